Source: an optimization exercise on an open RTL-to-GDS flow (aim: small area). Production flows keep margins and buffers that such runs may drop. In this exercise RTL edits were held to simulation tests only and were not proved equivalent to the original. The runs stand in the order in which they began. Some may have run side by side, so a run need not build on the results above it, and the first need not be the original design. Some runs may be left out. An edit can pass the tests and still lose a function that they never use. No activity file was given, so power comes from the tool's default toggle rates.

===== flow/design.v =====
`default_nettype none
package cpu_stack_pkg;
  localparam int STACK_TAG_W   = 3;
  localparam int STACK_VALUE_W = 32;
  localparam int STACK_WIDTH   = STACK_TAG_W + STACK_VALUE_W;   
  localparam int STACK_POP_W   = 11;
  localparam int STACK_DEPTH   = 64;
  typedef enum logic [STACK_TAG_W-1:0] {
    TAG_NONE  = 3'd0,
    TAG_INT   = 3'd1,
    TAG_ADDR  = 3'd2,
    TAG_RET   = 3'd3,
    TAG_FRAME = 3'd4,
    TAG_CONST = 3'd5
  } stack_tag_e;
  function automatic logic [STACK_WIDTH-1:0] stack_entry(
    input stack_tag_e                 tag,
    input logic [STACK_VALUE_W-1:0]   value
  );
    stack_entry = {tag, value};
  endfunction
  function automatic stack_tag_e stack_tag(input logic [STACK_WIDTH-1:0] entry);
    stack_tag = stack_tag_e'(entry[STACK_WIDTH-1 -: STACK_TAG_W]);
  endfunction
endpackage
`default_nettype wire
`default_nettype none
module cpu_operand_stack
#(
  parameter int WIDTH = cpu_stack_pkg::STACK_WIDTH,
  parameter int DEPTH = cpu_stack_pkg::STACK_DEPTH,
  parameter int TOPS  = 2,
  parameter int POP_W = cpu_stack_pkg::STACK_POP_W
) (
  input  logic                       clk,
  input  logic                       rst,
  input  logic                       st__pop,
  input  logic [POP_W-1:0]           st__to_pop,
  input  logic                       st__push,
  input  logic [WIDTH-1:0]           st__to_push,
  input  logic                       st__flush,
  input  logic                       st__err_clr,
  output logic [TOPS*WIDTH-1:0]      st__top,
  output logic [$clog2(DEPTH+1)-1:0] st__count,
  output logic                       st__empty,
  output logic                       st__full,
  output logic                       st__err_overflow,
  output logic                       st__err_underflow
);
  localparam int CNT_W  = $clog2(DEPTH+1);
  localparam int ADDR_W = (DEPTH > 1) ? $clog2(DEPTH) : 1;
  localparam int CMP_W  = (POP_W > CNT_W) ? POP_W : CNT_W;
  localparam logic [CNT_W-1:0] C_DEPTH = CNT_W'(DEPTH);
  logic [WIDTH-1:0] r_mem [DEPTH];
  logic [CNT_W-1:0] r_count;
  logic             r_err_overflow;
  logic             r_err_underflow;
  logic [CMP_W-1:0] w_pop_n;
  logic [CMP_W-1:0] w_count_ext;
  logic             w_underflow;
  logic [CNT_W-1:0] w_c1;
  logic             w_push_ok;
  logic             w_overflow;
  logic [CNT_W-1:0] w_next_count;
  always_comb begin
    w_pop_n      = st__pop ? CMP_W'(st__to_pop) : '0;
    w_count_ext  = CMP_W'(r_count);
    w_underflow  = (w_pop_n > w_count_ext);
    w_c1         = w_underflow ? '0 : (r_count - CNT_W'(w_pop_n));
    w_push_ok    = st__push && (w_c1 < C_DEPTH);
    w_overflow   = st__push && !w_push_ok;
    w_next_count = w_push_ok ? (w_c1 + CNT_W'(1)) : w_c1;
  end
  always_ff @(posedge clk or posedge rst) begin
    if (rst) begin
      r_count         <= '0;
      r_err_overflow  <= 1'b0;
      r_err_underflow <= 1'b0;
    end else begin
      if (st__flush) begin
        r_count <= '0;
      end else begin
        r_count <= w_next_count;
      end
      r_err_overflow  <= (r_err_overflow  & ~st__err_clr) | (w_overflow  & ~st__flush);
      r_err_underflow <= (r_err_underflow & ~st__err_clr) | (w_underflow & ~st__flush);
    end
  end
  always_ff @(posedge clk) begin
    if (!st__flush && w_push_ok) begin
      r_mem[w_c1[ADDR_W-1:0]] <= st__to_push;
    end
  end
  for (genvar k = 0; k < TOPS; k++) begin : g_top
    logic             w_valid;
    logic [CNT_W-1:0] w_idx;
    assign w_valid = (r_count > CNT_W'(k));
    assign w_idx   = r_count - CNT_W'(k + 1);
    assign st__top[k*WIDTH +: WIDTH] = w_valid ? r_mem[w_idx[ADDR_W-1:0]] : '0;
  end
  assign st__count         = r_count;
  assign st__empty         = (r_count == '0);
  assign st__full          = (r_count == C_DEPTH);
  assign st__err_overflow  = r_err_overflow;
  assign st__err_underflow = r_err_underflow;
endmodule
`default_nettype wire

===== flow/run.sh =====
#!/bin/bash
# synth_recipe.tcl (not shown) runs the flow's synth.tcl, then flattens the netlist and writes it again
# the make line also repeats each setting of config.mk as NAME=value (left out here)
make -C /OpenROAD-flow-scripts/flow DESIGN_CONFIG=/design/flow/config.mk WORK_HOME=/design/flow/orfs CLKGATE_MAP_FILE= SYNTH_SCRIPT=/design/flow/synth_recipe.tcl finish

===== flow/config.mk =====
export PLATFORM = sky130hd
export DESIGN_NAME = cpu_operand_stack
export DESIGN_NICKNAME = cpu_operand_stack
export VERILOG_FILES = /design/flow/design.v
export SDC_FILE = /design/flow/constraint.sdc
export NUM_CORES = 4
export LEC_CHECK = 0
export CAP_MARGIN = 20
export CORE_MARGIN = 2
export CORE_UTILIZATION = 40
export SLEW_MARGIN = 20

===== flow/constraint.sdc =====
create_clock -name core_clock -period 10.0 [get_ports {clk}]
set_input_delay 2.0000 -clock core_clock [delete_from_list [all_inputs] [get_ports {clk}]]
set_output_delay 2.0000 -clock core_clock [all_outputs]
set_load 0.01 [all_outputs]

==> metrics.yaml, run 1 <==
synth_comb_area_leader: "multiplexers"
start_kind: "flip-flop"
syn_to_final_growth_pct: 13.2
core_mm2: 0.262
synth_edf_count: 2240
viasPerCell: 6.76
wl_met3_mm: 46.4
ys_seq_area_share_pct: 64.1
synth_cell_type_count: 74
cts_made_buffers: 228
cts_tree: "built"
postSynth.asyncResetShare_pct: 0.400
period_needed_ns: 9.10
reg2reg_to: "r_mem[35][28]$_DFFE_PP_"
synth_mux_area_share_pct: 26.1
synth_nets: 5607
met2_length_mm: 163
synthTopCellsByArea: "edfxtp_1 64%, mux4_2 25%, nand2_1 2.4%"
hold_depth: 1
layout.nets: 5766
hold_end: "r_err_overflow$_DFF_PP0_"
dr.pass1.iters: 6
wl_met1_mm: 137
antenna_found_initial: 25
layout_common_cells: "2240 x edfxtp_1, 1190 x mux4_2, 659 x nand2_1"
clk_latency_ns: 0.89
top_layer_used: "met5"
hold_violations: 0
peakVddDrop_mv: 0.270
cts.sinks: 2249
slew_headroom_pct: 13.7
power.switching_mw: 9.78
synth_cells: 5535
hold-worst-slack_ns: 0.517
power_density_mw_per_mm2: 244
num_vias: 63700
synthDominantCellAreaShare_pct: 63.9
die-height_um: 517
multi_input_area_mm2: 0.0362
internal_power_mw: 19.3
crit_slowest_cell: "nand2_2"
outcome: "complete, no violations"
p_comb_share_pct: 33.7
synth_top_cell_by_area: "edfxtp_1"
crit_chain: "inv_4, ha_1, a21boi_2, xnor2_2, buf_4, nand2_2, buf_4, o22ai_1, a221o_1, clkdlybuf4s50_1"
r2r_cells: 12
min_from: "r_err_overflow$_DFF_PP0_"
start_util_pct: 40.2
syn_avg_cell_area_um2: 19.0
synthFlopType: "edfxtp_1"
fin_setup_tns_ns: 0
layout.area.seq_mm2: 0.0675
drcViolationCount: 0
switching_share_pct: 33.6
clock_skew_ns: 0.0609
cp-end-kind: "output port"
wl_mm: 363
synthAdderAreaFrac_pct: 0.245
final_max_slew_viol_count: 0
synth_warnings: 1
cp_top_family: "buffers and inverters"
path_class: "flip-flop to output port"
htree_levels: 4
postCtsHoldBufs: 0
antenna_left: 0
synth_simple_gate_area_share_pct: 4.38
groute.usage.overall_pct: 27.1
setup_viol: 0
drive_gt1_share_pct: 32.1
crit_path_max_fanout: 40
fp.dieW_um: 517
grt_max_degree: 122
clk_pin_slew_ns: 0.06
ctsResizeCount: 0
worstPathRequired_ns: 8.00
worstPathArrival_ns: 7.10
grt_overflow_total: 0
n_fill_cell: 22200
drv_cap: 0
rsz0062_at_grt: "false"
routedWlPerCell_um: 38.6
leakagePower_nw: 36.3
grt_pass1_wl_mm: 500
clockBufferDepth: 3
netlist_area_mm2: 0.105
place_hpwl_mm: 212
r2r_slack_ns: 3.91
regToRegStartpoint: "r_count[0]$_DFF_PP0_"
hp-class: "flip-flop to flip-flop"
fin_crit_sh_pct: 91.0
clkPwrFrac_pct: 30.4
worst_slew_pin_slew_ns: 1.29
layout_commonest_cell: "edfxtp_1"
max_freq_ghz: 0.110
port_buffers: 132
clockRootBuffer: "clkbuf_16"
ys_seq_elements: 2249
gp_congestion: 0.898
rows: 188
max_stage_delay_ns: 0.88
io_pins: 133
synth_xor_area_share_pct: 0.131
path_buf_inv: 4
postCtsSetupRepairBufs: 0
drt_iter0_drc: 9528
cpMostUsedCell: "buf_4"
seqPwrFrac_pct: 36.0
synth_compound_area_share_pct: 2.86
grt_pass1_vias: 61800
dieArea_mm2: 0.267
[kinds of logic (layout without fill, tap and decap cells)]
logic type / count (synthesis) / in the layout
adders and majority gates: 20 / 20
AOI/OAI and AO/OA: 462 / 462
other: 0 / 9
buffers and inverters: 450 / 805
xor gates and xnor gates: 14 / 14
DFF: 2249 / 2249
muxes: 1261 / 1261
and+or+nand+nor: 1079 / 1079
[cells in the mapped netlist, types with 25 or more instances]
library cell	n
a21oi_1	178
buf_6	25
a31oi_1	55
buf_2	192
a221o_1	35
clkbuf_1	123
nor2_1	137
nand2_1	660
nand3_1	104
o22ai_1	63
edfxtp_1	2240
and3_1	38
buf_4	29
buf_1	58
nor4_1	26
nor3_1	55
mux2i_1	71
mux4_2	1190
[power groups by stage]
stage / Combinational [mW] / Sequential (mW) / Clock (mW)
global route: 10.2 / 10.5 / 9.31
floorplan: 5.71 / 10.6 / 0
detailed placement: 9.70 / 10.7 / 0
global placement: 9.71 / 10.7 / 0
finish: 9.80 / 10.5 / 8.84
CTS: 9.75 / 10.5 / 8.95
[state kept, by name (all words and copies together) (netlist names)]
signal	cells
r_mem	2240
r_count	7
r_err_underflow	1
r_err_overflow	1
[worst max path at each step]
stage,cells after the start,slack [ns],startpoint,to
5_1_grt,10,1.0,r_count[1]$_DFF_PP0_,st__top[16]
3_3_place_gp,10,2.00,r_count[1]$_DFF_PP0_,st__top[16]
4_1_cts,10,1.03,r_count[1]$_DFF_PP0_,st__top[16]
6_report,10,0.90,r_count[1]$_DFF_PP0_,st__top[16]
2_1_floorplan,12,1.82,st__pop,r_mem[30][0]$_DFFE_PP_
3_5_place_dp,10,1.96,r_count[1]$_DFF_PP0_,st__top[16]
[cell type report]
| class | count | share of cell area (%) |
|---|---|---|
| Inverter | 22 | 0.0735 |
| Sequential cell | 2249 | 56.7 |
| Clock buffer | 279 | 5.03 |
| Tap cell | 3515 | 3.69 |
| Clock inverter | 147 | 1.43 |
| Multi-Input combinational cell | 2836 | 30.3 |
| Antenna cell | 9 | 0.0189 |
| Timing Repair Buffer | 357 | 2.75 |
[per-stage QoR]
stage / worst slack, ns / utilization, % / instances / power (mW) / instance area (µm²)
after CTS: 1.03 / 45.4 / 9405 / 29.2 / 119000
final: 0.903 / 45.5 / 9414 / 29.1 / 119000
after global placement: 2.00 / 42.5 / 8976 / 20.4 / 111000
after detailed placement: 1.96 / 42.5 / 8979 / 20.4 / 111000
after global routing: 0.999 / 45.5 / 9411 / 29.9 / 119000
after floorplan: 1.82 / - / 5535 / 16.3 / 105000
[routing by layer]
layer | up-vias | track usage [%]
met5 | - | 0
met4 | 14 | 10.9
met3 | 756 | 7.42
met2 | 4555 | 40.2
met1 | 34500 | 37.8
li1 | 23800 | -
==> run 2: changes to the inputs <==
--- a/flow/design.v
+++ b/flow/design.v
@@ -48,27 +48,27 @@
   output logic                       st__err_underflow
 );
-  localparam int CNT_W  = $clog2(DEPTH+1);
-  localparam int ADDR_W = (DEPTH > 1) ? $clog2(DEPTH) : 1;
-  localparam int CMP_W  = (POP_W > CNT_W) ? POP_W : CNT_W;
-  localparam logic [CNT_W-1:0] C_DEPTH = CNT_W'(DEPTH);
-  logic [WIDTH-1:0] r_mem [DEPTH];
+  localparam int CNT_W = $clog2(DEPTH+1);
+  localparam int HALF  = DEPTH / 2;
   logic [CNT_W-1:0] r_count;
   logic             r_err_overflow;
   logic             r_err_underflow;
-  logic [CMP_W-1:0] w_pop_n;
-  logic [CMP_W-1:0] w_count_ext;
+  logic             r_phase;
   logic             w_underflow;
   logic [CNT_W-1:0] w_c1;
   logic             w_push_ok;
   logic             w_overflow;
-  logic [CNT_W-1:0] w_next_count;
+  logic             w_wen;
+  logic [WIDTH-1:0] w_x;
   always_comb begin
-    w_pop_n      = st__pop ? CMP_W'(st__to_pop) : '0;
-    w_count_ext  = CMP_W'(r_count);
-    w_underflow  = (w_pop_n > w_count_ext);
-    w_c1         = w_underflow ? '0 : (r_count - CNT_W'(w_pop_n));
-    w_push_ok    = st__push && (w_c1 < C_DEPTH);
-    w_overflow   = st__push && !w_push_ok;
-    w_next_count = w_push_ok ? (w_c1 + CNT_W'(1)) : w_c1;
+    w_underflow = st__pop && (st__to_pop > POP_W'(r_count));
+    if (w_underflow)
+      w_c1 = '0;
+    else if (st__pop)
+      w_c1 = r_count - st__to_pop[CNT_W-1:0];
+    else
+      w_c1 = r_count;
+    w_push_ok  = st__push && !w_c1[CNT_W-1];    
+    w_overflow = st__push && w_c1[CNT_W-1];
+    w_wen      = w_push_ok && !st__flush;
   end
   always_ff @(posedge clk or posedge rst) begin
@@ -77,29 +77,51 @@
       r_err_overflow  <= 1'b0;
       r_err_underflow <= 1'b0;
+      r_phase         <= 1'b0;
     end else begin
-      if (st__flush) begin
-        r_count <= '0;
-      end else begin
-        r_count <= w_next_count;
-      end
+      r_count         <= st__flush ? '0 : (w_c1 + CNT_W'(w_push_ok));
       r_err_overflow  <= (r_err_overflow  & ~st__err_clr) | (w_overflow  & ~st__flush);
       r_err_underflow <= (r_err_underflow & ~st__err_clr) | (w_underflow & ~st__flush);
+      r_phase         <= ~r_phase;
     end
   end
-  always_ff @(posedge clk) begin
-    if (!st__flush && w_push_ok) begin
-      r_mem[w_c1[ADDR_W-1:0]] <= st__to_push;
+  assign w_x = st__to_push ^ {WIDTH{r_phase}};
+  logic [DEPTH-1:0] w_wr;      
+  logic [DEPTH-1:0] w_hold;    
+  logic [HALF-1:0]  w_sel_e;   
+  logic [HALF-1:0]  w_sel_o;   
+  logic [WIDTH-1:0] r_row [DEPTH];
+  for (genvar i = 0; i < DEPTH; i++) begin : g_row
+    assign w_wr[i]   = w_wen && (w_c1 == CNT_W'(i));
+    assign w_hold[i] = (w_c1 > CNT_W'(i));
+    always_ff @(posedge clk) begin
+      r_row[i] <= ~((r_row[i] | {WIDTH{w_wr[i]}}) & ({WIDTH{w_hold[i]}} | w_x));
     end
   end
-  for (genvar k = 0; k < TOPS; k++) begin : g_top
-    logic             w_valid;
-    logic [CNT_W-1:0] w_idx;
-    assign w_valid = (r_count > CNT_W'(k));
-    assign w_idx   = r_count - CNT_W'(k + 1);
-    assign st__top[k*WIDTH +: WIDTH] = w_valid ? r_mem[w_idx[ADDR_W-1:0]] : '0;
+  for (genvar j = 0; j < HALF; j++) begin : g_sel
+    assign w_sel_e[j] = (r_count == CNT_W'(2*j+1)) || (r_count == CNT_W'(2*j+2));
+    assign w_sel_o[j] = (r_count == CNT_W'(2*j+2)) || (r_count == CNT_W'(2*j+3));
   end
+  logic [WIDTH-1:0] w_rd_e, w_rd_o;
+  always_comb begin
+    w_rd_e = '0;
+    w_rd_o = '0;
+    for (int j = 0; j < HALF; j++) begin
+      w_rd_e = w_rd_e | (r_row[2*j]   & {WIDTH{w_sel_e[j]}});
+      w_rd_o = w_rd_o | (r_row[2*j+1] & {WIDTH{w_sel_o[j]}});
+    end
+  end
+  logic [WIDTH-1:0] w_e, w_o;
+  logic             w_ge2, w_ge3;
+  assign w_e   = w_rd_e ^ {WIDTH{r_phase}};
+  assign w_o   = w_rd_o ^ {WIDTH{r_phase}};
+  assign w_ge2 = (r_count >= CNT_W'(2));
+  assign w_ge3 = (r_count >= CNT_W'(3));
+  assign st__top[WIDTH-1:0]       = ({WIDTH{r_count[0]}}           & w_e) |
+                                    ({WIDTH{!r_count[0] && w_ge2}} & w_o);
+  assign st__top[2*WIDTH-1:WIDTH] = ({WIDTH{!r_count[0] && w_ge2}} & w_e) |
+                                    ({WIDTH{r_count[0] && w_ge3}}  & w_o);
   assign st__count         = r_count;
   assign st__empty         = (r_count == '0);
-  assign st__full          = (r_count == C_DEPTH);
+  assign st__full          = r_count[CNT_W-1];
   assign st__err_overflow  = r_err_overflow;
   assign st__err_underflow = r_err_underflow;
==> flow/flow/run.sh (new file) <==
#!/bin/bash
# Standard ORFS layout, with ABC's area script replaced by an area-only
# mapping (flow/abc_area.script). Everything else is standard.sh.
set -euo pipefail
rm -rf scripts_mod
cp -r "$FLOW_HOME/scripts" scripts_mod
cp flow/abc_area.script scripts_mod/abc_area.script
bash standard.sh SCRIPTS_DIR="$PWD/scripts_mod" ABC_AREA=1 finish > standard_make.log 2>&1
==> flow/flow/abc_area.script (new file) <==
strash
dch -f
map -a
strash
dch -f
map -a
==> flow/standard.sh (new file) <==
#!/bin/bash
# synth_recipe.tcl (not shown) runs the flow's synth.tcl, then flattens the netlist and writes it again
# the make line also repeats each setting of config.mk as NAME=value (left out here)
make -C /OpenROAD-flow-scripts/flow DESIGN_CONFIG=/design/flow/config.mk WORK_HOME=/design/flow/orfs CLKGATE_MAP_FILE= SYNTH_SCRIPT=/design/flow/synth_recipe.tcl "${@:-finish}"
--- a/flow/config.mk
+++ b/flow/config.mk
@@ -8,4 +8,4 @@
 export CAP_MARGIN = 20
 export CORE_MARGIN = 2
-export CORE_UTILIZATION = 40
+export CORE_UTILIZATION = 50
 export SLEW_MARGIN = 20
removed: flow/run.sh
==> run 2 against run 1 <==
Die area down 44%. Utilization up 16 points. Sequential cell count rose by 1. Combinational power fell by 56%. First-iteration DRC count up 36%. Global-route usage is 20 points higher. Count of clock-buffer cells in the layout is 54 higher. Largest power group unchanged.
==> metrics.yaml, run 2 <==
synthFlopType: "dfxtp_1"
clockRootBuffer: "clkbuf_16"
cpMostUsedCell: "a221oi_1"
synth_top_cell_by_area: "dfxtp_1"
synth_nets: 6890  # +23%
gp_congestion: 1.06  # +18%
clkPwrFrac_pct: 33.7  # +3.3 points
ys_seq_elements: 2250  # +0.044%
crit_chain: "clkinv_1, nor2_1, clkinv_1, nor2_1, clkinv_1, a21oi_1, clkinv_1, nor2_4, a22oi_1, nand4_1, a221oi_1, nand4_1, a221oi_1, nand3_1, a221oi_1, nand4_1, a221oi_1, nand4_1, a221oi_1, nand2_1, xor2_1, o22ai_1, clkdlybuf4s50_1"
setup_viol: 0  # unchanged
worst_slew_pin_slew_ns: 1.27  # -0.0244 ns
postCtsHoldBufs: 0  # unchanged
p_comb_share_pct: 17.4  # -16 points
start_util_pct: 50.5  # +10 points
place_hpwl_mm: 212  # about the same
power_density_mw_per_mm2: 276  # +13%
grt_pass1_wl_mm: 518  # +3.6%
outcome: "complete, no violations"
synth_cells: 6822  # +23%
dieArea_mm2: 0.150  # -44%
cp-end-kind: "output port"
layout.nets: 7550  # +31%
final_cells: 9573  # +1.7%
period_needed_ns: 9.80  # +0.706 ns
rows: 140  # -26%
cts_tree: "built"
drt_iter0_drc: 13000  # +36%
worstPathRequired_ns: 8.00  # about the same
peakVddDrop_mv: 0.182  # -33%
antenna_found_initial: 8  # -68%
layout_common_cells: "2311 x o22ai_1, 2240 x dfxtp_1, 708 x a22oi_1"
io_pins: 133  # unchanged
ctsResizeCount: 0  # unchanged
start_kind: "flip-flop"
drv_cap: 0  # unchanged
clk_pin_slew_ns: 0.06  # about the same
switching_share_pct: 30.1  # -3.5 points
hold_violations: 0  # unchanged
die-height_um: 388  # -25%
syn_avg_cell_area_um2: 10.8  # -43%
layout_commonest_cell: "o22ai_1"
ys_seq_area_share_pct: 61.2  # -2.9 points
worstPathArrival_ns: 7.80  # +0.70 ns
crit_path_max_fanout: 20  # -50%
synthDominantCellAreaShare_pct: 60.9  # -3.1 points
hp-class: "flip-flop to flip-flop"
postSynth.asyncResetShare_pct: 0.444  # +0.044 points
clk_latency_ns: 0.85  # -0.04 ns
crit_slowest_cell: "nor2_4"
cts.sinks: 2250  # +0.044%
wl_mm: 373  # +2.6%
path_buf_inv: 5  # +1
antenna_left: 0  # unchanged
fin_setup_tns_ns: 0  # unchanged
clockBufferDepth: 3  # unchanged
grt_overflow_total: 0  # unchanged
internal_power_mw: 17.2  # -11%
final_max_slew_viol_count: 0  # unchanged
grt_pass1_vias: 69200  # +12%
port_buffers: 132  # unchanged
path_class: "flip-flop to output port"
max_freq_ghz: 0.102  # -7.2%
routedWlPerCell_um: 38.9  # +0.93%
drive_gt1_share_pct: 11.7  # -20 points
rsz0062_at_grt: "false"
synth_warnings: 2  # +1
viasPerCell: 7.74  # +15%
netlist_area_mm2: 0.0737  # -30%
slew_headroom_pct: 15.4  # +1.6 points
dr.pass1.iters: 10  # +4
yosys-top-cells-count: "2315 x o22ai_1, 2240 x dfxtp_1, 708 x a22oi_1, 387 x nand2_1, 207 x a221oi_1"
clock_skew_ns: 0.0362  # -0.0247 ns
core_mm2: 0.146  # -44%
syn_to_final_growth_pct: 20.9
cts_made_buffers: 216  # -5.3%
grt_max_degree: 71  # -42%
fp.dieW_um: 388  # -25%
max_stage_delay_ns: 0.81  # -0.07 ns
num_vias: 74100  # +16%
largest_register_ffs: 2240  # unchanged
placedCellCount: 9177  # +2.2%
drcViolationCount: 0  # unchanged
synthMostInstantiatedCell: "o22ai_1"
power.switching_mw: 7.39  # -24%
synth_edf_count: 0  # -100%
n_fill_cell: 12200  # -45%
synthTopCellsByArea: "dfxtp_1 61%, o22ai_1 20%, a22oi_1 7.2%"
cp_top_family: "simple AND/OR/NAND/NOR gates"
leakagePower_nw: 32.6  # -10%
htree_levels: 4  # unchanged
synth_cell_type_count: 32  # -57%
postCtsSetupRepairBufs: 0  # unchanged
groute.usage.overall_pct: 47.4  # +20 points
fin_crit_sh_pct: 98.0  # +7.1 points
seqPwrFrac_pct: 48.9  # +13 points
==> run 2: final timing paths <==
| path | startpoint | end | slack (ns) | depth (start not counted) |
|---|---|---|---|---|
| setup / recovery | r_count[3]$_DFF_PP0_ | st__top[33] | 0.20 | 23 |
| hold / removal | r_row[53][22]$_DFF_P_ | r_row[53][22]$_DFF_P_ | 0.45 | 1 |
| setup reg to reg | r_count[0]$_DFF_PP0_ | r_row[23][28]$_DFF_P_ | 3.50 | 17 |
| hold reg to reg | r_row[53][22]$_DFF_P_ | r_row[53][22]$_DFF_P_ | 0.45 | 1 |
| max in group asynchronous | rst | r_phase$_DFF_PP0_ | 8.20 | 2 |
| min in group asynchronous | rst | r_err_overflow$_DFF_PP0_ | 1.47 | 2 |
==> run 2: layout make-up <==
| type | instances | area, µm² | area share (%) |
|---|---|---|---|
| multi-input combinational | 4470 | 30300 | 34.1 |
| tap | 1917 | 2400 | 2.69 |
| clock inverter | 55 | 638 | 0.716 |
| inverter | 101 | 379 | 0.426 |
| timing repair buffer | 443 | 3770 | 4.23 |
| clock buffer | 333 | 6440 | 7.23 |
| antenna | 4 | 10.0 | 0.0112 |
| sequential | 2250 | 45100 | 50.6 |
==> run 2: cell families (layout without fill, tap and decap cells) <==
group | after synthesis | in the layout | synth area share (%)
flip-flops | 2250 | 2250 | 61.2
buffers and inverters | 102 | 932 | 0.525
other | 0 | 4 | 0
AO/OA/AOI/OAI | 3402 | 3402 | 31.0
AND/OR/NAND/NOR | 944 | 944 | 5.76
XOR/XNOR | 108 | 108 | 1.28
adder cells (fa/ha/maj) | 16 | 16 | 0.282
==> run 2: per-layer routing <==
metal / vias to the layer above / track usage, % / part of all wire (%)
li1: 29800 / - / -
met1: 36100 / 59.8 / 36
met2: 6620 / 66.5 / 40
met3: 1636 / 17.0 / 15
met4: 8 / 34.9 / 8.9
met5: - / 0 / 0.016
==> run 2: power groups by stage <==
| stage | clock, mW | sequential, mW | combinational (mW) |
|---|---|---|---|
| after global routing | 8.58 | 12.2 | 4.36 |
| after global placement | 0 | 12.1 | 3.92 |
| after detailed placement | 0 | 12.1 | 4.03 |
| after floorplan | 0 | 11.9 | 2.22 |
| after CTS | 8.22 | 11.9 | 4.03 |
| final | 8.27 | 12.0 | 4.27 |
==> run 2: through the flow <==
step	util, %	power [mW]	cell area, µm²	hold slack, ns	setup WS [ns]
6_report	61.0	24.5	89100	0.446	0.197
5_1_grt	61.0	25.1	89100	0.457	0.280
4_1_cts	61.0	24.2	89000	0.444	0.650
3_5_place_dp	56.1	16.1	81900	0.434	1.53
3_3_place_gp	56.1	16.0	81800	0.427	1.52
2_1_floorplan	-	14.1	73700	0.417	0.705
==> run 3: changes to the inputs <==
--- a/flow/design.v
+++ b/flow/design.v
@@ -102,12 +102,27 @@
     assign w_sel_o[j] = (r_count == CNT_W'(2*j+2)) || (r_count == CNT_W'(2*j+3));
   end
+  localparam int NGRP = (HALF + 2) / 3;
   logic [WIDTH-1:0] w_rd_e, w_rd_o;
+  logic [WIDTH-1:0] w_grp_e [NGRP];
+  logic [WIDTH-1:0] w_grp_o [NGRP];
   always_comb begin
-    w_rd_e = '0;
-    w_rd_o = '0;
-    for (int j = 0; j < HALF; j++) begin
-      w_rd_e = w_rd_e | (r_row[2*j]   & {WIDTH{w_sel_e[j]}});
-      w_rd_o = w_rd_o | (r_row[2*j+1] & {WIDTH{w_sel_o[j]}});
+    for (int g = 0; g < NGRP; g++) begin
+      w_grp_e[g] = '0;
+      w_grp_o[g] = '0;
+      for (int k = 0; k < 3; k++) begin
+        if (3*g+k < HALF) begin
+          w_grp_e[g] = w_grp_e[g] | (r_row[2*(3*g+k)]   & {WIDTH{w_sel_e[3*g+k]}});
+          w_grp_o[g] = w_grp_o[g] | (r_row[2*(3*g+k)+1] & {WIDTH{w_sel_o[3*g+k]}});
+        end
+      end
     end
+    w_rd_e = '1;
+    w_rd_o = '1;
+    for (int g = 0; g < NGRP; g++) begin
+      w_rd_e = w_rd_e & ~w_grp_e[g];
+      w_rd_o = w_rd_o & ~w_grp_o[g];
+    end
+    w_rd_e = ~w_rd_e;
+    w_rd_o = ~w_rd_o;
   end
   logic [WIDTH-1:0] w_e, w_o;
==> flow/flow/run.sh (replaced) <==
#!/bin/bash
# standard.sh layout with these changes:
#  - ABC's area script is replaced by an area-only mapping (flow/abc_area.script)
#  - CTS clusters up to 25 sinks (50 um) per leaf buffer and inserts no dummy loads
#  - the port buffers are buf_1 cells
set -euo pipefail
rm -rf scripts_mod
cp -r "$FLOW_HOME/scripts" scripts_mod
cp flow/abc_area.script scripts_mod/abc_area.script
bash standard.sh SCRIPTS_DIR="$PWD/scripts_mod" ABC_AREA=1 \
  "CTS_ARGS=-sink_clustering_enable -repair_clock_nets -dont_use_dummy_load -sink_clustering_size 25 -sink_clustering_max_diameter 50" \
  "BUFFER_PORTS_ARGS=-buffer_cell sky130_fd_sc_hd__buf_1" \
  finish > standard_make.log 2>&1
==> flow/flow/abc_area.script (replaced) <==
strash
&get -n
&dch -f
&nf -a -R 1000
&put
--- a/flow/config.mk
+++ b/flow/config.mk
@@ -6,6 +6,6 @@
 export NUM_CORES = 4
 export LEC_CHECK = 0
-export CAP_MARGIN = 20
+export CAP_MARGIN = 10
 export CORE_MARGIN = 2
 export CORE_UTILIZATION = 50
-export SLEW_MARGIN = 20
+export SLEW_MARGIN = 10
==> run 3 against run 2 <==
Clock power shrank 28%. Sequential cell count unchanged. Cell count down 11%. Non-clock buffer count decreased by 79. Routed wire length down 23%. Sequential share of layout area rose by 4.0 points. Critical path type unchanged. Critical endpoint is now st__top[52]. Cell area fell by 7.2%. Maximum frequency up 15%. Total power shrank 21%. Synthesized cell count shrank 11%. Still clean. Synthesized area fell by 2.4%. Critical path depth down 9.
==> metrics.yaml, run 3 <==
syn_avg_cell_area_um2: 11.9  # +10%
layout.area.seq_mm2: 0.0451  # about the same
start_util_pct: 50.3  # -0.25 points
max_stage_delay_ns: 0.79  # -0.02 ns
io_pins: 133  # unchanged
synth_edf_count: 0  # unchanged
drcViolationCount: 0  # unchanged
ctsResizeCount: 0  # unchanged
outcome: "complete, no violations"
groute.usage.overall_pct: 37.2  # -10 points
clockBufferDepth: 3  # unchanged
dieArea_mm2: 0.147  # -2.4%
postSynth.asyncResetShare_pct: 0.444  # unchanged
cts_tree: "built"
ys_seq_area_share_pct: 62.7  # +1.5 points
cts_made_buffers: 167  # -23%
htree_levels: 4  # unchanged
crit_chain: "clkinv_1, nand3_1, buf_4, nor2_4, a22o_1, buf_4, a222oi_1, nand4_1, and4b_1, nand4_1, a221oi_1, xnor2_1, a22o_1, buf_1"
cp-end-kind: "output port"
synth_warnings: 4  # +2
max_freq_ghz: 0.117  # +15%
yosys-top-cells-count: "2242 x o22ai_1, 2240 x dfxtp_1, 700 x a222oi_1, 131 x nand4_1, 90 x nor3_1"
path_buf_inv: 4  # -1
antenna_found_initial: 22  # +14
largest_register_ffs: 2240  # unchanged
ys_seq_elements: 2250  # unchanged
multi_input_area_mm2: 0.0286  # -5.7%
netlist_area_mm2: 0.0719  # -2.4%
viasPerCell: 7.72  # -0.34%
synthMostInstantiatedCell: "o22ai_1"
dr.pass1.iters: 13  # +3
clock_skew_ns: 0.0830  # +0.0468 ns
synth_cells: 6056  # -11%
period_needed_ns: 8.51  # -1.29 ns
hp-class: "flip-flop to flip-flop"
fp.dieW_um: 383  # -1.2%
grt_pass1_vias: 60100  # -13%
synth_cell_type_count: 34  # +6.3%
crit_path_max_fanout: 36  # +80%
fin_setup_tns_ns: 0  # unchanged
drv_cap: 0  # unchanged
grtUsageMet3_pct: 7.87  # -9.1 points
worst_slew_pin_slew_ns: 1.31  # +0.0416 ns
cts.sinks: 2250  # unchanged
synthFlopType: "dfxtp_1"
n_fill_cell: 12100  # -1.3%
postCtsSetupRepairBufs: 0  # unchanged
hold_violations: 0  # unchanged
wl_mm: 287  # -23%
top_usage_layer: "met2"
worstPathArrival_ns: 6.51  # -1.29 ns
antenna_left: 0  # unchanged
power_density_mw_per_mm2: 235  # -15%
drive_gt1_share_pct: 9.37  # -2.4 points
final_max_slew_viol_count: 0  # unchanged
use_met2_pct: 52.9  # -14 points
met1_usage_pct: 52.0  # -7.8 points
gp_congestion: 0.954  # -10%
layout.nets: 6655  # -12%
peakVddDrop_mv: 0.178  # -2.4%
synthTopCellsByArea: "dfxtp_1 62%, o22ai_1 19%, a222oi_1 9.7%"
postCtsHoldBufs: 0  # unchanged
cp_top_family: "compound AO/OA/AOI/OAI gates"
rows: 139  # -0.71%
syn_to_final_growth_pct: 14.8
worstPathRequired_ns: 8.00  # about the same
path_class: "flip-flop to output port"
clockRootBuffer: "clkbuf_16"
synth_nets: 6123  # -11%
layout_commonest_cell: "o22ai_1"
clk_pin_slew_ns: 0.05  # about the same
num_vias: 65600  # -12%
fin_crit_sh_pct: 85.1  # -13 points
place_hpwl_mm: 166  # -22%
routedWlPerCell_um: 33.8  # -13%
setup_viol: 0  # unchanged
layout_common_cells: "2242 x o22ai_1, 2240 x dfxtp_1, 700 x a222oi_1"
finalPower_mw: 19.4  # -21%
core_mm2: 0.143  # -1.9%
crit_slowest_cell: "a222oi_1"
slew_headroom_pct: 12.5  # -2.9 points
rsz0062_at_grt: "false"
drt_iter0_drc: 12700  # -2.2%
synthDominantCellAreaShare_pct: 62.3  # +1.5 points
grt_overflow_total: 0  # unchanged
clk_latency_ns: 0.82  # -0.03 ns
synth_top_cell_by_area: "dfxtp_1"
die-height_um: 383  # -1.2%
grt_max_degree: 87  # +23%
start_kind: "flip-flop"
grt_pass1_wl_mm: 414  # -20%
port_buffers: 132  # unchanged
leakagePower_nw: 28.6  # -12%
run 3: cell types whose count changed in the layout (fill, tap and decap cells not counted), sizes merged, moves of 137 or more:
cell | before | now
a22oi | 708 | 0
a222oi | 0 | 700
nand2 | 387 | 80
clkbuf | 334 | 167
nand3 | 149 | 10
a221oi | 207 | 70
run 3: logic make-up (layout without fill, tap and decap cells):
logic type,Yosys count,after routing,synth area share [%]
compound gates,3181,3181,31.7
flops,2250,2250,62.7
simple gates,475,475,3.87
xor+xnor,111,111,1.35
buf+inv,23,553,0.125
fa+ha+maj,15,15,0.271
mux,1,1,0.0139
other cells,0,9,0
run 3: final cells by class:
type / instances / share of cell area (%)
Multi-Input combinational cell: 3783 / 34.6
Tap cell: 1903 / 2.88
Clock buffer: 167 / 5.06
Antenna cell: 9 / 0.0273
Timing Repair Buffer: 364 / 2.72
Sequential cell: 2250 / 54.6
Inverter: 22 / 0.100
run 3: power breakdown:
part / internal [mW] / total (mW) / switching (mW) / leakage [nW]
Combinational: 0.866 / 2.55 / 1.69 / 7.52
Sequential: 10.2 / 10.9 / 0.675 / 19.0
Clock: 2.94 / 5.92 / 2.98 / 2.06
Total: 14.1 / 19.4 / 5.34 / 28.6
run 3: worst paths after layout:
path,from,endpoint,slack (ns),cells past startpoint
min in group asynchronous,rst,r_phase$_DFF_PP0_,1.42,2
hold / removal,r_row[37][6]$_DFF_P_,r_row[37][6]$_DFF_P_,0.43,1
hold reg to reg,r_row[37][6]$_DFF_P_,r_row[37][6]$_DFF_P_,0.43,1
setup reg to reg,r_count[0]$_DFF_PP0_,r_row[8][18]$_DFF_P_,3.86,17
max in group asynchronous,rst,r_count[0]$_DFF_PP0_,8.29,2
setup / recovery,r_count[6]$_DFF_PP0_,st__top[52],1.49,14
run 3: per-stage QoR:
stage | cells | instance area, µm² | hold slack (ns) | setup slack (ns) | util [%]
floorplan | 6056 | 71900 | 0.411 | 0.144 | -
global placement | 8322 | 78400 | 0.417 | 2.51 | 54.8
detailed placement | 8322 | 78400 | 0.426 | 2.44 | 54.8
CTS | 8489 | 82600 | 0.433 | 1.68 | 57.7
global route | 8496 | 82600 | 0.438 | 1.50 | 57.7
finish | 8498 | 82600 | 0.433 | 1.49 | 57.7
run 3: routing by layer:
layer,wire [µm],up-vias
met3,31700,610
met4,18200,20
met1,115000,32800
met5,127,-
met2,122000,4230
li1,-,27900
==> run 4: changes to the inputs <==
==> flow/flow/run.sh (replaced) <==
#!/bin/bash
# standard.sh layout with these changes:
#  - ABC's area script is replaced by an area-only mapping (flow/abc_area.script)
#  - CTS clusters up to 28 sinks (65 um) per leaf buffer and inserts no dummy loads
#  - the port buffers are buf_1 cells
set -euo pipefail
rm -rf scripts_mod
cp -r "$FLOW_HOME/scripts" scripts_mod
cp flow/abc_area.script scripts_mod/abc_area.script
bash standard.sh SCRIPTS_DIR="$PWD/scripts_mod" ABC_AREA=1 \
  "CTS_ARGS=-sink_clustering_enable -repair_clock_nets -dont_use_dummy_load -sink_clustering_size 28 -sink_clustering_max_diameter 65" \
  "BUFFER_PORTS_ARGS=-buffer_cell sky130_fd_sc_hd__buf_1" \
  finish > standard_make.log 2>&1
--- a/flow/config.mk
+++ b/flow/config.mk
@@ -8,4 +8,4 @@
 export CAP_MARGIN = 10
 export CORE_MARGIN = 2
-export CORE_UTILIZATION = 50
+export CORE_UTILIZATION = 62
 export SLEW_MARGIN = 10
==> run 4 against run 3 <==
Non-clock buffer count grew 11. Sequential share of layout area grew 1.2 points. Via count up 1.8%. Combinational power shrank 3%. Clock power down 17%. Cell area fell by 2.2%. Total power fell by 5.4%. Largest cell class unchanged. Synthesized cell count did not move. Global-route usage rose by 6.8 points. Sequential power is essentially flat. Largest power group unchanged. Critical path type unchanged. Setup slack better by 0.21 ns. Critical endpoint is now st__top[19].
==> metrics.yaml, run 4 <==
synth_top_cell_by_area: "dfxtp_1"
antenna_found_initial: 8  # -64%
grt_max_degree: 71  # -18%
synthDominantCellAreaShare_pct: 62.3  # unchanged
layout_common_cells: "2242 x o22ai_1, 2240 x dfxtp_1, 700 x a222oi_1"
routedWlPerCell_um: 33.9  # +0.41%
grt_pass1_wl_mm: 399  # -3.7%
io_pins: 133  # unchanged
syn_avg_cell_area_um2: 11.9  # unchanged
hold-worst-slack_ns: 0.435  # +0.00129 ns
dr.pass1.iters: 11  # -2
rsz0062_at_grt: "false"
top_layer_used: "met5"
hold_end: "r_row[61][18]$_DFF_P_"
cts.sinks: 2250  # unchanged
postSynth.asyncResetShare_pct: 0.444  # unchanged
drive_gt1_share_pct: 8.84  # -0.53 points
reg2reg_to: "r_row[15][31]$_DFF_P_"
drcViolationCount: 0  # unchanged
fp.dieW_um: 345  # -10%
clk_latency_ns: 0.74  # -0.08 ns
grt_overflow_total: 0  # unchanged
cts_tree: "built"
syn_to_final_growth_pct: 12.3
wl_met1_mm: 106  # -7.8%
num_vias: 66700  # +1.8%
place_ws_ns: 2.63  # +0.188 ns
met2_length_mm: 109  # -10%
min_from: "r_row[61][18]$_DFF_P_"
netlist_area_mm2: 0.0719  # unchanged
r2r_cells: 16  # -1
die-height_um: 345  # -10%
start_kind: "flip-flop"
gp_congestion: 0.962  # +0.89%
cts_made_buffers: 121  # -28%
fin_crit_sh_pct: 83.0  # -2.1 points
port_buffers: 132  # unchanged
clock_skew_ns: 0.0482  # -0.0348 ns
outcome: "complete, no violations"
n_fill_cell: 8558  # -29%
synth_cell_type_count: 34  # unchanged
clockBufferDepth: 3  # unchanged
final_cells: 8063  # -5.1%
synthTopCellsByArea: "dfxtp_1 62%, o22ai_1 19%, a222oi_1 9.7%"
layout_commonest_cell: "o22ai_1"
slew_headroom_pct: 14.5  # +2.0 points
ctsResizeCount: 0  # unchanged
core_mm2: 0.115  # -20%
ys_seq_elements: 2250  # unchanged
hp-class: "flip-flop to flip-flop"
peakVddDrop_mv: 0.194  # +9.1%
clockRootBuffer: "clkbuf_16"
worstPathRequired_ns: 8.00  # about the same
diodes: 0  # -9
placedCellCount: 7942  # -4.6%
largest_register_ffs: 2240  # unchanged
cpMostUsedCell: "nand4_1"
fin_ws_ns: 1.70  # +0.214 ns
worst_slew_pin_slew_ns: 1.28  # -0.0304 ns
wl_mm: 274  # -4.7%
crit_slowest_cell: "dfrtp_2"
max_freq_ghz: 0.121  # +2.6%
place_hpwl_mm: 153  # -7.9%
htree_levels: 3  # -1
drv_cap: 0  # unchanged
hold_depth: 1  # unchanged
power_density_mw_per_mm2: 227  # -3.3%
start_util_pct: 62.7  # +12 points
drt_iter0_drc: 14800  # +16%
path_class: "flip-flop to output port"
synth_cells: 6056  # unchanged
wl_met3_mm: 46.7  # +47%
synth_edf_count: 0  # unchanged
crit_chain: "clkinv_1, nor2_1, nand2_1, a21oi_4, buf_4, a222oi_1, nand4_1, and4b_1, nand4_1, a221oi_1, xnor2_1, a22o_1, buf_1"
period_needed_ns: 8.30  # -0.214 ns
postCtsHoldBufs: 0  # unchanged
grt_pass1_vias: 61600  # +2.5%
groute.usage.overall_pct: 43.9  # +6.8 points
worstPathArrival_ns: 6.30  # -0.21 ns
r2r_slack_ns: 3.40  # -0.46 ns
synth_nets: 6123  # unchanged
final_max_slew_viol_count: 0  # unchanged
viasPerCell: 8.27  # +7.2%
regToRegStartpoint: "r_count[1]$_DFF_PP0_"
yosys-top-cells-count: "2242 x o22ai_1, 2240 x dfxtp_1, 700 x a222oi_1, 131 x nand4_1, 90 x nor3_1"
fin_setup_tns_ns: 0  # unchanged
clk_pin_slew_ns: 0.05  # about the same
rows: 124  # -11%
max_stage_delay_ns: 1.07  # +0.28 ns
ys_seq_area_share_pct: 62.7  # unchanged
crit_path_max_fanout: 46  # +28%
leakagePower_nw: 28.0  # -1.9%
dieArea_mm2: 0.119  # -19%
setup_viol: 0  # unchanged
synthFlopType: "dfxtp_1"
synth_warnings: 4  # unchanged
postCtsSetupRepairBufs: 0  # unchanged
cp-end-kind: "output port"
hold_violations: 0  # unchanged
synthMostInstantiatedCell: "o22ai_1"
layout.nets: 6620  # -0.53%
antenna_left: 0  # unchanged
run 4: cell counts after synthesis:
Identical to the previous run, type by type.
run 4: per-stage QoR:
| step | total power, mW | util (%) | area, µm² |
|---|---|---|---|
| after global routing | 18.9 | 70.4 | 80800 |
| after CTS | 18.2 | 70.4 | 80800 |
| after global placement | 13.3 | 67.8 | 77700 |
| after detailed placement | 13.4 | 67.8 | 77700 |
| final | 18.3 | 70.4 | 80800 |
| after floorplan | 12.3 | - | 71900 |
run 4: routing by layer:
metal  up-vias  GRT usage, %
met2      5595          59.0
li1      27800             -
met4        10          16.9
met5         -         0.641
met3       783          17.0
met1     32600          63.3
run 4: power by group:
part	switching, mW	internal (mW)
logic	1.62	0.863
registers	0.705	10.2
clock network	2.78	2.14
run 4: critical path, delay by kind of cell (launching register included):
kind,cells,cell delay (ns)
XOR/XNOR,1,0.77
flip-flops,1,1.07
AO/OA/AOI/OAI,4,1.27
buffers and inverters,3,1.00
AND/OR/NAND/NOR,5,1.45
run 4: logic make-up (layout without fill, tap and decap cells):
kind of cell	count (synthesis)	after routing	synth area share, %
compound gates	3181	3181	31.7
xor+xnor	111	111	1.35
fa+ha+maj	15	15	0.271
buf+inv	23	518	0.125
flops	2250	2250	62.7
mux	1	1	0.0139
simple gates	475	475	3.87
run 4: layout make-up:
type	count	area (µm²)	area share, %
flip-flops and latches	2250	45100	55.8
multi-input cells	3783	28300	35.1
well taps	1512	1890	2.34
clock buffers	121	3030	3.75
inverters	22	82.6	0.102
repair buffers	375	2320	2.87
run 4: worst max-delay path by stage:
stage                                  endpoint  slack, ns                 start  depth (start not counted)
after floorplan            r_row[15][0]$_DFF_P_       0.14         st__to_pop[0]                         14
after global placement    r_row[15][19]$_DFF_P_       2.64         st__to_pop[0]                         17
after detailed placement  r_row[15][18]$_DFF_P_       2.63         st__to_pop[0]                         17
after CTS                           st__top[11]       2.16  r_count[0]$_DFF_PP0_                         13
after global routing                st__top[54]       1.65  r_count[0]$_DFF_PP0_                         13
final                               st__top[19]       1.70  r_count[0]$_DFF_PP0_                         13
==> run 5: changes to the inputs <==
--- a/flow/config.mk
+++ b/flow/config.mk
@@ -6,6 +6,6 @@
 export NUM_CORES = 4
 export LEC_CHECK = 0
-export CAP_MARGIN = 10
+export CAP_MARGIN = 5
 export CORE_MARGIN = 2
-export CORE_UTILIZATION = 62
-export SLEW_MARGIN = 10
+export CORE_UTILIZATION = 70
+export SLEW_MARGIN = 5
==> run 5 against run 4 <==
Still clean. Sequential share of layout area is 0.36 points higher. Cell area is 0.64% lower. First-iteration DRC count is 11% higher. Critical path depth is 1 higher. Worst hold slack better by 0.0015 ns. Setup slack better by 0.16 ns. Utilization is 8.3 points higher. Sequential power hardly changed. Die area is 11% lower. Combinational power hardly changed.
==> metrics.yaml, run 5 <==
outcome: "complete, no violations"
clockRootBuffer: "clkbuf_16"
setup_viol: 0  # unchanged
start_kind: "flip-flop"
port_buffers: 132  # unchanged
grt_pass1_wl_mm: 393  # -1.7%
clock_skew_ns: 0.0974  # +0.0492 ns
drive_gt1_share_pct: 8.66  # -0.18 points
seqPwrFrac_pct: 60.6  # +0.9 points
final_area_mm2: 0.0803  # -0.64%
hold_depth: 1  # unchanged
hp-class: "flip-flop to flip-flop"
synth_cells: 6056  # unchanged
dr.pass1.iters: 15  # +4
crit_path_max_fanout: 46  # unchanged
layout_commonest_cell: "o22ai_1"
cp-end-kind: "output port"
viasPerCell: 8.57  # +3.6%
r2r_cells: 15  # -1
num_vias: 67800  # +1.6%
gp_congestion: 0.930  # -3.3%
worstPathArrival_ns: 6.14  # -0.16 ns
period_needed_ns: 8.14  # -0.156 ns
synthMostInstantiatedCell: "o22ai_1"
grt_overflow_total: 0  # unchanged
antenna_found_initial: 16  # +8
syn_to_final_growth_pct: 11.6
switching_share_pct: 27.8  # about the same
internal_power_mw: 13.1  # -1.4%
hold_end: "r_row[34][19]$_DFF_P_"
reg2reg_to: "r_row[14][27]$_DFF_P_"
groute.usage.overall_pct: 47.7  # +3.8 points
yosys-top-cells-count: "2242 x o22ai_1, 2240 x dfxtp_1, 700 x a222oi_1, 131 x nand4_1, 90 x nor3_1"
synth_edf_count: 0  # unchanged
rows: 117  # -5.6%
clockBufferDepth: 3  # unchanged
worstPathRequired_ns: 8.00  # about the same
start_util_pct: 70.6  # +7.9 points
cts_tree: "built"
place_hpwl_mm: 151  # -1.4%
min_from: "r_row[34][19]$_DFF_P_"
dieArea_mm2: 0.105  # -11%
fin_crit_sh_pct: 81.4  # -1.6 points
power_density_mw_per_mm2: 226  # -0.71%
r2r_slack_ns: 3.62  # +0.22 ns
postSynth.asyncResetShare_pct: 0.444  # unchanged
synth_top_cell_by_area: "dfxtp_1"
synthDominantCellAreaShare_pct: 62.3  # unchanged
wl_mm: 267  # -2.5%
rsz0062_at_grt: "false"
synth_nets: 6123  # unchanged
synth_warnings: 4  # unchanged
postCtsHoldBufs: 0  # unchanged
ctsResizeCount: 0  # unchanged
layout.nets: 6606  # -0.21%
core_mm2: 0.102  # -11%
max_freq_ghz: 0.123  # +1.9%
hold_violations: 0  # unchanged
clk_latency_ns: 0.77  # +0.03 ns
die-height_um: 325  # -5.8%
worst_slew_pin_slew_ns: 1.29  # +0.0170 ns
final_max_slew_viol_count: 0  # unchanged
cts.sinks: 2250  # unchanged
syn_avg_cell_area_um2: 11.9  # unchanged
largest_register_ffs: 2240  # unchanged
power.switching_mw: 5.04  # -1.3%
synthFlopType: "dfxtp_1"
top_usage_layer: "met1"
synth_cell_type_count: 34  # unchanged
io_pins: 133  # unchanged
ys_seq_area_share_pct: 62.7  # unchanged
drcViolationCount: 0  # unchanged
clkPwrFrac_pct: 25.7  # -1.1 points
routedWlPerCell_um: 33.7  # -0.65%
cts_made_buffers: 110  # -9.1%
grt_max_degree: 71  # unchanged
grt_pass1_vias: 62400  # +1.4%
slew_headroom_pct: 13.4  # -1.1 points
placed_area_mm2: 0.0775  # -0.31%
postCtsSetupRepairBufs: 0  # unchanged
layout_common_cells: "2242 x o22ai_1, 2240 x dfxtp_1, 700 x a222oi_1"
clk_pin_slew_ns: 0.07  # +0.02 ns
drt_iter0_drc: 16300  # +11%
synthTopCellsByArea: "dfxtp_1 62%, o22ai_1 19%, a222oi_1 9.7%"
antenna_left: 0  # unchanged
peakVddDrop_mv: 0.205  # +5.6%
regToRegStartpoint: "r_count[2]$_DFF_PP0_"
htree_levels: 3  # unchanged
netlist_area_mm2: 0.0719  # unchanged
leakagePower_nw: 27.9  # -0.55%
fp.dieW_um: 325  # -5.8%
drv_cap: 0  # unchanged
ys_seq_elements: 2250  # unchanged
p_comb_share_pct: 13.7  # +0.2 points
use_met2_pct: 66.0  # +7.0 points
grtUsageMet3_pct: 19.2  # +2.2 points
fin_setup_tns_ns: 0  # unchanged
crit_start: "r_count[0]$_DFF_PP0_"
path_class: "flip-flop to output port"
met1_usage_pct: 66.1  # +2.9 points
run 5: cell types whose count changed in the layout (fill, tap and decap cells not counted), sizes merged:
| cell | previous run | this run |
|---|---|---|
| diode | 0 | 6 |
| clkbuf | 121 | 110 |
| buf | 375 | 372 |
run 5: area by class of cell:
class	instances	area [µm²]
flip-flops and latches	2250	45100
multi-input cells	3783	28300
fillers	6594	21600
clock buffers	110	2750
repair buffers	372	2300
well taps	1368	1710
inverters	22	82.6
diodes	6	15.0
run 5: kinds of logic (layout without fill, tap and decap cells):
family | count (synthesis) | count (layout) | share of synthesized area [%]
muxes | 1 | 1 | 0.0139
buffers and inverters | 23 | 504 | 0.125
xor gates and xnor gates | 111 | 111 | 1.35
DFF | 2250 | 2250 | 62.7
and+or+nand+nor | 475 | 475 | 3.87
other | 0 | 6 | 0
adders and majority gates | 15 | 15 | 0.271
AOI/OAI and AO/OA | 3181 | 3181 | 31.7
run 5: through the flow:
stage | power (mW) | hold WS (ns) | utilization (%) | std cells | setup WS, ns
6_report | 18.1 | 0.436 | 78.8 | 7911 | 1.86
5_1_grt | 18.5 | 0.445 | 78.7 | 7905 | 1.86
4_1_cts | 17.9 | 0.435 | 78.7 | 7905 | 2.28
3_5_place_dp | 13.4 | 0.426 | 76.0 | 7795 | 2.46
3_3_place_gp | 13.3 | 0.417 | 76.0 | 7795 | 2.57
2_1_floorplan | 12.3 | 0.411 | - | 6056 | 0.144
run 5: worst max-delay path, stage by stage, from the launching register on:
cell and delay, ns:
dfrtp_2 0.38, buf_4 0.27, clkinv_1 0.31, nor2_1 0.15
o21ai_0 0.68, nor2_2 0.37, buf_4 0.37, a222oi_1 0.35
nand4_1 0.32, and4b_1 0.41, nand4_1 0.25, a221oi_1 0.91
xnor2_1 0.22, a22o_1 0.26, buf_1 0.13
run 5: worst max path at each step:
| stage | to | slack, ns | cells after the start |
|---|---|---|---|
| after global routing | st__top[68] | 1.86 | 12 |
| after floorplan | r_row[15][0]$_DFF_P_ | 0.14 | 14 |
| after global placement | r_row[14][31]$_DFF_P_ | 2.57 | 16 |
| final | st__top[68] | 1.86 | 14 |
| after detailed placement | r_row[14][27]$_DFF_P_ | 2.46 | 16 |
| after CTS | st__top[68] | 2.28 | 12 |
run 5: power groups by stage:
stage	Sequential (mW)	Clock (mW)	Combinational (mW)
floorplan	10.9	0	1.42
global placement	11.0	0	2.23
detailed placement	11.1	0	2.33
CTS	10.9	4.62	2.34
global route	11.1	4.92	2.57
finish	11.0	4.66	2.48
run 5: per-layer routing:
metal	wire (µm)	up-vias
met1	97700	32800
met4	12700	16
li1	-	27800
met5	125	-
met2	109000	6289
met3	47400	932
==> run 6: changes to the inputs <==
==> flow/flow/run.sh (replaced) <==
#!/bin/bash
# standard.sh layout with these changes:
#  - ABC's area script is replaced by an area-only mapping (flow/abc_area.script)
#  - CTS clusters up to 16 sinks (50 um) per clkbuf_8 leaf buffer and inserts no dummy loads
#  - the port buffers are buf_1 cells
set -euo pipefail
rm -rf scripts_mod
cp -r "$FLOW_HOME/scripts" scripts_mod
cp flow/abc_area.script scripts_mod/abc_area.script
bash standard.sh SCRIPTS_DIR="$PWD/scripts_mod" ABC_AREA=1 \
  "CTS_ARGS=-sink_clustering_enable -repair_clock_nets -dont_use_dummy_load -sink_clustering_size 16 -sink_clustering_max_diameter 50 -buf_list sky130_fd_sc_hd__clkbuf_8 -root_buf sky130_fd_sc_hd__clkbuf_16" \
  "BUFFER_PORTS_ARGS=-buffer_cell sky130_fd_sc_hd__buf_1" \
  finish > standard_make.log 2>&1
==> run 6 against run 5 <==
Sequential share of layout area rose by 0.29 points. Clock power decreased by 8.8%. Routed wire length fell by 0.19%. Via count barely moved. Utilization decreased by 0.40 points. Combinational power hardly changed. Critical path depth is the same. Worst hold slack about the same. First-iteration DRC count grew 0.64%. Synthesized cell count unchanged. Cell area decreased by 0.51%. Setup slack better by 0.078 ns. Critical path type unchanged. Critical endpoint is now st__top[24]. Largest cell class unchanged. Highest routed layer unchanged.
==> metrics.yaml, run 6 <==
grt_pass1_vias: 62700  # +0.42%
multi_input_area_mm2: 0.0283  # unchanged
core_mm2: 0.102  # unchanged
grt_pass1_wl_mm: 392  # -0.18%
syn_avg_cell_area_um2: 11.9  # unchanged
cts_tree: "built"
setup_viol: 0  # unchanged
htree_levels: 4  # +1
worstPathRequired_ns: 8.00  # about the same
outcome: "complete, no violations"
cp-end-kind: "output port"
synthMostInstantiatedCell: "o22ai_1"
fin_ws_ns: 1.94  # +0.0783 ns
clockRootBuffer: "clkbuf_16"
synth_nets: 6123  # unchanged
path_class: "flip-flop to output port"
ctsResizeCount: 0  # unchanged
clk_pin_slew_ns: 0.06  # about the same
clockBufferDepth: 3  # unchanged
dieArea_mm2: 0.105  # unchanged
layout.area.seq_mm2: 0.0451  # unchanged
synthDominantCellAreaShare_pct: 62.3  # unchanged
r2r_cells: 15  # unchanged
slew_headroom_pct: 12.2  # -1.2 points
crit_path_max_fanout: 46  # unchanged
io_pins: 133  # unchanged
placedCellCount: 7795  # unchanged
utilization_pct: 78.4  # -0.40 points
synthFlopType: "dfxtp_1"
cts.sinks: 2250  # unchanged
final_cells: 7969  # +0.73%
wl_mm: 266  # -0.19%
fin_setup_tns_ns: 0  # unchanged
layout_common_cells: "2242 x o22ai_1, 2240 x dfxtp_1, 700 x a222oi_1"
ys_seq_elements: 2250  # unchanged
layout_commonest_cell: "o22ai_1"
hold_depth: 1  # unchanged
synth_top_cell_by_area: "dfxtp_1"
synth_warnings: 4  # unchanged
grt_overflow_total: 0  # unchanged
netlist_area_mm2: 0.0719  # unchanged
port_buffers: 132  # unchanged
synth_cells: 6056  # unchanged
hold_violations: 0  # unchanged
fp.dieW_um: 325  # unchanged
start_kind: "flip-flop"
synthTopCellsByArea: "dfxtp_1 62%, o22ai_1 19%, a222oi_1 9.7%"
power_density_mw_per_mm2: 221  # -1.8%
hp-class: "flip-flop to flip-flop"
fin_crit_sh_pct: 80.6  # -0.78 points
peakVddDrop_mv: 0.186  # -9.2%
antenna_left: 0  # unchanged
place_ws_ns: 2.46  # unchanged
min_from: "r_row[23][32]$_DFF_P_"
num_vias: 67800  # -0.0088%
die-height_um: 325  # unchanged
wl_met3_mm: 48.4  # +2.2%
rows: 117  # unchanged
layout.nets: 6666  # +0.91%
postCtsSetupRepairBufs: 0  # unchanged
largest_register_ffs: 2240  # unchanged
start_util_pct: 70.6  # unchanged
finalPower_mw: 17.7  # -2.3%
met2_length_mm: 108  # -0.40%
postSynth.asyncResetShare_pct: 0.444  # unchanged
worst_slew_pin_slew_ns: 1.31  # +0.0175 ns
grt_max_degree: 71  # unchanged
syn_to_final_growth_pct: 11.0
yosys-top-cells-count: "2242 x o22ai_1, 2240 x dfxtp_1, 700 x a222oi_1, 131 x nand4_1, 90 x nor3_1"
synth_edf_count: 0  # unchanged
antenna_found_initial: 16  # unchanged
cts_made_buffers: 170  # +55%
place_hpwl_mm: 151  # unchanged
wl_met1_mm: 97.4  # -0.29%
drive_gt1_share_pct: 9.49  # +0.83 points
groute.usage.overall_pct: 47.7  # about the same
final_max_slew_viol_count: 0  # unchanged
synth_cell_type_count: 34  # unchanged
viasPerCell: 8.51  # -0.74%
hold-worst-slack_ns: 0.436  # -0.000134 ns
n_fill_cell: 6696  # +1.5%
ys_seq_area_share_pct: 62.7  # unchanged
rsz0062_at_grt: "false"
routedWlPerCell_um: 33.4  # -0.92%
leakagePower_nw: 27.8  # -0.46%
drv_cap: 0  # unchanged
placed_area_mm2: 0.0775  # unchanged
worstPathArrival_ns: 6.06  # -0.08 ns
crit_start: "r_count[0]$_DFF_PP0_"
gp_congestion: 0.930  # unchanged
drt_iter0_drc: 16400  # +0.64%
top_layer_used: "met5"
clock_skew_ns: 0.0979  # +0.000508 ns
dr.pass1.iters: 12  # -3
clk_latency_ns: 0.79  # +0.02 ns
period_needed_ns: 8.06  # -0.0783 ns
final_area_mm2: 0.0798  # -0.51%
regToRegStartpoint: "r_count[2]$_DFF_PP0_"
max_freq_ghz: 0.124  # +0.97%
postCtsHoldBufs: 0  # unchanged
drcViolationCount: 0  # unchanged
run 6: cell counts after synthesis:
No cell type changed its count.
run 6: worst paths after layout:
check / to / slack (ns)
setup / recovery: st__top[24] / 1.94
hold / removal: r_row[23][32]$_DFF_P_ / 0.44
setup reg to reg: r_row[14][10]$_DFF_P_ / 3.68
hold reg to reg: r_row[23][32]$_DFF_P_ / 0.44
max in group asynchronous: r_count[0]$_DFF_PP0_ / 8.31
min in group asynchronous: r_phase$_DFF_PP0_ / 1.30
run 6: power by group:
part	leakage, nW	switching (mW)	internal (mW)	total (mW)
Clock	1.23	2.72	1.53	4.25
Combinational	7.54	1.61	0.862	2.48
Sequential	19.0	0.716	10.2	11.0
Total	27.8	5.05	12.6	17.7
run 6: critical path, stage by stage (launching register included):
cell and delay [ns]:
dfrtp_2 0.38, buf_4 0.28, clkinv_1 0.31, nor2_1 0.15
o21ai_0 0.73, nor2_2 0.40, buf_4 0.37, a222oi_1 0.44
nand4_1 0.29, and4b_1 0.51, nand4_1 0.17, a221oi_1 0.69
xnor2_1 0.23, a22o_1 0.18, buf_1 0.17
run 6: layout make-up:
class | count | area share (%)
Antenna cell | 4 | 0.0125
Inverter | 22 | 0.103
Timing Repair Buffer | 372 | 2.88
Clock buffer | 170 | 2.94
Multi-Input combinational cell | 3783 | 35.4
Tap cell | 1368 | 2.14
Sequential cell | 2250 | 56.5
run 6: cells by family after synthesis:
family	Yosys count	share of synthesized area, %
muxes	1	0.0139
AOI/OAI and AO/OA	3181	31.7
xor gates and xnor gates	111	1.35
DFF	2250	62.7
adders and majority gates	15	0.271
buffers and inverters	23	0.125
and+or+nand+nor	475	3.87
run 6: layer usage:
metal  GRT usage, %  vias to the layer above
met5              0                        -
met4           19.9                       14
met3           19.9                      876
met2           65.6                     6282
met1           66.0                    32900
li1               -                    27800
==> run 7: changes to the inputs <==
--- a/flow/design.v
+++ b/flow/design.v
@@ -91,14 +91,25 @@
   logic [HALF-1:0]  w_sel_o;   
   logic [WIDTH-1:0] r_row [DEPTH];
+  logic [7:0] w_hi_eq, w_hi_gt, w_lo_eq, w_lo_gt;
+  for (genvar k = 0; k < 8; k++) begin : g_pre
+    assign w_hi_eq[k] = !w_c1[6] && (w_c1[5:3] == 3'(k));
+    assign w_hi_gt[k] = w_c1[6] || (w_c1[5:3] > 3'(k));
+    assign w_lo_eq[k] = (w_c1[2:0] == 3'(k));
+    assign w_lo_gt[k] = (w_c1[2:0] > 3'(k));
+  end
   for (genvar i = 0; i < DEPTH; i++) begin : g_row
-    assign w_wr[i]   = w_wen && (w_c1 == CNT_W'(i));
-    assign w_hold[i] = (w_c1 > CNT_W'(i));
+    assign w_wr[i]   = w_wen && w_hi_eq[i/8] && w_lo_eq[i%8];
+    assign w_hold[i] = w_hi_gt[i/8] || (w_hi_eq[i/8] && w_lo_gt[i%8]);
     always_ff @(posedge clk) begin
       r_row[i] <= ~((r_row[i] | {WIDTH{w_wr[i]}}) & ({WIDTH{w_hold[i]}} | w_x));
     end
   end
+  logic [HALF:0] w_half;
+  for (genvar k = 0; k <= HALF; k++) begin : g_half
+    assign w_half[k] = (r_count[CNT_W-1:1] == (CNT_W-1)'(k));
+  end
   for (genvar j = 0; j < HALF; j++) begin : g_sel
-    assign w_sel_e[j] = (r_count == CNT_W'(2*j+1)) || (r_count == CNT_W'(2*j+2));
-    assign w_sel_o[j] = (r_count == CNT_W'(2*j+2)) || (r_count == CNT_W'(2*j+3));
+    assign w_sel_e[j] = r_count[0] ? w_half[j] : w_half[j+1];
+    assign w_sel_o[j] = w_half[j+1];
   end
   localparam int NGRP = (HALF + 2) / 3;
--- a/flow/config.mk
+++ b/flow/config.mk
@@ -8,4 +8,4 @@
 export CAP_MARGIN = 5
 export CORE_MARGIN = 2
-export CORE_UTILIZATION = 70
+export CORE_UTILIZATION = 76
 export SLEW_MARGIN = 5
==> run 7 against run 6 <==
Still clean. Sequential cell count did not move. Cell count fell by 1.7%. Register-to-register slack got worse by 0.79 ns. Non-clock buffer count fell by 4. Routed wire length fell by 1.3%. Total power rose by 12%. Largest cell class unchanged.
==> metrics.yaml, run 7 <==
rows: 112  # -4.3%
start_util_pct: 76.9  # +6.3 points
hp-class: "flip-flop to flip-flop"
dieArea_mm2: 0.0972  # -7.7%
synthDominantCellAreaShare_pct: 62.3  # about the same
syn_to_final_growth_pct: 10.3
slew_headroom_pct: 8.78  # -3.4 points
period_needed_ns: 8.64  # +0.574 ns
num_vias: 68700  # +1.3%
ys_seq_area_share_pct: 62.6  # about the same
synth_warnings: 4  # unchanged
netlist_area_mm2: 0.0720  # about the same
synth_top_cell_by_area: "dfxtp_1"
synthMostInstantiatedCell: "o22ai_1"
antenna_left: 0  # unchanged
power.switching_mw: 6.06  # +20%
grt_pass1_vias: 65000  # +3.6%
clockRootBuffer: "clkbuf_16"
grt_overflow_total: 0  # unchanged
clkPwrFrac_pct: 21.1  # -2.9 points
port_buffers: 132  # unchanged
largest_register_ffs: 2240  # unchanged
layout_commonest_cell: "o22ai_1"
clk_pin_slew_ns: 0.10  # +0.04 ns
viasPerCell: 8.77  # +3.1%
synth_cells: 6041  # -0.25%
leakagePower_nw: 28.1  # +1.1%
final_max_slew_viol_count: 0  # unchanged
antenna_found_initial: 26  # +10
start_kind: "flip-flop"
syn_avg_cell_area_um2: 11.9  # +0.33%
drcViolationCount: 0  # unchanged
synth_nets: 6109  # -0.23%
die-height_um: 312  # -3.9%
layout.nets: 6643  # -0.35%
fp.dieW_um: 312  # -3.9%
cts_tree: "built"
rsz0062_at_grt: "false"
drt_iter0_drc: 17800  # +8.5%
place_hpwl_mm: 146  # -3.0%
clock_skew_ns: 0.0676  # -0.0303 ns
io_pins: 133  # unchanged
internal_power_mw: 13.8  # +9.1%
p_comb_share_pct: 18.4  # +4.4 points
cts.sinks: 2250  # unchanged
cts_made_buffers: 165  # -2.9%
layout_common_cells: "2242 x o22ai_1, 2240 x dfxtp_1, 700 x a222oi_1"
routedWlPerCell_um: 33.5  # +0.39%
cp-end-kind: "output port"
grt_pass1_wl_mm: 387  # -1.1%
outcome: "complete, no violations"
peakVddDrop_mv: 0.223  # +20%
worstPathArrival_ns: 6.64  # +0.58 ns
postCtsHoldBufs: 0  # unchanged
drive_gt1_share_pct: 9.05  # -0.44 points
wl_mm: 263  # -1.3%
drv_cap: 0  # unchanged
core_mm2: 0.0936  # -8.1%
dr.pass1.iters: 22  # +10
power_density_mw_per_mm2: 250  # +13%
ctsResizeCount: 0  # unchanged
setup_viol: 0  # unchanged
synth_cell_type_count: 36  # +5.9%
postSynth.asyncResetShare_pct: 0.444  # unchanged
clockBufferDepth: 3  # unchanged
synthTopCellsByArea: "dfxtp_1 62%, o22ai_1 19%, a222oi_1 9.7%"
htree_levels: 4  # unchanged
synth_edf_count: 0  # unchanged
fin_crit_sh_pct: 86.4  # +5.7 points
yosys-top-cells-count: "2242 x o22ai_1, 2240 x dfxtp_1, 700 x a222oi_1, 90 x nor2_1, 87 x nand4_1"
gp_congestion: 1.00  # +7.9%
switching_share_pct: 30.6  # +2.0 points
groute.usage.overall_pct: 51.1  # +3.4 points
worst_slew_pin_slew_ns: 1.36  # +0.0461 ns
path_class: "flip-flop to output port"
clk_latency_ns: 0.79  # about the same
grt_max_degree: 94  # +32%
seqPwrFrac_pct: 60.5  # -1.5 points
max_freq_ghz: 0.116  # -6.6%
hold_violations: 0  # unchanged
synthFlopType: "dfxtp_1"
ys_seq_elements: 2250  # unchanged
postCtsSetupRepairBufs: 0  # unchanged
crit_path_max_fanout: 36  # -22%
fin_setup_tns_ns: 0  # unchanged
utilization_pct: 84.8  # +6.5 points
worstPathRequired_ns: 8.00  # about the same
## run 7: final timing paths
path                                      start               endpoint  slack, ns  depth (start not counted)
max                        r_count[5]$_DFF_PP0_            st__top[31]       1.36                         15
min                        r_row[0][17]$_DFF_P_   r_row[0][17]$_DFF_P_       0.44                          1
max reg2reg                r_count[0]$_DFF_PP0_  r_row[23][29]$_DFF_P_       2.89                         18
min reg2reg                r_row[0][17]$_DFF_P_   r_row[0][17]$_DFF_P_       0.44                          1
max in group asynchronous                   rst      r_phase$_DFF_PP0_       8.24                          2
min in group asynchronous                   rst   r_count[4]$_DFF_PP0_       1.33                          2
## run 7: metrics by stage
stage               std cells  setup WS (ns)  instance area (µm²)  power, mW  hold slack [ns]
detailed placement       7662           2.33                77100       15.5            0.426
global route             7831           1.47                79400       20.3            0.452
floorplan                6041           1.80                72000       14.0            0.411
finish                   7836           1.36                79400       19.9            0.441
CTS                      7827           1.91                79400       19.5            0.440
global placement         7662           2.41                77100       15.2            0.417
## run 7: final cells by class
| cell class | instances | area, µm² |
|---|---|---|
| Antenna cell | 9 | 22.5 |
| Clock buffer | 165 | 2280 |
| Fill cell | 5208 | 14200 |
| Inverter | 20 | 75.1 |
| Multi-Input combinational cell | 3770 | 28100 |
| Sequential cell | 2250 | 45100 |
| Tap cell | 1254 | 1570 |
| Timing Repair Buffer | 368 | 2280 |
## run 7: power by group through the flow
stage	Clock [mW]	Combinational [mW]	Sequential, mW
3_5_place_dp	0	3.42	12.1
2_1_floorplan	0	2.21	11.8
4_1_cts	4.12	3.43	11.9
5_1_grt	4.44	3.75	12.1
6_report	4.19	3.65	12.0
3_3_place_gp	0	3.25	12.0
## run 7: layer usage
metal | up-vias | track usage [%] | part of all wire, %
li1 | 27700 | - | -
met5 | - | 1.88 | 0.17
met1 | 32900 | 66.2 | 34
met3 | 1235 | 22.4 | 19
met4 | 28 | 26.0 | 5.4
met2 | 6840 | 72.1 | 41
## run 7: kinds of logic after synthesis
kind of cell / count (synthesis) / share of synthesized area, %
buf+inv: 21 / 0.115
mux: 31 / 0.481
flops: 2250 / 62.6
fa+ha+maj: 16 / 0.289
xor+xnor: 113 / 1.37
compound gates: 3158 / 31.5
simple gates: 452 / 3.65
## run 7: worst max-delay path, cell delays in order (launching register included)
cell,delay (ns)
dfrtp_1,0.33
buf_4,0.26
clkinv_1,0.28
nand2_1,0.74
nor3_2,0.12
buf_4,0.35
mux2_1,0.37
buf_4,0.32
a222oi_1,0.55
nand4_1,0.49
and4b_1,0.46
nand4_1,0.30
a221oi_1,0.73
xnor2_1,0.23
a22o_1,0.17
buf_1,0.15
==> run 8: changes to the inputs <==
==> flow/flow/run.sh (replaced) <==
#!/bin/bash
# standard.sh layout with these changes:
#  - ABC's area script is replaced by an area-only mapping (flow/abc_area.script)
#  - CTS clusters up to 20 sinks (55 um) per clkbuf_8 leaf buffer and inserts no dummy loads
#  - the port buffers are buf_1 cells
set -euo pipefail
rm -rf scripts_mod
cp -r "$FLOW_HOME/scripts" scripts_mod
cp flow/abc_area.script scripts_mod/abc_area.script
bash standard.sh SCRIPTS_DIR="$PWD/scripts_mod" ABC_AREA=1 \
  "CTS_ARGS=-sink_clustering_enable -repair_clock_nets -dont_use_dummy_load -sink_clustering_size 20 -sink_clustering_max_diameter 55 -buf_list sky130_fd_sc_hd__clkbuf_8 -root_buf sky130_fd_sc_hd__clkbuf_16" \
  "BUFFER_PORTS_ARGS=-buffer_cell sky130_fd_sc_hd__buf_1" \
  finish > standard_make.log 2>&1
--- a/flow/config.mk
+++ b/flow/config.mk
@@ -8,4 +8,4 @@
 export CAP_MARGIN = 5
 export CORE_MARGIN = 2
-export CORE_UTILIZATION = 76
+export CORE_UTILIZATION = 70
 export SLEW_MARGIN = 5
==> run 8 against run 7 <==
Still clean on timing, DRC and antenna. Total power shrank 2.1%. Synthesized cell count is the same. Sequential share of layout area grew 0.22 points. Clock skew grew 0.0054 ns. Synthesized area is the same. Cell count grew 0.87%. Largest cell class unchanged. Largest power group unchanged. Highest routed layer unchanged.
==> metrics.yaml, run 8 <==
clock_skew_ns: 0.0730  # +0.00540 ns
fin_setup_tns_ns: 0  # unchanged
synth_cell_type_count: 36  # unchanged
wl_met1_mm: 94.6  # +5.2%
drive_gt1_share_pct: 8.63  # -0.42 points
fin_crit_sh_pct: 86.3  # -0.12 points
top_layer_used: "met5"
cts.sinks: 2250  # unchanged
dieArea_mm2: 0.105  # +8.5%
final_max_slew_viol_count: 0  # unchanged
worstPathRequired_ns: 8.00  # about the same
crit_chain: "clkinv_1, nand2_1, nor2_1, a21oi_4, nor2_2, buf_4, a222oi_1, nand4_1, and4b_1, nand4_1, a221oi_1, xnor2_1, a22o_1, buf_1"
io_pins: 133  # unchanged
core_mm2: 0.102  # +8.8%
clockRootBuffer: "clkbuf_16"
crit_path_max_fanout: 36  # unchanged
hp-class: "flip-flop to flip-flop"
r2r_cells: 19  # +1
postSynth.asyncResetShare_pct: 0.444  # unchanged
grt_max_degree: 71  # -24%
p_comb_share_pct: 18.5  # about the same
fp.dieW_um: 325  # +4.1%
internal_power_mw: 13.6  # -1.7%
ctsResizeCount: 0  # unchanged
power.switching_mw: 5.88  # -3.1%
postCtsHoldBufs: 0  # unchanged
hold_end: "r_row[12][16]$_DFF_P_"
clk_pin_slew_ns: 0.11  # about the same
final_area_mm2: 0.0791  # -0.39%
reg2reg_to: "r_row[34][22]$_DFF_P_"
cpMostUsedCell: "nand4_1"
synthMostInstantiatedCell: "o22ai_1"
period_needed_ns: 8.63  # -0.0117 ns
cts_tree: "built"
ys_seq_elements: 2250  # unchanged
ys_seq_area_share_pct: 62.6  # unchanged
power_density_mw_per_mm2: 246  # -1.7%
hold_violations: 0  # unchanged
placedCellCount: 7766  # +1.4%
place_ws_ns: 2.37  # +0.0418 ns
rsz0062_at_grt: "false"
worst_slew_pin_slew_ns: 1.42  # +0.0571 ns
syn_avg_cell_area_um2: 11.9  # unchanged
synthFlopType: "dfxtp_1"
netlist_area_mm2: 0.0720  # unchanged
viasPerCell: 8.39  # -4.3%
synth_warnings: 4  # unchanged
crit_slowest_cell: "a21oi_4"
port_buffers: 132  # unchanged
die-height_um: 325  # +4.1%
path_class: "flip-flop to output port"
wl_mm: 255  # -2.8%
slew_headroom_pct: 5.67  # -3.1 points
drv_cap: 0  # unchanged
rows: 117  # +4.5%
layout_commonest_cell: "o22ai_1"
switching_share_pct: 30.2  # -0.30 points
start_util_pct: 70.7  # -6.2 points
groute.usage.overall_pct: 45.9  # -5.2 points
grt_pass1_vias: 62100  # -4.4%
dr.pass1.iters: 12  # -45%
grt_pass1_wl_mm: 378  # -2.3%
peakVddDrop_mv: 0.195  # -12%
place_hpwl_mm: 144  # -1.7%
clkPwrFrac_pct: 20.1  # -1.0 points
placed_area_mm2: 0.0772  # +0.11%
gp_congestion: 0.965  # -3.9%
fin_ws_ns: 1.37  # +0.0117 ns
clockBufferDepth: 3  # unchanged
antenna_left: 0  # unchanged
num_vias: 66300  # -3.5%
clk_latency_ns: 0.76  # -0.03 ns
syn_to_final_growth_pct: 9.89
synth_top_cell_by_area: "dfxtp_1"
synth_nets: 6109  # unchanged
drt_iter0_drc: 15300  # -14%
cp-end-kind: "output port"
hold_depth: 1  # unchanged
synthTopCellsByArea: "dfxtp_1 62%, o22ai_1 19%, a222oi_1 9.7%"
outcome: "complete, no violations"
cts_made_buffers: 138  # -16%
met2_length_mm: 106  # -2.2%
postCtsSetupRepairBufs: 0  # unchanged
routedWlPerCell_um: 32.3  # -3.6%
regToRegStartpoint: "r_count[0]$_DFF_PP0_"
leakagePower_nw: 27.8  # -0.93%
drcViolationCount: 0  # unchanged
r2r_slack_ns: 3.20  # +0.31 ns
seqPwrFrac_pct: 61.5  # +1.0 points
utilization_pct: 77.6  # -7.2 points
start_kind: "flip-flop"
max_stage_delay_ns: 0.99  # +0.25 ns
setup_viol: 0  # unchanged
layout.nets: 6606  # -0.56%
htree_levels: 4  # unchanged
diodes: 0  # -9
synthDominantCellAreaShare_pct: 62.3  # unchanged
worstPathArrival_ns: 6.63  # about the same
yosys-top-cells-count: "2242 x o22ai_1, 2240 x dfxtp_1, 700 x a222oi_1, 90 x nor2_1, 87 x nand4_1"
synth_cells: 6041  # unchanged
wl_met3_mm: 44.2  # -10%
hold-worst-slack_ns: 0.441  # +0.000224 ns
antenna_found_initial: 11  # -58%
n_fill_cell: 6860  # +32%
synth_edf_count: 0  # unchanged
grt_overflow_total: 0  # unchanged
max_freq_ghz: 0.116  # +0.14%
largest_register_ffs: 2240  # unchanged
layout_common_cells: "2242 x o22ai_1, 2240 x dfxtp_1, 700 x a222oi_1"
min_from: "r_row[12][16]$_DFF_P_"
final_cells: 7904  # +0.87%
finalPower_mw: 19.4  # -2.1%
[run 8: how the worst max path moves through the flow]
stage	startpoint	cells past startpoint	slack, ns	end
after global placement	st__to_pop[2]	17	2.47	r_row[17][5]$_DFF_P_
final	r_count[1]$_DFF_PP0_	14	1.37	st__top[3]
after global routing	r_count[5]$_DFF_PP0_	13	1.42	st__top[3]
after CTS	r_count[5]$_DFF_PP0_	13	1.95	st__top[27]
after floorplan	r_count[0]$_DFF_PP0_	11	1.80	st__top[34]
after detailed placement	st__to_pop[2]	17	2.37	r_row[17][23]$_DFF_P_
[run 8: power by group through the flow]
stage / registers [mW] / clock network, mW / logic [mW]
global placement: 12.0 / 0 / 3.28
detailed placement: 12.1 / 0 / 3.41
global route: 12.1 / 4.18 / 3.73
finish: 11.9 / 3.90 / 3.59
CTS: 11.9 / 3.86 / 3.41
floorplan: 11.8 / 0 / 2.21
[run 8: cell families after synthesis]
kind of cell             synth area share [%]
multiplexers                            0.481
flip-flops                               62.6
XOR/XNOR                                 1.37
AND/OR/NAND/NOR                          3.65
adder cells (fa/ha/maj)                 0.289
buffers and inverters                   0.115
AO/OA/AOI/OAI                            31.5
[run 8: layer usage]
metal | GRT usage (%) | vias up
met2 | 64.9 | 5618
met3 | 17.3 | 669
met5 | 0 | -
li1 | - | 27600
met1 | 63.5 | 32400
met4 | 18.4 | 12
[run 8: cell type report]
cell class | count | area [µm²] | share of cell area (%)
Sequential cell | 2250 | 45100 | 57.0
Clock buffer | 138 | 1910 | 2.42
Inverter | 20 | 75.1 | 0.0949
Timing Repair Buffer | 358 | 2190 | 2.77
Multi-Input combinational cell | 3770 | 28100 | 35.5
Tap cell | 1368 | 1710 | 2.16
[run 8: critical path, delay by kind of cell, from the launching register on]
family | cells | cell delay (ns)
XOR/XNOR | 1 | 0.27
AND/OR/NAND/NOR | 6 | 1.94
flip-flops | 1 | 0.55
AO/OA/AOI/OAI | 4 | 2.40
buffers and inverters | 3 | 0.75
==> run 9: changes to the inputs <==
==> flow/flow/run.sh (replaced) <==
#!/bin/bash
# standard.sh layout with these changes:
#  - ABC's area script is replaced by an area-only mapping (flow/abc_area.script)
#  - CTS clusters up to 18 sinks (50 um) per clkbuf_8 leaf buffer and inserts no dummy loads
#  - the port buffers are buf_1 cells
set -euo pipefail
rm -rf scripts_mod
cp -r "$FLOW_HOME/scripts" scripts_mod
cp flow/abc_area.script scripts_mod/abc_area.script
bash standard.sh SCRIPTS_DIR="$PWD/scripts_mod" ABC_AREA=1 \
  "CTS_ARGS=-sink_clustering_enable -repair_clock_nets -dont_use_dummy_load -sink_clustering_size 18 -sink_clustering_max_diameter 50 -buf_list sky130_fd_sc_hd__clkbuf_8 -root_buf sky130_fd_sc_hd__clkbuf_16" \
  "BUFFER_PORTS_ARGS=-buffer_cell sky130_fd_sc_hd__buf_1" \
  finish > standard_make.log 2>&1
--- a/flow/config.mk
+++ b/flow/config.mk
@@ -6,6 +6,6 @@
 export NUM_CORES = 4
 export LEC_CHECK = 0
-export CAP_MARGIN = 5
+export CAP_MARGIN = 10
 export CORE_MARGIN = 2
 export CORE_UTILIZATION = 70
-export SLEW_MARGIN = 5
+export SLEW_MARGIN = 10
==> run 9 against run 8 <==
Still clean on timing, DRC and antenna. Global-route usage up 0.11 points. Cell count up 0.32%. Count of clock-buffer cells in the layout up 19. Maximum frequency increased by 2.7%. Non-clock buffer count up 1. First-iteration DRC count increased by 0.67%. Synthesized area unchanged. Routed wire length up 0.29%. Critical path depth did not move. Via count rose by 0.16%. Largest power group unchanged. Highest routed layer unchanged.
==> metrics.yaml, run 9 <==
syn_avg_cell_area_um2: 11.9  # unchanged
final_max_slew_viol_count: 0  # unchanged
syn_to_final_growth_pct: 10.3
peakVddDrop_mv: 0.199  # +2.0%
port_buffers: 132  # unchanged
synthDominantCellAreaShare_pct: 62.3  # unchanged
cts.sinks: 2250  # unchanged
viasPerCell: 8.38  # -0.15%
wl_mm: 256  # +0.29%
layout_common_cells: "2242 x o22ai_1, 2240 x dfxtp_1, 700 x a222oi_1"
worst_slew_pin_slew_ns: 1.33  # -0.0858 ns
layout.area.seq_mm2: 0.0451  # unchanged
grt_pass1_wl_mm: 379  # +0.26%
synth_compound_area_share_pct: 31.5  # unchanged
synthTopCellsByArea: "dfxtp_1 62%, o22ai_1 19%, a222oi_1 9.7%"
synth_top_cell_by_area: "dfxtp_1"
groute.usage.overall_pct: 46.0  # +0.11 points
postSynth.asyncResetShare_pct: 0.444  # unchanged
p_comb_share_pct: 18.3  # -0.2 points
postCtsHoldBufs: 0  # unchanged
clkPwrFrac_pct: 20.9  # +0.8 points
synthAdderAreaFrac_pct: 0.289  # unchanged
clock_skew_ns: 0.0705  # -0.00245 ns
dieArea_mm2: 0.105  # unchanged
postCtsSetupRepairBufs: 0  # unchanged
synth_mux_area_share_pct: 0.481  # unchanged
synth_cells: 6041  # unchanged
routedWlPerCell_um: 32.3  # about the same
largest_register_ffs: 2240  # unchanged
drv_cap: 0  # unchanged
grt_overflow_total: 0  # unchanged
synth_warnings: 4  # unchanged
fp.dieW_um: 325  # unchanged
io_pins: 133  # unchanged
clockBufferDepth: 3  # unchanged
antenna_found_initial: 11  # unchanged
die-height_um: 325  # unchanged
cp-end-kind: "output port"
synth_nets: 6109  # unchanged
layout.nets: 6626  # +0.30%
ctsResizeCount: 0  # unchanged
rows: 117  # unchanged
grt_max_degree: 71  # unchanged
num_vias: 66400  # +0.16%
synth_edf_count: 0  # unchanged
crit_path_max_fanout: 36  # unchanged
netlist_area_mm2: 0.0720  # unchanged
clk_latency_ns: 0.76  # about the same
htree_levels: 4  # unchanged
outcome: "complete, no violations"
internal_power_mw: 13.7  # +1.2%
grt_pass1_vias: 62300  # +0.30%
start_util_pct: 70.7  # unchanged
synth_comb_area_leader: "compound AO/OA/AOI/OAI gates"
antenna_left: 0  # unchanged
power.switching_mw: 5.93  # +0.87%
ys_seq_area_share_pct: 62.6  # unchanged
yosys-top-cells-count: "2242 x o22ai_1, 2240 x dfxtp_1, 700 x a222oi_1, 90 x nor2_1, 87 x nand4_1"
synth_cell_type_count: 36  # unchanged
cts_made_buffers: 157  # +14%
n_fill_cell: 6837  # -0.34%
clockRootBuffer: "clkbuf_16"
drcViolationCount: 0  # unchanged
period_needed_ns: 8.40  # -0.228 ns
multi_input_area_mm2: 0.0281  # about the same
setup_viol: 0  # unchanged
worstPathRequired_ns: 8.00  # about the same
slew_headroom_pct: 10.7  # +5.0 points
synth_simple_gate_area_share_pct: 3.65  # unchanged
cts_tree: "built"
drive_gt1_share_pct: 8.91  # +0.28 points
path_class: "flip-flop to output port"
max_freq_ghz: 0.119  # +2.7%
start_kind: "flip-flop"
synthFlopType: "dfxtp_1"
hold-worst-slack_ns: 0.442  # +0.00118 ns
fin_setup_tns_ns: 0  # unchanged
hold_violations: 0  # unchanged
clk_pin_slew_ns: 0.08  # -0.03 ns
switching_share_pct: 30.2  # -0.076 points
power_density_mw_per_mm2: 247  # +0.73%
core_mm2: 0.102  # unchanged
hp-class: "flip-flop to flip-flop"
ys_seq_elements: 2250  # unchanged
dr.pass1.iters: 14  # +2
layout_commonest_cell: "o22ai_1"
rsz0062_at_grt: "false"
seqPwrFrac_pct: 60.8  # -0.7 points
synth_xor_area_share_pct: 1.37  # unchanged
drt_iter0_drc: 15400  # +0.67%
place_hpwl_mm: 144  # unchanged
fin_crit_sh_pct: 84.0  # -2.3 points
leakagePower_nw: 27.9  # +0.54%
synthMostInstantiatedCell: "o22ai_1"
worstPathArrival_ns: 6.40  # -0.23 ns
gp_congestion: 0.965  # unchanged
run 9: cell counts after synthesis:
No cell type changed its count.
run 9: kinds of logic after synthesis:
logic type | Yosys count
flops | 2250
buf+inv | 21
xor+xnor | 113
mux | 31
fa+ha+maj | 16
compound gates | 3158
simple gates | 452
run 9: worst paths after layout:
check                                      from               endpoint  slack (ns)  cells past startpoint
setup reg to reg           r_count[0]$_DFF_PP0_  r_row[34][22]$_DFF_P_        3.17                     19
hold / removal             r_row[5][25]$_DFF_P_   r_row[5][25]$_DFF_P_        0.44                      1
min in group asynchronous                   rst   r_count[3]$_DFF_PP0_        1.34                      2
hold reg to reg            r_row[5][25]$_DFF_P_   r_row[5][25]$_DFF_P_        0.44                      1
max in group asynchronous                   rst      r_phase$_DFF_PP0_        8.15                      2
setup / recovery           r_count[1]$_DFF_PP0_             st__top[3]        1.60                     14
run 9: critical path, stage by stage, from the launching register on:
cell	delay, ns
dfrtp_1	0.54
clkinv_1	0.26
nand2_1	0.52
nor2_1	0.25
a21oi_4	0.98
nor2_2	0.08
buf_4	0.35
a222oi_1	0.39
nand4_1	0.36
and4b_1	0.55
nand4_1	0.14
a221oi_1	0.64
xnor2_1	0.24
a22o_1	0.24
buf_1	0.12
run 9: metrics by stage:
stage	setup slack [ns]	cell area [µm²]	util [%]	total power, mW	std cells
2_1_floorplan	1.80	72000	-	14.0	6041
6_report	1.60	79400	77.9	19.6	7929
4_1_cts	1.93	79400	77.9	19.4	7923
3_5_place_dp	2.37	77200	75.8	15.5	7766
3_3_place_gp	2.47	77200	75.8	15.2	7766
5_1_grt	1.49	79400	77.9	20.2	7927
run 9: power groups by stage:
stage	combinational (mW)	sequential, mW	clock (mW)
2_1_floorplan	2.21	11.8	0
3_3_place_gp	3.28	12.0	0
3_5_place_dp	3.41	12.1	0
4_1_cts	3.41	11.9	4.07
5_1_grt	3.74	12.1	4.40
6_report	3.60	11.9	4.10
run 9: layout make-up:
type	instances	area share [%]
Inverter	20	0.0945
Sequential cell	2250	56.8
Clock buffer	157	2.73
Multi-Input combinational cell	3770	35.4
Antenna cell	5	0.0158
Tap cell	1368	2.16
Timing Repair Buffer	359	2.79
run 9: layer usage:
metal,vias up,GRT usage (%),wire [µm]
met5,-,0,69
met4,10,18.6,9620
met3,656,18.7,44400
met2,5626,65.2,107000
met1,32500,62.5,94500
li1,27600,-,-
==> run 10: changes to the inputs <==
--- a/flow/config.mk
+++ b/flow/config.mk
@@ -8,4 +8,4 @@
 export CAP_MARGIN = 10
 export CORE_MARGIN = 2
-export CORE_UTILIZATION = 70
+export CORE_UTILIZATION = 73
 export SLEW_MARGIN = 10
==> run 10 against run 9 <==
Highest routed layer unchanged. Clock skew increased by 0.018 ns. Register-to-register slack improved by 0.39 ns. Combinational power barely moved. Non-clock buffer count rose by 9. Cell count fell by 0.92%. Critical endpoint is now st__top[57].
==> metrics.yaml, run 10 <==
outcome: "complete, no violations"
placedCellCount: 7693  # -0.94%
htree_levels: 4  # unchanged
largest_register_ffs: 2240  # unchanged
synth_cells: 6041  # unchanged
num_vias: 67100  # +1.0%
clk_pin_slew_ns: 0.05  # -0.03 ns
clk_latency_ns: 0.75  # about the same
final_area_mm2: 0.0794  # about the same
cp-end-kind: "output port"
worstPathArrival_ns: 6.37  # -0.03 ns
synthFlopType: "dfxtp_1"
setup_viol: 0  # unchanged
path_class: "flip-flop to output port"
r2r_cells: 17  # -2
period_needed_ns: 8.37  # -0.0234 ns
synth_top_cell_by_area: "dfxtp_1"
power_density_mw_per_mm2: 248  # +0.29%
antenna_found_initial: 21  # +10
netlist_area_mm2: 0.0720  # unchanged
ys_seq_elements: 2250  # unchanged
postCtsHoldBufs: 0  # unchanged
synth_cell_type_count: 36  # unchanged
place_ws_ns: 2.39  # +0.0150 ns
crit_path_max_fanout: 37  # +2.8%
synthDominantCellAreaShare_pct: 62.3  # unchanged
synth_edf_count: 0  # unchanged
placed_area_mm2: 0.0772  # about the same
grt_max_degree: 71  # unchanged
final_cells: 7856  # -0.92%
hold_end: "r_row[15][6]$_DFF_P_"
gp_congestion: 1.01  # +4.6%
die-height_um: 318  # -2.1%
dr.pass1.iters: 14  # unchanged
dieArea_mm2: 0.101  # -4.1%
groute.usage.overall_pct: 48.0  # +2.0 points
port_buffers: 132  # unchanged
grt_overflow_total: 0  # unchanged
finalPower_mw: 19.7  # +0.26%
place_hpwl_mm: 145  # +0.45%
rsz0062_at_grt: "false"
hold_violations: 0  # unchanged
cts_tree: "built"
slew_headroom_pct: 11.5  # +0.80 points
fin_ws_ns: 1.63  # +0.0234 ns
hp-class: "flip-flop to flip-flop"
clock_skew_ns: 0.0880  # +0.0175 ns
cts.sinks: 2250  # unchanged
postCtsSetupRepairBufs: 0  # unchanged
utilization_pct: 80.9  # +3.0 points
drcViolationCount: 0  # unchanged
layout_commonest_cell: "o22ai_1"
regToRegStartpoint: "r_count[0]$_DFF_PP0_"
hold_depth: 1  # unchanged
peakVddDrop_mv: 0.196  # -1.7%
routedWlPerCell_um: 32.7  # +1.1%
clockBufferDepth: 3  # unchanged
grt_pass1_vias: 63000  # +1.1%
drive_gt1_share_pct: 9.03  # +0.12 points
final_max_slew_viol_count: 0  # unchanged
cts_made_buffers: 159  # +1.3%
max_freq_ghz: 0.119  # +0.28%
synth_nets: 6109  # unchanged
grt_pass1_wl_mm: 380  # +0.12%
leakagePower_nw: 28.0  # +0.22%
clockRootBuffer: "clkbuf_16"
start_util_pct: 73.4  # +2.7 points
start_kind: "flip-flop"
io_pins: 133  # unchanged
drt_iter0_drc: 15600  # +1.1%
n_fill_cell: 6095  # -11%
syn_avg_cell_area_um2: 11.9  # unchanged
hold-worst-slack_ns: 0.439  # -0.00329 ns
yosys-top-cells-count: "2242 x o22ai_1, 2240 x dfxtp_1, 700 x a222oi_1, 90 x nor2_1, 87 x nand4_1"
min_from: "r_row[15][6]$_DFF_P_"
layout.nets: 6637  # +0.17%
ctsResizeCount: 0  # unchanged
drv_cap: 0  # unchanged
r2r_slack_ns: 3.56  # +0.39 ns
reg2reg_to: "r_row[17][28]$_DFF_P_"
wl_mm: 257  # +0.20%
worst_slew_pin_slew_ns: 1.32  # -0.0119 ns
fp.dieW_um: 318  # -2.1%
antenna_left: 0  # unchanged
core_mm2: 0.0981  # -3.7%
synthTopCellsByArea: "dfxtp_1 62%, o22ai_1 19%, a222oi_1 9.7%"
layout_common_cells: "2242 x o22ai_1, 2240 x dfxtp_1, 700 x a222oi_1"
ys_seq_area_share_pct: 62.6  # unchanged
postSynth.asyncResetShare_pct: 0.444  # unchanged
synth_warnings: 4  # unchanged
rows: 115  # -1.7%
fin_crit_sh_pct: 83.7  # -0.23 points
fin_setup_tns_ns: 0  # unchanged
viasPerCell: 8.54  # +2.0%
worstPathRequired_ns: 8.00  # about the same
syn_to_final_growth_pct: 10.3  # about the same
synthMostInstantiatedCell: "o22ai_1"
-- run 10: logic make-up (layout without fill, tap and decap cells) --
group / count (synthesis) / in the layout / share of synthesized area, %
compound gates: 3158 / 3158 / 31.5
flops: 2250 / 2250 / 62.6
simple gates: 452 / 452 / 3.65
xor+xnor: 113 / 113 / 1.37
mux: 31 / 31 / 0.481
buf+inv: 21 / 547 / 0.115
fa+ha+maj: 16 / 16 / 0.289
other cells: 0 / 2 / 0
-- run 10: worst max-delay path, cell delays in order, from the launching register on --
cell and delay (ns):
dfrtp_1 0.53, clkinv_1 0.27, nand2_1 0.52, nor3_2 0.09, buf_4 0.30, mux2_1 0.69, buf_4 0.34, a222oi_1 0.40
nand4_1 0.26, and4b_1 0.42, nand4_1 0.22, a221oi_1 1.04, xnor2_1 0.21, a22o_1 0.25, buf_1 0.13
-- run 10: worst max-delay path by stage --
stage / start / endpoint / slack, ns / cells after the start
global route: r_count[5]$_DFF_PP0_ / st__top[57] / 1.68 / 14
global placement: st__to_pop[2] / r_row[17][31]$_DFF_P_ / 2.58 / 17
CTS: r_count[5]$_DFF_PP0_ / st__top[36] / 2.08 / 15
finish: r_count[3]$_DFF_PP0_ / st__top[57] / 1.63 / 14
detailed placement: st__to_pop[2] / r_row[17][28]$_DFF_P_ / 2.39 / 17
floorplan: r_count[0]$_DFF_PP0_ / st__top[34] / 1.80 / 11
-- run 10: area by class of cell --
cell class	instances	area (µm²)	share of cell area [%]
Clock buffer	159	2200	2.77
Tap cell	1287	1610	2.03
Multi-Input combinational cell	3770	28100	35.4
Timing Repair Buffer	368	2280	2.87
Inverter	20	75.1	0.0946
Sequential cell	2250	45100	56.8
Antenna cell	2	5.00	0.00630
-- run 10: per-layer routing --
metal  wire length [µm]  GRT usage (%)  part of all wire, %  vias up
met1              92300           64.5                   36    32500
met3              45600           20.2                   18      937
met4              12100           22.1                  4.7       20
met5                193          0.520                0.075        -
met2             106000           67.3                   41     6018
li1                   -              -                    -    27600
-- run 10: report_power, final --
part           total, mW  leakage, nW  switching [mW]  internal (mW)
clock network       4.12         1.15            2.68           1.44
logic               3.62         7.86            2.22           1.40
registers           12.0         19.0            1.05           10.9

## static timing again, ports no longer ideal
The flow's constraints put no driver on any port. The routed layouts listed below were extracted and timed again, unchanged, in two steps. Step 1 assumes that a clkbuf_16 drives the clock port and a buf_2 every other input. Step 2 adds t to the input delays and takes it off the output delays; t is the mean of the earliest and latest rising clock arrival at the registers after step 1. Input paths then give back, and output paths get back, about the clock's delay inside the block. Slacks: ideal ports / drivers / drivers and shift; pairs: ideal ports / drivers.
| run | shift t [ns] | setup slack, ns | hold WS [ns] | worst setup path at the end |
|---|---|---|---|---|
| run 1 | 0.972 | 0.903 / 0.804 / 1.776 | 0.517 / 0.517 / 0.517 | register to output |
| run 2 | 0.917 | 0.197 / 0.111 / 1.028 | 0.446 / 0.446 / 0.446 | register to output |
| run 3 | 0.857 | 1.488 / 1.405 / 2.145 | 0.433 / 0.433 / 0.433 | input to register |
| run 4 | 0.813 | 1.702 / 1.618 / 2.365 | 0.435 / 0.435 / 0.435 | input to register |
| run 5 | 0.800 | 1.858 / 1.782 / 2.121 | 0.436 / 0.436 / 0.436 | input to register |
| run 6 | 0.823 | 1.936 / 1.857 / 2.192 | 0.436 / 0.436 / 0.436 | input to register |
| run 7 | 0.827 | 1.362 / 1.282 / 2.080 | 0.441 / 0.441 / 0.441 | input to register |
| run 8 | 0.797 | 1.374 / 1.298 / 2.096 | 0.441 / 0.441 / 0.441 | register to output |
| run 9 | 0.794 | 1.602 / 1.526 / 2.205 | 0.442 / 0.442 / 0.442 | input to register |
| run 10 | 0.802 | 1.625 / 1.542 / 2.139 | 0.439 / 0.439 / 0.439 | input to register |
After both steps every run listed still meets setup and hold.
